Background: an optimization exercise with open tools, aiming at small area, a short achievable clock period and few clock cycles per item. Do not read the settings as production practice.
Function was checked by simulation only, so behaviour that the tests miss may differ from the original.
Runs are listed by start time; runs that overlapped did not see each other's results, and the first one shown may already differ from the original design.
The series may have gaps, and a smaller design here may also do less where the tests do not look.
Power figures rest on the tool's default switching activity, not on a simulated workload.

### flow/config.mk
export PLATFORM = sky130hd
export DESIGN_NAME = fir_symm_tdm
export DESIGN_NICKNAME = fir_symm_tdm
export VERILOG_FILES = /design/flow/design.v
export SDC_FILE = /design/flow/constraint.sdc
export NUM_CORES = 4
export LEC_CHECK = 0
export CAP_MARGIN = 20
export CORE_MARGIN = 2
export CORE_UTILIZATION = 40
export SLEW_MARGIN = 20
### flow/constraint.sdc
create_clock -name core_clock -period 12.0 [get_ports {clk}]
set_input_delay 2.4000 -clock core_clock [delete_from_list [all_inputs] [get_ports {clk}]]
set_output_delay 2.4000 -clock core_clock [all_outputs]
set_load 0.01 [all_outputs]
### flow/design.v
package fir_pkg;
  typedef enum logic [1:0] {
    ST_IDLE = 2'd0,
    ST_MAC  = 2'd1,
    ST_OUT  = 2'd2
  } state_e;
  function automatic int unsigned clog2(input int unsigned v);
    clog2 = 0;
    while ((32'd1 << clog2) < v) clog2 = clog2 + 1;
  endfunction
  function automatic int unsigned addr_w(input int unsigned depth);
    addr_w = (clog2(depth) == 0) ? 1 : clog2(depth);
  endfunction
  localparam int unsigned DEF_DATA_W = 16;
  localparam int unsigned DEF_COEF_W = 18;
  localparam int unsigned DEF_TAPS   = 102;
  localparam int unsigned PRE_W  = DEF_DATA_W + 1;
  localparam int unsigned PROD_W = DEF_DATA_W + DEF_COEF_W + 1;
  localparam int unsigned ACC_W  = PROD_W + clog2(DEF_TAPS / 2);
endpackage
module fir_coef_ram #(
  parameter int unsigned DEPTH  = 4,
  parameter int unsigned COEF_W = 18,
  parameter int unsigned AW     = 2
) (
  input  logic              clk,
  input  logic              rst,
  input  logic              we,
  input  logic [AW-1:0]     waddr,
  input  logic [COEF_W-1:0] wdata,
  input  logic [AW-1:0]     raddr,
  output logic [COEF_W-1:0] rdata
);
  logic [DEPTH-1:0][COEF_W-1:0] mem_q;
  logic [DEPTH-1:0][COEF_W-1:0] mem_d;
  always_comb begin
    mem_d = mem_q;
    for (int unsigned i = 0; i < DEPTH; i++) begin
      if (we && (waddr == AW'(i))) mem_d[i] = wdata;
    end
  end
  always_comb begin
    rdata = '0;
    for (int unsigned i = 0; i < DEPTH; i++) begin
      if (raddr == AW'(i)) rdata = mem_q[i];
    end
  end
  always_ff @(posedge clk or posedge rst) begin
    if (rst) begin
      for (int unsigned i = 0; i < DEPTH; i++) mem_q[i] <= '0;
    end else begin
      mem_q <= mem_d;
    end
  end
endmodule
module fir_symm_tdm #(
  parameter int unsigned DATA_W    = fir_pkg::DEF_DATA_W,
  parameter int unsigned COEF_W    = fir_pkg::DEF_COEF_W,
  parameter int unsigned TAPS      = fir_pkg::DEF_TAPS,
  parameter int unsigned OUT_SHIFT = 16
) (
  input  logic                          clk,
  input  logic                          rst,
  input  logic                          clear,
  input  logic                          in_valid,
  output logic                          in_ready,
  input  logic [DATA_W-1:0]             in_data,
  input  logic                          coef_we,
  input  logic [fir_pkg::addr_w(TAPS/2)-1:0]     coef_addr,
  input  logic [COEF_W-1:0]             coef_wdata,
  output logic                          out_valid,
  output logic [DATA_W-1:0]             out_data,
  output logic                          out_sat
);
  localparam int unsigned H     = TAPS / 2;
  localparam int unsigned AW    = fir_pkg::addr_w(H);
  localparam int unsigned SUM_W = DATA_W + 1;
  localparam int unsigned MUL_W = DATA_W + COEF_W + 1;
  localparam int unsigned AC_W  = MUL_W + fir_pkg::clog2(H);
  localparam logic signed [AC_W:0]   RND_C  = (AC_W+1)'(1) << (OUT_SHIFT - 1);
  localparam logic signed [AC_W:0]   SAT_MX = (AC_W+1)'({1'b0, {(DATA_W-1){1'b1}}});
  localparam logic signed [AC_W:0]   SAT_MN = ~SAT_MX;
  localparam logic [DATA_W-1:0]      OUT_MX = {1'b0, {(DATA_W-1){1'b1}}};
  localparam logic [DATA_W-1:0]      OUT_MN = {1'b1, {(DATA_W-1){1'b0}}};
  fir_pkg::state_e                    state_q, state_d;
  logic [AW-1:0]             idx_q, idx_d;
  logic signed [AC_W-1:0]    acc_q, acc_d;
  logic [TAPS-1:0][DATA_W-1:0] x_q;
  logic [TAPS-1:0][DATA_W-1:0] x_d;
  logic                      out_valid_q, out_valid_d;
  logic [DATA_W-1:0]         out_data_q, out_data_d;
  logic                      out_sat_q, out_sat_d;
  logic                      accept;
  logic                      coef_wr;
  logic [COEF_W-1:0]         coef_rd;
  logic signed [DATA_W-1:0]  tap_a, tap_b;
  logic signed [SUM_W-1:0]   pre_sum;
  logic signed [MUL_W-1:0]   pre_ext, coef_ext, prod;
  logic signed [AC_W:0]      rnd_sum, shifted;
  logic                      sat_hi, sat_lo;
  assign in_ready  = (state_q == fir_pkg::ST_IDLE) && !clear && !rst;
  assign accept    = in_valid && in_ready;
  assign coef_wr   = coef_we && (state_q == fir_pkg::ST_IDLE) && !clear;
  assign out_valid = out_valid_q;
  assign out_data  = out_data_q;
  assign out_sat   = out_sat_q;
  fir_coef_ram #(
    .DEPTH  (H),
    .COEF_W (COEF_W),
    .AW     (AW)
  ) u_coef_ram (
    .clk   (clk),
    .rst   (rst),
    .we    (coef_wr),
    .waddr (coef_addr),
    .wdata (coef_wdata),
    .raddr (idx_q),
    .rdata (coef_rd)
  );
  always_comb begin
    tap_a = '0;
    tap_b = '0;
    for (int unsigned i = 0; i < H; i++) begin
      if (idx_q == AW'(i)) begin
        tap_a = x_q[i];
        tap_b = x_q[TAPS-1-i];
      end
    end
    pre_sum  = SUM_W'(tap_a) + SUM_W'(tap_b);
    pre_ext  = MUL_W'(pre_sum);
    coef_ext = MUL_W'($signed(coef_rd));
    prod     = pre_ext * coef_ext;
  end
  always_comb begin
    rnd_sum = (AC_W+1)'(acc_q) + RND_C;
    shifted = rnd_sum >>> OUT_SHIFT;
    sat_hi  = shifted > SAT_MX;
    sat_lo  = shifted < SAT_MN;
  end
  always_ff @(posedge clk or posedge rst) begin
    if (rst) state_q <= fir_pkg::ST_IDLE;
    else     state_q <= state_d;
  end
  always_comb begin
    state_d = state_q;
    if (clear) begin
      state_d = fir_pkg::ST_IDLE;
    end else begin
      case (state_q)
        fir_pkg::ST_IDLE: if (accept) state_d = fir_pkg::ST_MAC;
        fir_pkg::ST_MAC:  if (idx_q == AW'(H - 1)) state_d = fir_pkg::ST_OUT;
        fir_pkg::ST_OUT:  state_d = fir_pkg::ST_IDLE;
        default: state_d = fir_pkg::ST_IDLE;
      endcase
    end
  end
  always_comb begin
    x_d         = x_q;
    idx_d       = idx_q;
    acc_d       = acc_q;
    out_valid_d = 1'b0;
    out_data_d  = out_data_q;
    out_sat_d   = out_sat_q;
    if (clear) begin
      for (int unsigned i = 0; i < TAPS; i++) x_d[i] = '0;
      idx_d = '0;
      acc_d = '0;
    end else begin
      case (state_q)
        fir_pkg::ST_IDLE: begin
          if (accept) begin
            x_d[0] = $signed(in_data);
            for (int unsigned i = 1; i < TAPS; i++) x_d[i] = x_q[i-1];
            idx_d = '0;
            acc_d = '0;
          end
        end
        fir_pkg::ST_MAC: begin
          acc_d = acc_q + AC_W'(prod);
          idx_d = idx_q + AW'(1);
        end
        fir_pkg::ST_OUT: begin
          out_valid_d = 1'b1;
          out_sat_d   = sat_hi || sat_lo;
          if (sat_hi)      out_data_d = OUT_MX;
          else if (sat_lo) out_data_d = OUT_MN;
          else             out_data_d = DATA_W'(shifted);
        end
        default: ;
      endcase
    end
  end
  always_ff @(posedge clk or posedge rst) begin
    if (rst) begin
      for (int unsigned i = 0; i < TAPS; i++) x_q[i] <= '0;
      idx_q       <= '0;
      acc_q       <= '0;
      out_valid_q <= 1'b0;
      out_data_q  <= '0;
      out_sat_q   <= 1'b0;
    end else begin
      x_q         <= x_d;
      idx_q       <= idx_d;
      acc_q       <= acc_d;
      out_valid_q <= out_valid_d;
      out_data_q  <= out_data_d;
      out_sat_q   <= out_sat_d;
    end
  end
endmodule
### flow/run.sh
#!/bin/bash
# synth_recipe.tcl (not shown) runs the flow's synth.tcl, then flattens the netlist and writes it again
# the make line also repeats each setting of config.mk as NAME=value (left out here)
make -C /OpenROAD-flow-scripts/flow DESIGN_CONFIG=/design/flow/config.mk WORK_HOME=/design/flow/orfs CLKGATE_MAP_FILE= SYNTH_SCRIPT=/design/flow/synth_recipe.tcl finish
==> metrics.md, run 1 <==
| Metric | Value |
|---|---|
| Num rows | `217` |
| Port Buffers | `63` |
| Hold Fails Final Rpt | `0` |
| Syn Nets | `15000` |
| Clk slew on worst S/H paths | `0.06 ns` |
| GR Util All Layers | `28.5%` |
| Clk latency of the worst-skew pair | `0.94 ns` |
| Pwr Total | `20.4 mW` |
| Syn Inst Count | `14400` |
| Initial Utilization | `40.1%` |
| CTS Sinks | `2617` |
| Commonest non-fill, non-tap cells in the layout | `nand2_1, dfrtp_1, nand3b_1` |
| End-of-flow core utilization | `45.8%` |
| Avg Cell Area, Syn | `9.69 µm²` |
| Wire length per cell | `26.5 µm` |
| Max-cap violations | `0` |
| Worst Path Arrival | `12.32 ns` |
| Ys Warns | `2` |
| Overall die width | `595 µm` |
| DR DRC count | `0` |
| CTS H-tree depth | `5` |
| Final Cycle Share | `96.4%` |
| Post-DP HPWL | `358000 µm` |
| Post-synth EDFFs | `0` |
| Crit path capture type | `register` |
| Top post-synthesis cells by area | `dfrtp_1, nand2_1, nand3b_1` |
| Slew Limit Headroom | `18.7%` |
| Slowest cell on crit path | `a2111oi_0` |
| R2R Setup Slk | `0.43 ns` |
| Fin nets | `15100` |
| Detailed-route wire length | `515000 µm` |
| Setup ws final | `0.427 ns` |
| Multi-input gate area | `68700 µm²` |
| Fin crit period | `11.57 ns` |
| Top cell type's share of synthesized area | `46.9%` |
| HP Class | `reg2reg` |
| Worst slew pin tran | `1.22 ns` |
| Register Area | `65500 µm²` |
| Leading area contributor after synthesis | `dfrtp_1` |
| Cell total after placement | `18900` |
| CORE AREA | `349000 µm²` |
| Startpoint types | `register` |
| Fin. max-slew vios | `0` |
| Layout fillers | `33200` |
| Critical path peak fanout | `14` |
| IO Count | `64` |
| Clock Tree Buf Depth | `4` |
| DR iter-0 viols | `13800` |
| Ys flop type | `dfrtp_1` |
| Post-route ant nets | `0` |
| Vias in the first global route | `110000` |
| Critical Path RT | `12.75 ns` |
| First-pass GRT wire length | `763000 µm` |
| Height of the die | `595 µm` |
| DP Area | `149000 µm²` |
| Yosys cell types | `107` |
| Worst path max stage delay | `0.65 ns` |
| Via count | `114000` |
| Setup-failing EPs final | `0` |
| F_max | `86.4 MHz` |
| Drt pass-1 iters | `7` |
| Leakage | `80.1 nW` |
| Grt ovf | `0` |
| Layout Cells excl Fill | `19400` |
| Initial antenna violation count | `21` |
| Setup TNS | `0 ns` |
| Part of the Yosys area used for sequential elements | `46.9%` |
| GPL Wtd Cong | `0.975` |
| VDD IR max | `0.109 mV` |
| CTS tree | `built` |
| Largest net degree at the start of global routing | `273` |
| Worst clock skew | `0.0533 ns` |
| Outcome | `finished clean` |
| DR vias/cell | `5.88` |
| Fraction of layout cells with a size suffix above 1 | `17.1%` |
| Layout area overhead | `14.3%` |
| Pre-CTS WS | `-0.323 ns` |
| Hold Slack | `0.474 ns` |
| CTS root buffer | `clkbuf_16` |
| Final Cell Area | `160000 µm²` |
| Crit-path most repeated cell | `fa_1` |
| #FFs+latches synth | `2617` |
| Fraction of registers with async set or reset after synthesis | `100%` |
| Crit Path Category | `reg2reg` |
| Commonest non-fill, non-tap cell in the layout | `nand2_1` |
| PD cells | `128 nW/µm²` |
| Post-Syn Area | `140000 µm²` |
| Die area | `354000 µm²` |
| Inserted Clock Buffers | `297` |
[Yosys cell counts (43+ instances only)]
cell type / number
a21oi_1: 323
nand3b_1: 1644
xnor2_1: 43
a22o_1: 43
buf_1: 48
nand3_1: 126
a221oi_1: 264
buf_2: 141
nor3_1: 138
a22oi_1: 136
inv_1: 455
mux2_2: 918
nand2_1: 3858
a221o_1: 129
nor2_1: 494
ha_1: 137
o22ai_1: 235
o211ai_1: 94
nor2b_1: 52
o21ai_0: 356
a211oi_1: 67
o221ai_1: 104
fa_1: 393
dfrtp_1: 2617
clkbuf_1: 886
[per-layer routing]
metal  global-route usage, %  vias to the layer above  part of all wire (%)  wire [µm]
li1                        -                    50100                     -          -
met1                    39.0                    58300                    42     217000
met2                    43.3                     4653                    45     230000
met3                    5.50                     1021                   7.7      39900
met4                    13.8                        8                   5.5      28100
met5                   0.216                        -                 0.027        137
[final cells by class]
type,instances,share of cell area (%)
Tap cell,4599,3.60
Clock buffer,434,5.48
Inverter,456,1.07
Timing Repair Buffer,964,5.10
Clock inverter,93,0.665
Antenna cell,16,0.0251
Sequential cell,2617,41.0
Multi-Input combinational cell,10200,43.0
[final timing paths]
| path | start | to | cells past startpoint |
|---|---|---|---|
| max in group asynchronous | rst | x_q[62] | 7 |
| setup / recovery | idx_q[1] | acc_q[39] | 42 |
| hold reg to reg | out_data_q[0] | out_data_q[0] | 2 |
| setup reg to reg | idx_q[1] | acc_q[39] | 42 |
| hold / removal | out_data_q[0] | out_data_q[0] | 2 |
| min in group asynchronous | rst | u_coef_ram.mem_q[452] | 3 |
[timing repair]
action	CTS	global route
pin swaps	2	9
setup endpoints to repair	9	20
setup buffers	4	4
hold buffers	0	0
resized for setup	5	72
[sequential cells by signal, summed over array words and instances, names as in the netlist]
register / flops
out_valid_q: 1
out_sat_q: 1
out_data_q: 16
idx_q: 6
state_q: 2
u_coef_ram.mem_q: 918
x_q: 1632
acc_q: 41
[worst max-delay path, delay by kind of cell, from the launching register on]
kind            cells  cell delay, ns
compound gates     16            3.84
simple gates        7            1.82
fa+ha+maj           9            3.65
xor+xnor            1            0.18
flops               1            0.44
buf+inv             9            1.43
[kinds of logic (layout without fill, tap and decap cells)]
| family | count (synthesis) | after routing | share of synthesized area (%) |
|---|---|---|---|
| xor+xnor | 77 | 77 | 0.483 |
| simple gates | 6622 | 6622 | 23.3 |
| mux | 919 | 919 | 7.41 |
| flops | 2617 | 2617 | 46.9 |
| fa+ha+maj | 530 | 530 | 6.86 |
| other cells | 0 | 16 | 0 |
| buf+inv | 1565 | 1947 | 4.45 |
| compound gates | 2087 | 2087 | 10.6 |
[power by group]
part           internal [mW]  switching (mW)  total, mW
combinational          0.700            1.18       1.88
clock                   5.40            3.94       9.34
sequential              9.07           0.147       9.22
total                   15.2            5.27       20.4
Testbench counts, summed over its fixed seeds: cycles 27,144, items 512.
--- run 2: outline of the changes from run 1 ---
flow/design.v: 210 -> 2804 lines; modules unchanged: 0
  fir_coef_ram: edited, 35 -> 15 lines
  fir_symm_tdm: edited, 155 -> 2784 lines, shown in part
  code outside the modules changed too, not shown
==> module fir_coef_ram as of run 2 <==
module fir_coef_ram (
  input  logic            clk,
  input  logic            rst,
  input  logic            we,
  input  logic [5:0]      waddr,
  input  logic [17:0]     wdata,
  output logic [50:0][17:0] mem
);
  for (genvar i = 0; i < 51; i++) begin : g_ent
    always_ff @(posedge clk) begin
      if (rst) mem[i] <= '0;
      else if (we && waddr == 6'(i)) mem[i] <= wdata;
    end
  end
endmodule
==> module fir_symm_tdm, changes in run 2, first 41 of 2929 lines <==
@@ -1,155 +1,2784 @@
-module fir_symm_tdm #(
-  parameter int unsigned DATA_W    = fir_pkg::DEF_DATA_W,
-  parameter int unsigned COEF_W    = fir_pkg::DEF_COEF_W,
-  parameter int unsigned TAPS      = fir_pkg::DEF_TAPS,
-  parameter int unsigned OUT_SHIFT = 16
-) (
-  input  logic                          clk,
-  input  logic                          rst,
-  input  logic                          clear,
-  input  logic                          in_valid,
-  output logic                          in_ready,
-  input  logic [DATA_W-1:0]             in_data,
-  input  logic                          coef_we,
-  input  logic [fir_pkg::addr_w(TAPS/2)-1:0]     coef_addr,
-  input  logic [COEF_W-1:0]             coef_wdata,
-  output logic                          out_valid,
-  output logic [DATA_W-1:0]             out_data,
-  output logic                          out_sat
+module fir_symm_tdm (
+  input  logic        clk,
+  input  logic        rst,
+  input  logic        clear,
+  input  logic        in_valid,
+  output logic        in_ready,
+  input  logic [15:0] in_data,
+  input  logic        coef_we,
+  input  logic [5:0]  coef_addr,
+  input  logic [17:0] coef_wdata,
+  output logic        out_valid,
+  output logic [15:0] out_data,
+  output logic        out_sat
 );
-  localparam int unsigned H     = TAPS / 2;
-  localparam int unsigned AW    = fir_pkg::addr_w(H);
-  localparam int unsigned SUM_W = DATA_W + 1;
-  localparam int unsigned MUL_W = DATA_W + COEF_W + 1;
-  localparam int unsigned AC_W  = MUL_W + fir_pkg::clog2(H);
-  localparam logic signed [AC_W:0]   RND_C  = (AC_W+1)'(1) << (OUT_SHIFT - 1);
-  localparam logic signed [AC_W:0]   SAT_MX = (AC_W+1)'({1'b0, {(DATA_W-1){1'b1}}});
-  localparam logic signed [AC_W:0]   SAT_MN = ~SAT_MX;
==> run 2 against run 1 <==
  * The flow now stops in 5_1_grt
  * Synthesized cell count rose to 3.6 times the previous value
  * Synthesized area grew to 3.6 times the previous value
==> metrics.md, run 2 <==
| Metric | Value |
|---|---|
| Yosys cell types | `100` |
| CTS Hold Bufs | `0` |
| Avg Cell Area, Syn | `9.61 µm²` |
| Initial Utilization | `40.1%` |
| Post-DP HPWL | `5150000 µm` |
| Port Buffers | `63` |
| Outcome | `stopped before the end` |
| Num rows | `412` |
| Stop Error | `[ERROR GRT-0116] Global routing finished with congestion. Check the congestion regions in the DRC Viewer.` |
| CTS H-tree depth | `5` |
| Syn Inst Count | `52400` |
| Leading area contributor after synthesis | `fa_1` |
| Most frequent cell after synthesis | `inv_1` |
| Overall die width | `1130 µm` |
| Fraction of registers with async set or reset after synthesis | `0.345%` |
| Stage reached | `5_1_grt` |
| Syn Nets | `62400` |
| Top post-synthesis cells by area | `fa_1, xnor2_1, edfxtp_1` |
| Synth cell count leaders | `inv_1, fa_1, a22oi_1` |
| Resized Gates After CTS | `0` |
| Part of the Yosys area used for sequential elements | `17.1%` |
| CTS Sinks | `3483` |
| Post-CTS Setup Inserts | `0` |
| CTS root buffer | `clkbuf_16` |
| GPL Wtd Cong | `1.56` |
| Clock Tree Buf Depth | `5` |
| Largest net degree at the start of global routing | `174` |
| Post-Syn Area | `504000 µm²` |
| Height of the die | `1130 µm` |
| #FFs+latches synth | `3483` |
| Top cell type's share of synthesized area | `34.4%` |
| Ys flop type | `dfxtp_1` |
| DP Area | `549000 µm²` |
| Post-synth EDFFs | `1632` |
| Inserted Clock Buffers | `464` |
| IO Count | `64` |
| Ys Warns | `2` |
run 2: changes by cell type after synthesis, moves of 1640 or more:
cell and delta:
a22oi_1 +6277, fa_1 +8259, a21oi_1 +1640, xnor2_1 +6226, inv_1 +8504, xor2_1 +2387, dfxtp_1 +1839, clkbuf_1 +2214
dfrtp_1 -2609
run 2: metrics by stage:
step / hold WS [ns] / setup WS, ns / utilization (%) / TNS (ns) / cells
after CTS: 0.329 / 2.56 / 45.0 / 0 / 69700
after detailed placement: 0.314 / 2.59 / 43.7 / 0 / 68900
after global placement: 0.312 / 2.30 / 43.6 / 0 / 68800
after floorplan: 0.310 / -2.64 / - / -4306.65 / 52400
run 2: kinds of logic after synthesis:
kind of cell               after synthesis  synth area share, %
buffers and inverters                12700                 9.52
AOI/OAI and AO/OA                    10900                 14.8
adders and majority gates             9923                 37.5
xor gates and xnor gates              8715                 15.2
and+or+nand+nor                       6582                 5.65
DFF                                   3483                 17.1
muxes                                   87                0.186
run 2: how the worst min path moves through the flow:
| stage | start | to | slack [ns] | cells past startpoint |
|---|---|---|---|---|
| 3_3_place_gp | t6_1 | t12_1 | 0.31 | 0 |
| 4_1_cts | t6_1 | t12_1 | 0.33 | 0 |
| 2_1_floorplan | t6_0[0] | t12_0[0] | 0.31 | 0 |
| 3_5_place_dp | t6_1 | t12_1 | 0.31 | 0 |
Testbench counts for the RTL of run 2, summed over its fixed seeds: cycles 544, items 512.
--- run 3: outline of the changes from run 2 ---
flow/design.v: 2804 -> 1194 lines; modules unchanged: 0
  fir_csa: new, 7 lines
  fir_symm_tdm: edited, 2784 -> 1182 lines, shown in part
  removed: fir_coef_ram
==> module fir_csa as of run 3 <==
module fir_csa #(parameter int N = 1) (
  input  logic [N-1:0] a, b, c,
  output logic [N-1:0] s, k
);
  assign s = a ^ b ^ c;
  assign k = (a & b) | (a & c) | (b & c);
endmodule
==> module fir_symm_tdm, changes in run 3, first 51 of 3379 lines <==
@@ -14,3 +14,2 @@
 );
-  localparam int NST = 4;   
   logic [6:0] fl_q;
@@ -18,3 +17,3 @@
   logic       accept, shift;
-  logic [NST-2:0] v_q;
+  logic [3:0] v_q;    
   assign in_ready = rdy_q && !clear && !rst;
@@ -40,4 +39,4 @@
       v_q[0]    <= accept;
-      for (int i = 1; i < NST - 1; i++) v_q[i] <= v_q[i-1] && !clear;
-      out_valid <= v_q[NST-2] && !clear;
+      for (int i = 1; i < 4; i++) v_q[i] <= v_q[i-1] && !clear;
+      out_valid <= v_q[3] && !clear;
     end
@@ -47,5 +46,11 @@
   always_ff @(posedge clk) begin
-    if (shift) x_q <= {x_q[102-2:0], (rdy_q ? in_data : 16'd0)};
+    if (shift) x_q <= {x_q[100:0], (rdy_q ? in_data : 16'd0)};
+  end
+  logic [17:0] cw;
+  assign cw = coef_wdata & {18{~rst}};
+  for (genvar i = 0; i < 51; i++) begin : g_coef
+    always_ff @(posedge clk) begin
+      if (rst || (coef_we && coef_addr == 6'(i))) c_q[i] <= cw;
+    end
   end
-  fir_coef_ram u_coef (.clk(clk), .rst(rst), .we(coef_we), .waddr(coef_addr), .wdata(coef_wdata), .mem(c_q));
   logic [8:0][17:0][50:0] pp;    
@@ -56,3 +61,3 @@
     logic [18:0] cx;
-    assign s  = $signed(x_q[k]) + $signed(x_q[101-k]);
+    always_ff @(posedge clk) s <= $signed(x_q[k]) + $signed(x_q[101-k]);
     assign sx = {s[16], s, 1'b0};           
@@ -76,2702 +81,1095 @@
   end
-  logic [101:0] t0_0;
-  assign t0_0 = {ng[0], pp[0][0]};
-  logic [50:0] t0_1;
-  assign t0_1 = {pp[0][1]};
-  logic [152:0] t0_2;
-  assign t0_2 = {ng[1], pp[1][0], pp[0][2]};
-  logic [101:0] t0_3;
-  assign t0_3 = {pp[1][1], pp[0][3]};
-  logic [203:0] t0_4;
-  assign t0_4 = {ng[2], pp[2][0], pp[1][2], pp[0][4]};
-  logic [152:0] t0_5;
-  assign t0_5 = {pp[2][1], pp[1][3], pp[0][5]};
-  logic [254:0] t0_6;
-  assign t0_6 = {ng[3], pp[3][0], pp[2][2], pp[1][4], pp[0][6]};
--- a/flow/config.mk
+++ b/flow/config.mk
@@ -11 +11,3 @@
 export SLEW_MARGIN = 20
+export SYNTH_HIERARCHICAL = 1
+export SYNTH_MINIMUM_KEEP_SIZE = 0
==> run 3 against run 2 <==
  * The run now finishes clean
  * Synthesized cell count decreased by 19%
  * Synthesized area decreased by 1.7%
==> metrics.md, run 3 <==
| Metric | Value |
|---|---|
| Post-route ant nets | `0` |
| CORE AREA | `1230000 µm²` |
| CTS H-tree depth | `6` |
| Clock Tree Buf Depth | `5` |
| Register with the most flip-flops | `x_q` |
| Wire length per cell | `35.7 µm` |
| Startpoint types | `input pin` |
| Clk latency of the worst-skew pair | `1.21 ns` |
| Yosys cell types | `65` |
| Grt ovf | `0` |
| Largest register FFs | `1632` |
| Worst path max stage delay | `0.64 ns` |
| CTS Sinks | `4763` |
| Top cell type's share of synthesized area | `35.2%` |
| Hold Fails Final Rpt | `0` |
| Clk slew on worst S/H paths | `0.06 ns` |
| Worst clock skew | `0.108 ns` |
| IO Count | `64` |
| Synth cell count leaders | `fa_1, xnor2_1, a22oi_1` |
| HP Class | `reg2reg` |
| WP buf/inv | `2` |
| Die area | `1250000 µm²` |
| Ys Warns | `7` |
| GR Util All Layers | `32.2%` |
| CTS Hold Bufs | `0` |
| Initial antenna violation count | `161` |
| Max-cap violations | `0` |
| GPL Wtd Cong | `1.02` |
| RSZ-0062 raised after global routing | `no` |
| Critical path's top delay family | `buffers and inverters` |
| Critical Path RT | `9.60 ns` |
| Top post-synthesis cells by area | `fa_1, edfxtp_1, xnor2_1` |
| Critical path peak fanout | `13` |
| Post-Syn Area | `495000 µm²` |
| #FFs+latches synth | `4763` |
| Height of the die | `1120 µm` |
| Largest net degree at the start of global routing | `196` |
| Detailed-route wire length | `2050000 µm` |
| Commonest non-fill, non-tap cell in the layout | `fa_1` |
| Fin crit period | `6.31 ns` |
| CTS root buffer | `clkbuf_16` |
| Slew Limit Headroom | `2.90%` |
| Crit path capture type | `output port` |
| Post-CTS Setup Inserts | `0` |
| Part of the Yosys area used for sequential elements | `24.4%` |
| F_max | `158 MHz` |
| Fin. max-slew vios | `0` |
| Post-synth EDFFs | `2550` |
| Layout area overhead | `7.08%` |
| Avg Cell Area, Syn | `11.7 µm²` |
| DR vias/cell | `6.23` |
| Syn Inst Count | `42400` |
| Port Buffers | `63` |
| Fraction of layout cells with a size suffix above 1 | `6.17%` |
| Worst slew pin tran | `1.46 ns` |
| Final Cell Area | `530000 µm²` |
| Leading area contributor after synthesis | `fa_1` |
| DR DRC count | `0` |
| Resized Gates After CTS | `0` |
| Overall die width | `1120 µm` |
| Worst path cell trace | `clkdlybuf4s50_1 -> nor3b_4 -> clkdlybuf4s50_1` |
| Via count | `357000` |
| Num rows | `408` |
| First-pass GRT wire length | `2850000 µm` |
| Crit Path Category | `in2out` |
| Top flop regs | `x_q x1632, c_q x918, g_tap.s x867` |
| Worst Path Arrival | `3.91 ns` |
| Setup-failing EPs final | `0` |
| Fin nets | `50200` |
| Final Cycle Share | `52.6%` |
| DR iter-0 viols | `52300` |
| Most frequent cell after synthesis | `fa_1` |
| Initial Utilization | `40.1%` |
| Commonest non-fill, non-tap cells in the layout | `fa_1, xnor2_1, a22oi_1` |
| Ys flop type | `edfxtp_1` |
| Drt pass-1 iters | `8` |
| Slowest cell on crit path | `clkdlybuf4s50_1` |
| Setup TNS | `0 ns` |
| DP Area | `510000 µm²` |
| Crit-path most repeated cell | `clkdlybuf4s50_1` |
| CTS tree | `built` |
| Syn Nets | `52500` |
| Outcome | `finished clean` |
| Inserted Clock Buffers | `599` |
| Post-DP HPWL | `1600000 µm` |
| Fraction of registers with async set or reset after synthesis | `0.273%` |
| Vias in the first global route | `354000` |
run 3: cell types whose count changed after synthesis, sizes merged, moves of 131 or more:
| cell | delta |
|---|---|
| inv | -7261 |
| nand2 | -2959 |
| xnor2 | +1998 |
| xor2 | -1881 |
| edfxtp | +918 |
| nor2 | -713 |
| buf | +659 |
| nand2b | +647 |
| clkbuf | -514 |
| nor2b | -477 |
| dfxtp | +361 |
| nor3 | -341 |
| nand3b | +339 |
| nand3 | -131 |
run 3: area by class of cell:
type	instances	area (µm²)
diodes	202	505
clock buffers	776	16500
clock inverters	324	3600
fillers	114000	704000
inverters	1756	6600
multi-input cells	32100	354000
flip-flops and latches	4763	121000
well taps	16400	20500
repair buffers	938	7420
run 3: worst paths after layout:
path / start / endpoint / slack (ns) / cells past startpoint
hold / removal: r5_15[49] / r11_15[4] / 0.34 / 0
max in group asynchronous: rst / v_q[0] / 9.67 / 3
hold reg to reg: r5_15[49] / r11_15[4] / 0.34 / 0
setup / recovery: clear / in_ready / 5.69 / 3
setup reg to reg: c_q[393] / r5_34[6] / 6.48 / 8
min in group asynchronous: rst / fl_q[3] / 1.91 / 3
run 3: logic make-up after synthesis:
logic type / share of synthesized area (%)
muxes: 0.116
AOI/OAI and AO/OA: 14.3
adders and majority gates: 38.4
buffers and inverters: 4.21
DFF: 24.4
and+or+nand+nor: 2.91
xor gates and xnor gates: 15.6
run 3: through the flow:
stage	utilization [%]	instances	setup WS (ns)	hold WS (ns)
2_1_floorplan	-	42400	-2.64	0.310
3_3_place_gp	41.3	56000	4.93	0.318
3_5_place_dp	41.3	56000	5.30	0.320
4_1_cts	42.9	57100	5.69	0.338
5_1_grt	42.9	57100	5.61	0.344
6_report	43.0	57300	5.69	0.339
run 3: routing by layer:
metal | vias to the layer above | part of all wire, % | wire length [µm] | GRT usage, %
li1 | 141000 | - | - | -
met1 | 188000 | 40 | 814000 | 45.0
met2 | 24100 | 42 | 854000 | 45.7
met3 | 3765 | 12 | 254000 | 9.24
met4 | 46 | 6.0 | 123000 | 16.0
met5 | - | 0.016 | 328 | 0
Testbench counts for the RTL of run 3, summed over its fixed seeds: cycles 552, items 512.
Power of run 3 is not shown: default switching activity piles up to over one toggle a cycle in this logic, so the estimate is an artifact.
==> inputs of run 4 (changes only) <==
--- a/flow/design.v
+++ b/flow/design.v
@@ -29,3 +29,3 @@
   logic       accept, shift;
-  logic [3:0] v_q;    
+  logic [4:0] v_q;    
   assign in_ready = rdy_q && !clear && !rst;
@@ -51,4 +51,4 @@
       v_q[0]    <= accept;
-      for (int i = 1; i < 4; i++) v_q[i] <= v_q[i-1] && !clear;
-      out_valid <= v_q[3] && !clear;
+      for (int i = 1; i < 5; i++) v_q[i] <= v_q[i-1] && !clear;
+      out_valid <= v_q[4] && !clear;
     end
@@ -1185,3 +1185,3 @@
   logic [39:16] acc;
-  assign acc = sum[39:16];
+  always_ff @(posedge clk) acc <= sum[39:16];
   logic sat_hi, sat_lo;
--- a/flow/config.mk
+++ b/flow/config.mk
@@ -9,3 +9,3 @@
 export CORE_MARGIN = 2
-export CORE_UTILIZATION = 40
+export CORE_UTILIZATION = 35
 export SLEW_MARGIN = 20
==> run 4 against run 3 <==
  * Now fails the layout checks on antenna rules
  * Worst hold slack worse by 0.011 ns
  * Wire length down 6.1%
  * Critical path depth unchanged
  * Via count decreased by 0.52%
  * Critical endpoint unchanged
==> metrics.md, run 4 <==
| Metric | Value |
|---|---|
| Outcome | `complete, but fails checks` |
| Violated checks | `antenna rules` |
| #FFs+latches synth | `4788` |
| Commonest non-fill, non-tap cell in the layout | `fa_1` |
| Initial Utilization | `35.1%` |
| Layout Cells excl Fill | `60100` |
| Worst path max stage delay | `0.68 ns` |
| Layout area overhead | `7.69%` |
| First-pass GRT wire length | `2700000 µm` |
| RSZ-0062 raised after global routing | `no` |
| Post-Syn Area | `499000 µm²` |
| Initial antenna violation count | `109` |
| Crit-path most repeated cell | `clkdlybuf4s50_1` |
| Inserted Clock Buffers | `592` |
| Syn Nets | `52900` |
| Largest net degree at the start of global routing | `192` |
| Commonest non-fill, non-tap cells in the layout | `fa_1, xnor2_1, a22oi_1` |
| Layout fillers | `138000` |
| Worst clock skew | `0.152 ns` |
| Startpoint types | `input pin` |
| Crit path capture type | `output port` |
| Height of the die | `1200 µm` |
| Register with the most flip-flops | `x_q` |
| HP Class | `reg2reg` |
| GPL Wtd Cong | `0.994` |
| Clk latency of the worst-skew pair | `1.25 ns` |
| Crit Path Category | `in2out` |
| Post-synth EDFFs | `2550` |
| Setup-failing EPs final | `0` |
| Top flop regs | `x_q x1632, c_q x918, g_tap.s x867` |
| GR Util All Layers | `26.1%` |
| F_max | `158 MHz` |
| Worst slew pin tran | `1.35 ns` |
| Synth cell count leaders | `fa_1, xnor2_1, a22oi_1` |
| DR DRC count | `0` |
| Ys Warns | `7` |
| Final Cycle Share | `52.8%` |
| CTS Sinks | `4788` |
| Vias in the first global route | `345000` |
| Critical Path RT | `9.60 ns` |
| Hold Fails Final Rpt | `0` |
| Slew Limit Headroom | `9.28%` |
| Post-DP HPWL | `1500000 µm` |
| Largest register FFs | `1632` |
| Syn Inst Count | `42800` |
| Wire length per cell | `32.0 µm` |
| Fin crit period | `6.34 ns` |
| End-of-flow core utilization | `37.8%` |
| Drt pass-1 iters | `9` |
| Top post-synthesis cells by area | `fa_1, edfxtp_1, xnor2_1` |
| Slowest cell on crit path | `clkdlybuf4s50_1` |
| Part of the Yosys area used for sequential elements | `24.3%` |
| Fraction of layout cells with a size suffix above 1 | `6.12%` |
| Ys flop type | `edfxtp_1` |
| Worst path cell trace | `clkdlybuf4s50_1 -> nor3b_4 -> clkdlybuf4s50_1` |
| CTS tree | `built` |
| Critical path peak fanout | `14` |
| Post-route ant nets | `1` |
| Cell total after placement | `58800` |
| DR iter-0 viols | `49300` |
| CTS H-tree depth | `6` |
| Setup TNS | `0 ns` |
| Grt ovf | `0` |
| CTS Hold Bufs | `0` |
| Clk slew on worst S/H paths | `0.06 ns` |
| Leading area contributor after synthesis | `fa_1` |
| CTS root buffer | `clkbuf_16` |
| Num rows | `438` |
| Hold path cells | `0` |
| Port Buffers | `63` |
| Post-CTS Setup Inserts | `0` |
| Multi-input gate area | `359000 µm²` |
| Resized Gates After CTS | `0` |
| Die area | `1440000 µm²` |
| Worst R2R Path Depth | `8` |
| Fraction of registers with async set or reset after synthesis | `0.292%` |
| Fin. max-slew vios | `0` |
| CORE AREA | `1420000 µm²` |
| Via count | `355000` |
| Avg Cell Area, Syn | `11.7 µm²` |
| Top cell type's share of synthesized area | `34.9%` |
| Most frequent cell after synthesis | `fa_1` |
| Yosys cell types | `78` |
| Worst Path Arrival | `3.94 ns` |
| IO Count | `64` |
| Overall die width | `1200 µm` |
| Max-cap violations | `0` |
| Fin nets | `50500` |
| Detailed-route wire length | `1920000 µm` |
| DR vias/cell | `5.90` |
| Register Area | `121000 µm²` |
| Clock Tree Buf Depth | `5` |
[run 4: worst paths after layout]
check | startpoint | end | slack [ns]
max | clear | in_ready | 5.66
min | r5_0[0] | r11_0[0] | 0.33
max reg2reg | c_q[393] | r5_34[3] | 6.59
min reg2reg | r5_0[0] | r11_0[0] | 0.33
max in group asynchronous | rst | rdy_q | 10.03
min in group asynchronous | rst | fl_q[3] | 1.53
[run 4: cell type report]
| class | instances | share of cell area (%) |
|---|---|---|
| Clock inverter | 331 | 0.747 |
| Sequential cell | 4788 | 22.6 |
| Antenna cell | 210 | 0.0978 |
| Multi-Input combinational cell | 32700 | 66.7 |
| Inverter | 1492 | 1.04 |
| Tap cell | 18900 | 4.40 |
| Timing Repair Buffer | 882 | 1.31 |
| Clock buffer | 762 | 3.09 |
[run 4: layer usage]
metal | track usage (%) | routed length, µm
met5 | 0.118 | 624
met1 | 35.8 | 754000
met3 | 8.07 | 251000
met2 | 37.1 | 797000
met4 | 13.2 | 118000
[run 4: critical path, delay by kind of cell]
family        cells  cell delay [ns]
simple gates      1             0.29
buf+inv           2             1.25
[run 4: logic make-up after synthesis]
kind of cell	after synthesis	share of synthesized area [%]
mux	85	0.183
buf+inv	5304	3.99
flops	4788	24.3
simple gates	3161	3.37
fa+ha+maj	9975	38.1
compound gates	10600	14.4
xor+xnor	8908	15.6
[run 4: through the flow]
stage / setup WS, ns / area [µm²] / hold slack (ns)
floorplan: -2.64 / 499000 / 0.310
global placement: 5.53 / 516000 / 0.313
detailed placement: 5.66 / 516000 / 0.322
CTS: 5.65 / 537000 / 0.330
global route: 5.59 / 537000 / 0.337
finish: 5.66 / 538000 / 0.328
Testbench counts for the RTL of run 4, summed over its fixed seeds: cycles 560, items 512.
Power of run 4 is left out for the same reason.
==> inputs of run 5 (changes only) <==
--- a/flow/design.v
+++ b/flow/design.v
@@ -56,3 +56,3 @@
   logic [101:0][15:0] x_q;
-  logic [50:0][17:0]  c_q;
+  logic [50:0][8:0][2:0] cb;
   always_ff @(posedge clk) begin
@@ -60,7 +60,29 @@
   end
-  logic [17:0] cw;
-  assign cw = coef_wdata & {18{~rst}};
+  logic        wr_q, rz_q;
+  logic [5:0]  wa_q;
+  logic [17:0] wd_q;
+  always_ff @(posedge clk or posedge rst) begin
+    if (rst) wr_q <= 1'b0;
+    else     wr_q <= coef_we;
+  end
+  always_ff @(posedge clk) begin
+    rz_q <= rst;
+    wa_q <= coef_addr;
+    wd_q <= coef_wdata;
+  end
+  logic [8:0][2:0] wb;    
+  logic [18:0] wx;
+  assign wx = {wd_q, 1'b0};
+  for (genvar j = 0; j < 9; j++) begin : g_wrec
+    logic b0, b1, b2;
+    assign b0 = wx[2*j];
+    assign b1 = wx[2*j+1];
+    assign b2 = wx[2*j+2];
+    assign wb[j][0] = ~rz_q & (b1 ^ b0);                               
+    assign wb[j][1] = ~rz_q & ((b2 & ~b1 & ~b0) | (~b2 & b1 & b0));    
+    assign wb[j][2] = ~rz_q & b2 & ~(b1 & b0);                         
+  end
   for (genvar i = 0; i < 51; i++) begin : g_coef
     always_ff @(posedge clk) begin
-      if (rst || (coef_we && coef_addr == 6'(i))) c_q[i] <= cw;
+      if (rz_q || (wr_q && wa_q == 6'(i))) cb[i] <= wb;
     end
@@ -72,14 +94,9 @@
     logic [18:0] sx;
-    logic [18:0] cx;
     always_ff @(posedge clk) s <= $signed(x_q[k]) + $signed(x_q[101-k]);
     assign sx = {s[16], s, 1'b0};           
-    assign cx = {c_q[k], 1'b0};
     for (genvar j = 0; j < 9; j++) begin : g_dig
-      logic b0, b1, b2, one, two, neg;
-      assign b0  = cx[2*j];
-      assign b1  = cx[2*j+1];
-      assign b2  = cx[2*j+2];
-      assign one = b1 ^ b0;
-      assign two = (b2 & ~b1 & ~b0) | (~b2 & b1 & b0);
-      assign neg = b2 & ~(b1 & b0);
+      logic one, two, neg;
+      assign one = cb[k][j][0];
+      assign two = cb[k][j][1];
+      assign neg = cb[k][j][2];
       assign ng[j][k] = neg;
==> flow/flow/run.sh (new file) <==
#!/bin/bash
# The standard layout (standard.sh), with two changes to how the layout is made:
#  - the port buffers are buf_4 cells (buffer_ports -buffer_cell) instead of the slow
#    default, so the combinational clear/rst -> in_ready path and the input paths are short;
#  - more antenna-repair iterations after detailed routing.
# The make output goes to make_finish.log; ORFS writes each tool's log under orfs/logs.
set -euo pipefail
bash standard.sh \
  "BUFFER_PORTS_ARGS=-buffer_cell sky130_fd_sc_hd__buf_4" \
  "MAX_REPAIR_ANTENNAS_ITER_DRT=10" \
  finish > make_finish.log 2>&1
==> flow/standard.sh (new file) <==
#!/bin/bash
# synth_recipe.tcl (not shown) runs the flow's synth.tcl, then flattens the netlist and writes it again
# the make line also repeats each setting of config.mk as NAME=value (left out here)
make -C /OpenROAD-flow-scripts/flow DESIGN_CONFIG=/design/flow/config.mk WORK_HOME=/design/flow/orfs CLKGATE_MAP_FILE= SYNTH_SCRIPT=/design/flow/synth_recipe.tcl "${@:-finish}"
--- a/flow/config.mk
+++ b/flow/config.mk
@@ -9,3 +9,3 @@
 export CORE_MARGIN = 2
-export CORE_UTILIZATION = 35
+export CORE_UTILIZATION = 40
 export SLEW_MARGIN = 20
removed: flow/run.sh
==> run 5 against run 4 <==
  * The run now finishes clean
  * Non-clock buffer count is 57 lower
  * Final cell count is 9.6% lower
  * Register-to-register slack better by 0.43 ns
  * Maximum frequency is 19% higher
  * Worst hold slack worse by 0.067 ns
  * Worst setup slack better by 1.0 ns
  * Synthesized area is 0.73% lower
  * Synthesized cell count is 6.6% lower
  * First-iteration DRC count is 0.70% higher
  * Core utilization is 5.2 points higher
  * Flip-flop and latch count is 485 higher
  * Via count is 2.5% lower
  * Critical path type unchanged
  * Largest cell class unchanged
  * Highest routed layer unchanged
==> metrics.md, run 5 <==
| Metric | Value |
|---|---|
| Ys Warns | `7` |
| Avg Cell Area, Syn | `12.4 µm²` |
| Yosys cell types | `72` |
| Critical path peak fanout | `14` |
| Crit Path Category | `in2out` |
| Worst path cell trace | `buf_4 -> nor3b_4 -> buf_4` |
| Hold Slack | `0.261 ns` |
| Post-Syn Area | `495000 µm²` |
| Post-synthesis adder-cell area fraction | `37.4%` |
| Worst path max stage delay | `0.21 ns` |
| Crit path capture type | `output port` |
| Startpoint types | `input pin` |
| Post-DP HPWL | `1510000 µm` |
| Mux cell area share after synthesis | `0.00404%` |
| Critical Path RT | `9.60 ns` |
| F_max | `188 MHz` |
| Top cell type's share of synthesized area | `35.2%` |
| Syn Nets | `49600` |
| Post-synth EDFFs | `3009` |
| Detailed-route wire length | `1960000 µm` |
| Start point of the critical path | `clear` |
| Setup-failing EPs final | `0` |
| Largest family of logic cells by synthesized area | `adder cells` |
| Fraction of registers with async set or reset after synthesis | `0.284%` |
| Top post-synthesis cells by area | `fa_1, edfxtp_1, xnor2_1` |
| Ys flop type | `edfxtp_1` |
| Worst slew pin tran | `1.27 ns` |
| Most frequent cell after synthesis | `fa_1` |
| Initial Utilization | `40.1%` |
| Resized Gates After CTS | `0` |
| Largest net degree at the start of global routing | `179` |
| Compound-cell area share of the yosys netlist | `14.0%` |
| Slowest cell on crit path | `nor3b_4` |
| Part of the Yosys area used for sequential elements | `27.4%` |
| End-of-flow core utilization | `43.0%` |
| CTS tree | `built` |
| Vias in the first global route | `346000` |
| Fin crit period | `5.33 ns` |
| XOR/XNOR share of the synthesized area | `15.6%` |
| #FFs+latches synth | `5273` |
| Height of the die | `1120 µm` |
| Drt pass-1 iters | `9` |
| GR Util All Layers | `30.9%` |
| Leading area contributor after synthesis | `fa_1` |
| Crit-path most repeated cell | `buf_4` |
| Slew Limit Headroom | `15.1%` |
| Num rows | `408` |
| R2R Path Start | `g_tap[23].s[0]` |
| WP buf/inv | `2` |
| Worst Path Arrival | `2.93 ns` |
| Grt ovf | `0` |
| Cell total after placement | `52600` |
| CTS Hold Bufs | `0` |
| Top flop regs | `x_q x1632, cb x1377, g_tap.s x867` |
| DR vias/cell | `6.36` |
| CTS H-tree depth | `6` |
| Outcome | `finished clean` |
| Commonest non-fill, non-tap cell in the layout | `fa_1` |
| Via count | `346000` |
| Register with the most flip-flops | `x_q` |
| Final Cell Area | `530000 µm²` |
| Syn Inst Count | `40000` |
| Post-CTS Setup Inserts | `0` |
| Largest register FFs | `1632` |
| DR DRC count | `0` |
| Layout Cells excl Fill | `54400` |
| GPL Wtd Cong | `1.04` |
| Synth cell count leaders | `fa_1, xnor2_1, a22oi_1` |
| Die area | `1250000 µm²` |
| HP Class | `reg2reg` |
| Post-route ant nets | `0` |
| Layout fillers | `113000` |
| Overall die width | `1120 µm` |
| CTS root buffer | `clkbuf_16` |
| CTS Sinks | `5273` |
| Port Buffers | `63` |
| DP Area | `505000 µm²` |
| Critical path's top delay family | `buffers and inverters` |
| Simple-gate share of the synthesized area | `2.04%` |
| CORE AREA | `1230000 µm²` |
| IO Count | `64` |
| Fin nets | `46600` |
| Hold Fails Final Rpt | `0` |
| Clk latency of the worst-skew pair | `1.26 ns` |
| First-pass GRT wire length | `2750000 µm` |
| Fin. max-slew vios | `0` |
| RSZ-0062 raised after global routing | `no` |
| Clock Tree Buf Depth | `5` |
| Worst clock skew | `0.155 ns` |
| Fraction of layout cells with a size suffix above 1 | `5.71%` |
| Wire length per cell | `36.0 µm` |
| Commonest non-fill, non-tap cells in the layout | `fa_1, xnor2_1, a22oi_1` |
| Max-cap violations | `0` |
| Initial antenna violation count | `176` |
| DR iter-0 viols | `49700` |
| Inserted Clock Buffers | `654` |
| Final Cycle Share | `44.4%` |
| Clk slew on worst S/H paths | `0.06 ns` |
| Layout area overhead | `7.05%` |
| Hold_sp | `r5_0[0]` |
==> run 5: changes by cell type in the layout (fill, tap and decap cells not counted), sizes merged, moves of 149 or more <==
cell / before / now
edfxtp: 2550 / 3009
nand2b: 791 / 90
nand3b: 362 / 36
inv: 1541 / 219
nor2: 211 / 655
diode: 210 / 451
o21a: 18 / 167
a22oi: 6528 / 7344
a21oi: 2154 / 390
nand2: 981 / 622
o21ai: 1066 / 684
ha: 1272 / 872
==> run 5: metrics by stage <==
step | TNS (ns) | setup WS, ns
2_1_floorplan | -4306.65 | -2.64
3_3_place_gp | 0 | 6.27
3_5_place_dp | 0 | 6.21
4_1_cts | 0 | 6.66
5_1_grt | 0 | 6.61
6_report | 0 | 6.67
==> run 5: worst register-to-register path, stage by stage, from the launching register on <==
cell     delay [ns]
dfxtp_1        0.88
a22oi_1        0.25
xnor2_1        0.34
fa_1           0.50
fa_1           0.82
fa_1           0.67
fa_1           0.96
fa_1           0.50
==> run 5: logic make-up (layout without fill, tap and decap cells) <==
family | Yosys count | after routing
adder cells (fa/ha/maj) | 9575 | 9575
AO/OA/AOI/OAI | 9438 | 9438
XOR/XNOR | 8830 | 8830
flip-flops | 5273 | 5273
buffers and inverters | 4675 | 2201
AND/OR/NAND/NOR | 2209 | 2209
multiplexers | 2 | 2
other | 0 | 451
==> run 5: cell type report <==
| class | count | area (µm²) | share of cell area [%] |
|---|---|---|---|
| tap | 16400 | 20500 | 3.87 |
| sequential | 5273 | 136000 | 25.6 |
| multi-input combinational | 30100 | 343000 | 64.6 |
| clock inverter | 356 | 4090 | 0.771 |
| clock buffer | 858 | 18400 | 3.46 |
| inverter | 162 | 608 | 0.115 |
| antenna | 451 | 1130 | 0.213 |
| timing repair buffer | 825 | 7380 | 1.39 |
==> run 5: final timing paths <==
path | end | slack, ns | cells past startpoint
worst max register to register | r5_1[1] | 7.02 | 7
min in group asynchronous | v_q[0] | 1.29 | 2
worst min register to register | r11_0[0] | 0.26 | 0
max in group asynchronous | fl_q[5] | 10.34 | 2
worst max-delay path | in_ready | 6.67 | 3
worst min-delay path | r11_0[0] | 0.26 | 0
==> run 5: routing by layer <==
metal,vias to the layer above,part of all wire [%],global-route usage (%)
met5,-,0.029,0.152
met4,52,7.2,18.8
met3,4695,12,9.01
met2,25300,43,44.6
met1,183000,38,41.0
li1,133000,-,-
Testbench counts for the RTL of run 5, summed over its fixed seeds: cycles 560, items 512.
Power of run 5 is left out for the same reason.
==> inputs of run 6 (changes only) <==
--- a/flow/design.v
+++ b/flow/design.v
@@ -29,3 +29,3 @@
   logic       accept, shift;
-  logic [4:0] v_q;    
+  logic [3:0] v_q;    
   assign in_ready = rdy_q && !clear && !rst;
@@ -51,4 +51,4 @@
       v_q[0]    <= accept;
-      for (int i = 1; i < 5; i++) v_q[i] <= v_q[i-1] && !clear;
-      out_valid <= v_q[4] && !clear;
+      for (int i = 1; i < 4; i++) v_q[i] <= v_q[i-1] && !clear;
+      out_valid <= v_q[3] && !clear;
     end
@@ -1206,6 +1206,4 @@
   assign sat_lo =  acc[39] && (acc[38:31] != '1);
-  always_ff @(posedge clk) begin
-    out_sat  <= sat_hi || sat_lo;
-    out_data <= sat_hi ? 16'h7fff : sat_lo ? 16'h8000 : acc[31:16];
-  end
+  assign out_sat  = sat_hi || sat_lo;
+  assign out_data = sat_hi ? 16'h7fff : sat_lo ? 16'h8000 : acc[31:16];
 endmodule
==> flow/flow/run.sh (replaced) <==
#!/bin/bash
# The standard layout (standard.sh), with three changes to how the layout is made:
#  - the port buffers are buf_4 cells (buffer_ports -buffer_cell) instead of the slow
#    default, so the combinational clear/rst -> in_ready path and the input paths are short;
#  - more antenna-repair iterations after detailed routing;
#  - timing repair aims 6.9 ns below the clock period (the constraints are unchanged).
# The make output goes to make_finish.log; ORFS writes each tool's log under orfs/logs.
set -euo pipefail
bash standard.sh \
  "BUFFER_PORTS_ARGS=-buffer_cell sky130_fd_sc_hd__buf_4" \
  "MAX_REPAIR_ANTENNAS_ITER_DRT=10" \
  "SETUP_SLACK_MARGIN=6.9" "TNS_END_PERCENT=100" \
  finish > make_finish.log 2>&1
==> run 6 against run 5 <==
  * Die area about the same
  * Clock skew is 0.036 ns lower
  * Final cell count rose by 0.40%
  * Still clean
  * Register-to-register slack worse by 0.03 ns
  * Final area rose by 0.13%
==> metrics.md, run 6 <==
| Metric | Value |
|---|---|
| Fin crit period | `5.25 ns` |
| Hold Slack | `0.320 ns` |
| Synth cell count leaders | `fa_1, xnor2_1, a22oi_1` |
| Height of the die | `1120 µm` |
| Crit Path Category | `in2out` |
| Initial Utilization | `40.1%` |
| Worst Path Arrival | `2.85 ns` |
| Most frequent cell after synthesis | `fa_1` |
| Top flop regs | `x_q x1632, cb x1377, g_tap.s x867` |
| Critical path peak fanout | `2` |
| Post-DP HPWL | `1580000 µm` |
| Fin. max-slew vios | `0` |
| Multi-input gate area | `343000 µm²` |
| IO Count | `64` |
| CTS root buffer | `clkbuf_16` |
| Compound-cell area share of the yosys netlist | `14.1%` |
| CTS tree | `built` |
| Via count | `350000` |
| #FFs+latches synth | `5255` |
| R2R Setup Slk | `6.99 ns` |
| Avg Cell Area, Syn | `12.4 µm²` |
| Hold path cells | `0` |
| Largest family of logic cells by synthesized area | `adder cells` |
| Grt met3 use | `11.4%` |
| Layout area overhead | `7.26%` |
| Syn Inst Count | `40000` |
| Post-synth EDFFs | `3009` |
| Worst R2R Path Depth | `7` |
| Ys Warns | `7` |
| Vias in the first global route | `345000` |
| R2R Path Start | `g_tap[3].s[16]` |
| Inserted Clock Buffers | `655` |
| CTS H-tree depth | `6` |
| DR iter-0 viols | `52800` |
| Top post-synthesis cells by area | `fa_1, edfxtp_1, xnor2_1` |
| Final Cycle Share | `43.8%` |
| Simple-gate share of the synthesized area | `2.07%` |
| Top cell type's share of synthesized area | `35.2%` |
| Critical Path RT | `9.60 ns` |
| Fin nets | `46700` |
| Post-synthesis adder-cell area fraction | `37.4%` |
| Wire length per cell | `37.9 µm` |
| Outcome | `finished clean` |
| Fraction of registers with async set or reset after synthesis | `0.266%` |
| Clock Tree Buf Depth | `5` |
| Gr busiest metal | `met1` |
| Hold Path End | `r11_15[4]` |
| Reg2reg end | `r5_36[1]` |
| Detailed-route wire length | `2070000 µm` |
| Largest register FFs | `1632` |
| Num rows | `408` |
| Overall die width | `1120 µm` |
| RSZ-0062 raised after global routing | `yes` |
| Crit path capture type | `output port` |
| Worst slew pin tran | `1.48 ns` |
| Slew Limit Headroom | `1.59%` |
| Layout Cells excl Fill | `54600` |
| DR vias/cell | `6.42` |
| Grt ovf | `0` |
| Ys flop type | `edfxtp_1` |
| Post-route ant nets | `0` |
| Layout fillers | `113000` |
| Final Cell Area | `531000 µm²` |
| HP Class | `reg2reg` |
| Drt pass-1 iters | `7` |
| Hold Fails Final Rpt | `0` |
| F_max | `190 MHz` |
| Leading area contributor after synthesis | `fa_1` |
| Initial antenna violation count | `212` |
| Post-Syn Area | `495000 µm²` |
| Cell total after placement | `52700` |
| Port Buffers | `63` |
| Register with the most flip-flops | `x_q` |
| GR Layer Usage met1 | `45.7%` |
| Clk latency of the worst-skew pair | `1.22 ns` |
| GPL Wtd Cong | `1.03` |
| Hold_sp | `r5_15[49]` |
| CORE AREA | `1230000 µm²` |
| Setup-failing EPs final | `0` |
| GR Util All Layers | `32.6%` |
| Part of the Yosys area used for sequential elements | `27.3%` |
| DR DRC count | `0` |
| Syn Nets | `49600` |
| CTS Sinks | `5255` |
| XOR/XNOR share of the synthesized area | `15.6%` |
| Fraction of layout cells with a size suffix above 1 | `5.97%` |
| Register Area | `135000 µm²` |
| Die area | `1250000 µm²` |
| DP Area | `506000 µm²` |
| Clk slew on worst S/H paths | `0.05 ns` |
| Largest net degree at the start of global routing | `161` |
| Startpoint types | `input pin` |
| Mux cell area share after synthesis | `0.00202%` |
| Max-cap violations | `0` |
| Commonest non-fill, non-tap cell in the layout | `fa_1` |
| Commonest non-fill, non-tap cells in the layout | `fa_1, xnor2_1, a22oi_1` |
| GRT met2 Usage | `44.7%` |
| Yosys cell types | `72` |
| Worst clock skew | `0.120 ns` |
| First-pass GRT wire length | `2860000 µm` |
## run 6: cell types whose count changed after synthesis, sizes merged, moves of 17 or more
cell / previous run / this run
a21o: 169 / 150
dfxtp: 2249 / 2232
o21a: 167 / 194
o21ai: 684 / 657
buf: 1041 / 1072
clkbuf: 3472 / 3441
## run 6: how the worst max path moves through the flow
stage	slack [ns]	cells past startpoint	startpoint	endpoint
after floorplan	-2.64	3	clear	x_q[0]
after global placement	6.12	7	clear	x_q[418]
after detailed placement	6.02	7	clear	x_q[1218]
after CTS	6.75	3	rst	in_ready
after global routing	6.74	3	clear	in_ready
final	6.75	3	clear	in_ready
## run 6: layout make-up
type,count,share of cell area (%)
antenna,596,0.281
clock buffer,842,3.45
clock inverter,369,0.798
inverter,162,0.114
multi-input combinational,30100,64.5
sequential,5255,25.5
tap,16400,3.86
timing repair buffer,906,1.47
## run 6: metrics by stage
stage	utilization (%)	setup slack (ns)	TNS [ns]
floorplan	-	-2.64	-4306.65
CTS	42.8	6.75	0
detailed placement	41.0	6.02	0
global route	43.0	6.74	0
global placement	41.0	6.12	0
finish	43.0	6.75	0
## run 6: cells by family (layout without fill, tap and decap cells)
family          count (synthesis)  after routing
other cells                     0            596
simple gates                 2238           2238
buf+inv                      4675           2279
flops                        5255           5255
fa+ha+maj                    9575           9575
compound gates               9436           9436
xor+xnor                     8819           8819
mux                             1              1
## run 6: what timing repair did
action | 4_1_cts | 5_1_grt
resized for setup | 40 | 2
endpoints found under the setup margin | 17 | 2
setup buffers | 3 | 1
pin swaps | 2 | 2
hold buffers | 0 | 0
## run 6: metal layers
| metal | share of wire [%] | vias up |
|---|---|---|
| met3 | 14 | 3843 |
| met1 | 39 | 186000 |
| met4 | 5.6 | 54 |
| li1 | - | 134000 |
| met5 | 0.020 | - |
| met2 | 41 | 26500 |
## run 6: critical path: stages
cell and delay, ns:
buf_12 0.10, nor3b_4 0.22, buf_6 0.13
Testbench counts for the RTL of run 6, summed over its fixed seeds: cycles 552, items 512.
Power of run 6 is left out for the same reason.
--- run 7: outline of the changes from run 6 ---
flow/design.v: 1209 -> 1211 lines; modules unchanged: 1
  fir_symm_tdm: edited, 1197 -> 1199 lines, shown in part
==> module fir_symm_tdm, changes in run 7, first 48 of 900 lines <==
@@ -463,225 +463,227 @@
   fir_csa #(1) u5_36 (.a({k4_35[0]}), .b({s4_36[0]}), .c({k4_35[1]}), .s({s5_36[0]}), .k({k5_36[0]}));
-  logic [1:0] r5_0;
-  logic [2:0] r5_1;
-  logic [5:0] r5_2;
-  logic [9:0] r5_3;
-  logic [14:0] r5_4;
-  logic [16:0] r5_5;
-  logic [19:0] r5_6;
-  logic [24:0] r5_7;
-  logic [26:0] r5_8;
-  logic [31:0] r5_9;
-  logic [33:0] r5_10;
-  logic [38:0] r5_11;
-  logic [40:0] r5_12;
-  logic [43:0] r5_13;
-  logic [48:0] r5_14;
-  logic [49:0] r5_15;
-  logic [54:0] r5_16;
-  logic [57:0] r5_17;
-  logic [60:0] r5_18;
-  logic [59:0] r5_19;
-  logic [58:0] r5_20;
-  logic [53:0] r5_21;
-  logic [50:0] r5_22;
-  logic [47:0] r5_23;
-  logic [44:0] r5_24;
-  logic [41:0] r5_25;
-  logic [36:0] r5_26;
-  logic [34:0] r5_27;
-  logic [31:0] r5_28;
-  logic [26:0] r5_29;
-  logic [24:0] r5_30;
-  logic [19:0] r5_31;
-  logic [17:0] r5_32;
-  logic [12:0] r5_33;
-  logic [10:0] r5_34;
-  logic [6:0] r5_35;
-  logic [3:0] r5_36;
-  logic [1:0] r5_37;
-  always_ff @(posedge clk) begin
-    r5_0 <= {s3_0[3], s4_0[0]};
-    r5_1 <= {s2_1[16], s5_1[1], s5_1[0]};
-    r5_2 <= {s5_2[3], k5_1[1], s5_2[2], s5_2[1], k5_1[0], s5_2[0]};
-    r5_3 <= {s5_3[5], k5_2[3], s5_3[4], k5_2[2], s5_3[3], s5_3[2], k5_2[1], s5_3[1], k5_2[0], s5_3[0]};
-    r5_4 <= {s4_4[12], k4_3[9], k5_3[5], s5_4[6], k5_3[4], s5_4[5], k5_3[3], s5_4[4], s5_4[3], k5_3[2], s5_4[2], k5_3[1], s5_4[1], k5_3[0], s5_4[0]};
-    r5_5 <= {k4_4[12], s5_5[8], k5_4[6], s5_5[7], k5_4[5], s5_5[6], s5_5[5], k5_4[4], s5_5[4], k5_4[3], s5_5[3], k5_4[2], s5_5[2], k5_4[1], s5_5[1], k5_4[0], s5_5[0]};
-    r5_6 <= {s5_6[10], k5_5[8], s5_6[9], k5_5[7], s5_6[8], k5_5[6], s5_6[7], s5_6[6], k5_5[5], s5_6[5], k5_5[4], s5_6[4], k5_5[3], s5_6[3], k5_5[2], s5_6[2], k5_5[1], s5_6[1], k5_5[0], s5_6[0]};
==> run 7 against run 6 <==
  * Still clean
  * Flip-flop and latch count decreased by 412
  * Core utilization increased by 0.63 points
  * Final area decreased by 0.24%
  * Die area decreased by 1.8%
  * Clock-buffer cell count decreased by 33
  * Non-clock buffer count increased by 1012
  * Largest cell class unchanged
==> metrics.md, run 7 <==
| Metric | Value |
|---|---|
| Outcome | `finished clean` |
| Startpoint types | `input pin` |
| Final Cell Area | `530000 µm²` |
| Leading area contributor after synthesis | `fa_1` |
| Top cell type's share of synthesized area | `35.8%` |
| Fraction of layout cells with a size suffix above 1 | `8.96%` |
| Num rows | `405` |
| Grt ovf | `0` |
| Clk latency of the worst-skew pair | `1.19 ns` |
| Syn Nets | `49100` |
| Pre-CTS WS | `6.17 ns` |
| Layout area overhead | `8.99%` |
| Post-synth EDFFs | `3009` |
| Layout fillers | `110000` |
| Clk slew on worst S/H paths | `0.06 ns` |
| RSZ-0062 raised after global routing | `yes` |
| CTS tree | `built` |
| Max-cap violations | `0` |
| Drt pass-1 iters | `10` |
| Commonest non-fill, non-tap cells in the layout | `fa_1, xnor2_1, a22oi_1` |
| Syn Inst Count | `39500` |
| Final Cycle Share | `43.7%` |
| Overall die width | `1110 µm` |
| CTS H-tree depth | `6` |
| Worst slew pin tran | `1.33 ns` |
| DR DRC count | `0` |
| Via count | `348000` |
| CTS Sinks | `4843` |
| Post-Syn Area | `486000 µm²` |
| Critical Path RT | `9.60 ns` |
| Register with the most flip-flops | `x_q` |
| Worst Path Arrival | `2.84 ns` |
| Avg Cell Area, Syn | `12.3 µm²` |
| DP Area | `497000 µm²` |
| Setup ws final | `6.76 ns` |
| Critical path peak fanout | `2` |
| Part of the Yosys area used for sequential elements | `26.2%` |
| IO Count | `64` |
| Post-route ant nets | `0` |
| DR iter-0 viols | `49700` |
| Port Buffers | `63` |
| Worst R2R Path Depth | `8` |
| Fin nets | `47100` |
| Hold_sp | `r6_0[0]` |
| Fin. max-slew vios | `0` |
| GR Util All Layers | `31.6%` |
| R2R Setup Slk | `6.79 ns` |
| Detailed-route wire length | `1980000 µm` |
| #FFs+latches synth | `4843` |
| Yosys cell types | `82` |
| Height of the die | `1110 µm` |
| Hold Fails Final Rpt | `0` |
| Reg2reg end | `r6_8[4]` |
| Largest register FFs | `1632` |
| Most frequent cell after synthesis | `fa_1` |
| R2R Path Start | `g_tap[17].s[8]` |
| Top post-synthesis cells by area | `fa_1, edfxtp_1, xnor2_1` |
| Vias in the first global route | `346000` |
| Largest net degree at the start of global routing | `165` |
| Post-DP HPWL | `1520000 µm` |
| Slew Limit Headroom | `11.4%` |
| Hold path cells | `0` |
| Crit Path Category | `in2out` |
| HP Class | `reg2reg` |
| First-pass GRT wire length | `2760000 µm` |
| Clock Tree Buf Depth | `5` |
| GPL Wtd Cong | `1.03` |
| Fraction of registers with async set or reset after synthesis | `0.289%` |
| Crit path capture type | `output port` |
| Fin crit period | `5.24 ns` |
| Die area | `1220000 µm²` |
| Ys Warns | `7` |
| Ys flop type | `edfxtp_1` |
| DR vias/cell | `6.38` |
| Inserted Clock Buffers | `609` |
| Top flop regs | `x_q x1632, cb x1377, g_tap.s x867` |
| F_max | `191 MHz` |
| CORE AREA | `1210000 µm²` |
| Commonest non-fill, non-tap cell in the layout | `fa_1` |
| Hold Path End | `r12_0[0]` |
| Synth cell count leaders | `fa_1, xnor2_1, a22oi_1` |
| Wire length per cell | `36.3 µm` |
| Setup-failing EPs final | `0` |
| CTS root buffer | `clkbuf_16` |
| Register Area | `128000 µm²` |
| Initial Utilization | `40.1%` |
| Worst clock skew | `0.0917 ns` |
| Initial antenna violation count | `151` |
| Multi-input gate area | `342000 µm²` |
==> run 7: layout make-up <==
class	count	share of cell area [%]
well taps	16100	3.80
clock inverters	318	0.730
flip-flops and latches	4843	24.1
diodes	368	0.174
multi-input cells	29900	64.5
clock buffers	809	3.21
inverters	224	0.159
repair buffers	1918	3.33
==> run 7: kinds of logic after synthesis <==
kind of cell / share of synthesized area, %
flip-flops: 26.2
buffers and inverters: 3.66
adder cells (fa/ha/maj): 38.1
AO/OA/AOI/OAI: 14.2
multiplexers: 0.0739
AND/OR/NAND/NOR: 1.73
XOR/XNOR: 16.1
==> run 7: how the worst max path moves through the flow <==
stage | startpoint | slack [ns] | to
global placement | clear | 6.27 | x_q[640]
global route | clear | 6.72 | in_ready
detailed placement | clear | 6.17 | x_q[640]
finish | clear | 6.76 | in_ready
floorplan | clear | -2.64 | x_q[0]
CTS | rst | 6.75 | in_ready
==> run 7: worst max-delay path, stage by stage <==
cell	delay (ns)
buf_12	0.10
nor3b_4	0.21
buf_6	0.13
==> run 7: metrics by stage <==
step	utilization (%)	instances	setup TNS [ns]	hold WS [ns]
2_1_floorplan	-	39500	-4306.65	0.310
3_3_place_gp	40.9	51900	0	0.316
3_5_place_dp	40.9	51900	0	0.316
4_1_cts	42.9	53400	0	0.330
5_1_grt	43.6	54200	0	0.344
6_report	43.7	54500	0	0.328
==> run 7: layer usage <==
layer | GRT usage (%) | wire [µm] | up-vias | part of all wire [%]
met5 | 0.181 | 339 | - | 0.017
met4 | 19.8 | 147000 | 52 | 7.4
met3 | 9.55 | 250000 | 4820 | 13
met2 | 45.3 | 842000 | 26100 | 43
met1 | 41.8 | 740000 | 183000 | 37
li1 | - | - | 133000 | -
==> run 7: timing repair <==
item | CTS | global route
endpoints found under the setup margin | 96 | 196
hold buffers | 0 | 0
cloned | 0 | 1
resized for setup | 146 | 303
setup buffers | 330 | 698
pin swaps | 3 | 10
Testbench counts for the RTL of run 7, summed over its fixed seeds: cycles 552, items 512.
Power of run 7 is left out for the same reason.
==> inputs of run 8 (changes only) <==
--- a/flow/config.mk
+++ b/flow/config.mk
@@ -10,2 +10,4 @@
 export CORE_UTILIZATION = 40
+export CTS_CLUSTER_DIAMETER = 80
+export CTS_CLUSTER_SIZE = 30
 export SLEW_MARGIN = 20
==> run 8 against run 7 <==
  * Final cell count is 0.93% lower
  * Maximum frequency about the same
  * Critical path type unchanged
  * Critical endpoint unchanged
  * Still clean
  * Sequential share of layout area increased by 0.25 points
  * Flip-flop and latch count unchanged
  * Critical path depth is the same
  * Final area is 1.0% lower
  * Global-route usage shrank 0.12 points
  * Synthesized cell count unchanged
  * Wire length decreased by 0.48%
==> metrics.md, run 8 <==
| Metric | Value |
|---|---|
| Outcome | `finished clean` |
| Worst clock skew | `0.143 ns` |
| Clock Tree Buf Depth | `5` |
| Layout Cells excl Fill | `54000` |
| Top cell type's share of synthesized area | `35.8%` |
| Slowest cell on crit path | `nor3b_4` |
| Multi-input gate area | `342000 µm²` |
| Post-Syn Area | `486000 µm²` |
| Critical Path RT | `9.60 ns` |
| Crit Path Category | `in2out` |
| Initial antenna violation count | `161` |
| Cell total after placement | `51900` |
| Max-cap violations | `0` |
| Hold Fails Final Rpt | `0` |
| Post-synth EDFFs | `3009` |
| Commonest non-fill, non-tap cell in the layout | `fa_1` |
| HP Class | `reg2reg` |
| Post-route ant nets | `0` |
| Inserted Clock Buffers | `394` |
| Top flop regs | `x_q x1632, cb x1377, g_tap.s x867` |
| Slew Limit Headroom | `12.8%` |
| R2R Path Start | `cb[1330]` |
| Top post-synthesis cells by area | `fa_1, edfxtp_1, xnor2_1` |
| Wire length per cell | `36.5 µm` |
| Commonest non-fill, non-tap cells in the layout | `fa_1, xnor2_1, a22oi_1` |
| DR WL met3 | `245000 µm` |
| Met2 wire length | `841000 µm` |
| Yosys cell types | `82` |
| Syn Inst Count | `39500` |
| Largest register FFs | `1632` |
| Start point of the critical path | `clear` |
| Fin nets | `46900` |
| Fraction of layout cells with a size suffix above 1 | `8.16%` |
| Worst path max stage delay | `0.21 ns` |
| Syn Nets | `49100` |
| End-of-flow core utilization | `43.2%` |
| Startpoint types | `input pin` |
| Hold path cells | `0` |
| Ys flop type | `edfxtp_1` |
| Vias in the first global route | `343000` |
| CTS H-tree depth | `5` |
| Layout fillers | `110000` |
| CORE AREA | `1210000 µm²` |
| Avg Cell Area, Syn | `12.3 µm²` |
| GR Util All Layers | `31.5%` |
| #FFs+latches synth | `4843` |
| Num rows | `405` |
| Register with the most flip-flops | `x_q` |
| CTS Sinks | `4843` |
| CTS Hold Bufs | `0` |
| Layout area overhead | `7.86%` |
| Worst path cell trace | `buf_12 -> nor3b_4 -> buf_6` |
| Synth cell count leaders | `fa_1, xnor2_1, a22oi_1` |
| Port Buffers | `63` |
| Highest Signal Layer | `met5` |
| Critical path peak fanout | `2` |
| Clk latency of the worst-skew pair | `1.24 ns` |
| IO Count | `64` |
| Leading area contributor after synthesis | `fa_1` |
| Crit path capture type | `output port` |
| Height of the die | `1110 µm` |
| Setup-failing EPs final | `0` |
| Die area | `1220000 µm²` |
| DR DRC count | `0` |
| RSZ-0062 raised after global routing | `yes` |
| Worst R2R Path Depth | `8` |
| Clk slew on worst S/H paths | `0.11 ns` |
| Final Cycle Share | `43.7%` |
| Worst slew pin tran | `1.31 ns` |
| Final Cell Area | `524000 µm²` |
| Wl on met1 | `740000 µm` |
| Fin. max-slew vios | `0` |
| CTS tree | `built` |
| CTS root buffer | `clkbuf_16` |
| Fraction of registers with async set or reset after synthesis | `0.289%` |
| First-pass GRT wire length | `2750000 µm` |
| Via count | `345000` |
| Overall die width | `1110 µm` |
| DP Area | `497000 µm²` |
| F_max | `191 MHz` |
| Hold_sp | `r6_0[0]` |
| Grt ovf | `0` |
| Initial Utilization | `40.1%` |
| GPL Wtd Cong | `1.03` |
| Fin crit period | `5.24 ns` |
| Post-DP HPWL | `1520000 µm` |
| Ys Warns | `7` |
| DR vias/cell | `6.39` |
| Detailed-route wire length | `1970000 µm` |
| Largest net degree at the start of global routing | `165` |
| DR iter-0 viols | `50200` |
| Worst Path Arrival | `2.84 ns` |
| Part of the Yosys area used for sequential elements | `26.2%` |
| Most frequent cell after synthesis | `fa_1` |
| Drt pass-1 iters | `7` |
| Register Area | `128000 µm²` |
-- run 8: per-layer routing --
metal  up-vias  global-route usage (%)
li1     133000                       -
met1    182000                    41.9
met2     25500                    45.5
met3      4412                    9.11
met4        44                    19.0
met5         -                  0.0965
-- run 8: what timing repair did --
action | CTS | global route
gates resized for setup | 141 | 297
setup buffers | 277 | 678
pin swaps | 3 | 6
gates cloned | 1 | 0
endpoints found under the setup margin | 89 | 201
-- run 8: critical path: cells and delay by family --
kind | cells | cell delay, ns
buffers and inverters | 2 | 0.23
AND/OR/NAND/NOR | 1 | 0.21
-- run 8: cells by family after synthesis --
group	Yosys count	synth area share, %
buffers and inverters	4740	3.66
adders and majority gates	9575	38.1
and+or+nand+nor	1831	1.73
muxes	34	0.0739
xor gates and xnor gates	8940	16.1
DFF	4843	26.2
AOI/OAI and AO/OA	9549	14.2
-- run 8: layout make-up --
cell class              instances  area share, %
repair buffers               1847           3.21
well taps                   16100           3.84
diodes                        331          0.158
clock inverters               309           1.17
clock buffers                 420           1.94
flip-flops and latches       4843           24.3
inverters                     224          0.160
multi-input cells           29900           65.2
-- run 8: per-stage QoR --
step            TNS, ns  hold WS [ns]  setup slack (ns)
6_report              0         0.341              6.76
5_1_grt               0         0.355              6.72
4_1_cts               0         0.343              6.75
3_5_place_dp          0         0.316              6.17
3_3_place_gp          0         0.316              6.27
2_1_floorplan  -4306.65         0.310             -2.64
-- run 8: worst paths after layout --
path	to	slack (ns)
max	in_ready	6.76
max reg2reg	r6_18[38]	6.84
min	r12_0[0]	0.34
min in group asynchronous	out_valid	1.21
min reg2reg	r12_0[0]	0.34
max in group asynchronous	fl_q[1]	10.42
Power of run 8 is left out for the same reason.

[re-timing with driven ports]
In the flow no input, the clock included, has a driving cell. The finished layouts below were timed again as built, in two steps. Step 1 (the two cells are an assumption about what drives the block):
set clk [get_ports {clk}]
set_driving_cell -lib_cell sky130_fd_sc_hd__clkbuf_16 $clk
set_driving_cell -lib_cell sky130_fd_sc_hd__buf_2 [delete_from_list [all_inputs] $clk]
Step 2, shift: input delay + t, output delay - t, t = (earliest + latest rising clock arrival at the registers) / 2. This alone moves slack from input paths to output paths. Slacks: no drivers / after step 1 / after step 2; pairs: no drivers / after step 1.
run	shift t [ns]	setup WS [ns]	worst setup path at the end	worst register clock-pin slew, ns	worst data-port slew with drivers (ns)
run 1	1.032	0.427 / 0.427 / 0.427	register to register	0.07 / 0.07	0.28
run 3	1.300	5.687 / 5.665 / 5.186	input to register	0.08 / 0.08	0.27
run 4	1.333	5.658 / 5.638 / 5.057	input to register	0.08 / 0.08	0.40
run 5	1.344	6.668 / 6.648 / 6.164	input to register	0.08 / 0.08	0.04
run 6	1.325	6.749 / 6.701 / 5.766	input to register	0.08 / 0.08	0.06
run 7	1.310	6.762 / 6.694 / 6.059	input to register	0.08 / 0.08	0.07
run 8	1.343	6.762 / 6.710 / 6.046	input to register	0.12 / 0.12	0.07
For run 6, which loses most, drivers alone change the setup slack by -0.048 ns; drivers and shift together by -0.983 ns.
